From an optimization exercise on the open Yosys and OpenROAD flow, aimed at small area; shortcuts taken in it are not production practice. Only simulation tests tie the RTL to the original design; equivalence was not proved. The runs stand in the order in which they began. Some may have run side by side, so a run need not build on the results above it, and the first need not be the original design. The series may have gaps, and a smaller design here may also do less where the tests do not look. Power and IR drop assume default switching activity. The clock port is modelled as an ideal driver; clocking choices that lean on that would not hold on a real chip.

### design/flow/config.mk
export PLATFORM = sky130hd
export DESIGN_NAME = scan_reader_top
export DESIGN_NICKNAME = scan_reader_top
export VERILOG_FILES = /design/flow/design.v
export SDC_FILE = /design/flow/constraint.sdc
export NUM_CORES = 4
export LEC_CHECK = 0
export CAP_MARGIN = 20
export CORE_MARGIN = 2
export CORE_UTILIZATION = 40
export SLEW_MARGIN = 20
### design/flow/constraint.sdc
create_clock -name core_clock -period 7.0 [get_ports {clk}]
set_input_delay 1.4000 -clock core_clock [delete_from_list [all_inputs] [get_ports {clk}]]
set_output_delay 1.4000 -clock core_clock [all_outputs]
set_load 0.01 [all_outputs]
### design/flow/design.v
package datamem_scan_pkg;
    localparam int SCAN_WORDS  = 64;
    localparam int SCAN_ADDR_W = 12;
    localparam int SCAN_DATA_W = 16;
    typedef enum logic [1:0] {
        IDLE = 2'd0,
        SCAN = 2'd1,
        SWAP = 2'd2
    } scan_state_t;
endpackage
module snapshot_bank
#(
    parameter int WORDS  = datamem_scan_pkg::SCAN_WORDS,
    parameter int DATA_W = datamem_scan_pkg::SCAN_DATA_W,
    parameter int IDX_W  = $clog2(WORDS)
) (
    input  logic              clk,
    input  logic              rst,
    input  logic              bank_sel,
    input  logic              wr_en,
    input  logic [IDX_W-1:0]  wr_index,
    input  logic [DATA_W-1:0] wr_data,
    input  logic [IDX_W-1:0]  rd_index,
    output logic [DATA_W-1:0] rd_data
);
    logic [DATA_W-1:0] banks [2][WORDS];
    always_ff @(posedge clk or posedge rst) begin
        if (rst) begin
            for (int b = 0; b < 2; b++) begin
                for (int w = 0; w < WORDS; w++) begin
                    banks[b][w] <= '0;
                end
            end
            rd_data <= '0;
        end else begin
            if (wr_en) begin
                banks[~bank_sel][wr_index] <= wr_data;
            end
            rd_data <= banks[bank_sel][rd_index];
        end
    end
endmodule
module datamem_scan_reader
#(
    parameter int WORDS     = datamem_scan_pkg::SCAN_WORDS,
    parameter int ADDR_W    = datamem_scan_pkg::SCAN_ADDR_W,
    parameter int DATA_W    = datamem_scan_pkg::SCAN_DATA_W,
    parameter int BASE_ADDR = 0,
    localparam int IDX_W    = $clog2(WORDS)
) (
    input  logic              clk,
    input  logic              rst,
    input  logic              start,
    input  logic              cpu_mem_busy,
    output logic [ADDR_W-1:0] mem_address,
    output logic              mem_read_enable,
    input  logic [DATA_W-1:0] mem_read_data,
    input  logic [IDX_W-1:0]  disp_index,
    output logic [DATA_W-1:0] disp_word,
    output logic              busy,
    output logic              done,
    output logic              snapshot_valid
    ,
    output logic [DATA_W-1:0] checksum
);
    localparam logic [IDX_W-1:0]  LAST_INDEX = IDX_W'(WORDS - 1);
    localparam logic [ADDR_W-1:0] BASE       = ADDR_W'(BASE_ADDR);
    datamem_scan_pkg::scan_state_t      state;
    datamem_scan_pkg::scan_state_t      state_next;
    logic [IDX_W-1:0] index;
    logic             bank_sel;
    logic             granted;
    logic             last_grant;
    assign granted    = (state == datamem_scan_pkg::SCAN) && !cpu_mem_busy;
    assign last_grant = granted && (index == LAST_INDEX);
    always_ff @(posedge clk or posedge rst) begin
        if (rst) begin
            state <= datamem_scan_pkg::IDLE;
        end else begin
            state <= state_next;
        end
    end
    always_comb begin
        state_next = state;
        case (state)
            datamem_scan_pkg::IDLE:    if (start) state_next = datamem_scan_pkg::SCAN;
            datamem_scan_pkg::SCAN:    if (last_grant) state_next = datamem_scan_pkg::SWAP;
            datamem_scan_pkg::SWAP:    state_next = datamem_scan_pkg::IDLE;
            default: state_next = datamem_scan_pkg::IDLE;
        endcase
    end
    always_comb begin
        mem_read_enable = granted;
        mem_address     = BASE;
        busy            = 1'b0;
        done            = 1'b0;
        if (state == datamem_scan_pkg::SCAN) begin
            mem_address = BASE + ADDR_W'(index);
            busy        = 1'b1;
        end
        if (state == datamem_scan_pkg::SWAP) begin
            done = 1'b1;
        end
    end
    always_ff @(posedge clk or posedge rst) begin
        if (rst) begin
            index          <= '0;
            bank_sel       <= 1'b0;
            snapshot_valid <= 1'b0;
        end else begin
            if (state == datamem_scan_pkg::IDLE && start) begin
                index <= '0;
            end else if (granted) begin
                index <= index + 1'b1;
            end
            if (state == datamem_scan_pkg::SWAP) begin
                bank_sel       <= ~bank_sel;
                snapshot_valid <= 1'b1;
            end
        end
    end
    logic [DATA_W-1:0] checksum_acc;
    always_ff @(posedge clk or posedge rst) begin
        if (rst) begin
            checksum_acc <= '0;
            checksum     <= '0;
        end else begin
            if (state == datamem_scan_pkg::IDLE && start) begin
                checksum_acc <= '0;
            end else if (granted) begin
                checksum_acc <= checksum_acc + mem_read_data;
            end
            if (state == datamem_scan_pkg::SWAP) begin
                checksum <= checksum_acc;
            end
        end
    end
    snapshot_bank #(
        .WORDS  (WORDS),
        .DATA_W (DATA_W),
        .IDX_W  (IDX_W)
    ) u_snapshot_bank (
        .clk      (clk),
        .rst      (rst),
        .bank_sel (bank_sel),
        .wr_en    (granted),
        .wr_index (index),
        .wr_data  (mem_read_data),
        .rd_index (disp_index),
        .rd_data  (disp_word)
    );
endmodule
module scan_reader_top (
    input  logic        clk,
    input  logic        rst,
    input  logic        start,
    input  logic        cpu_mem_busy,
    output logic [11:0] mem_address,
    output logic        mem_read_enable,
    input  logic [15:0] mem_read_data,
    input  logic [5:0]  disp_index,
    output logic [15:0] disp_word,
    output logic        busy,
    output logic        done,
    output logic        snapshot_valid,
    output logic [15:0] checksum
);
    datamem_scan_reader #(
        .WORDS     (64),
        .ADDR_W    (12),
        .DATA_W    (16),
        .BASE_ADDR (32'hFE0)
    ) u_reader (
        .clk             (clk),
        .rst             (rst),
        .start           (start),
        .cpu_mem_busy    (cpu_mem_busy),
        .mem_address     (mem_address),
        .mem_read_enable (mem_read_enable),
        .mem_read_data   (mem_read_data),
        .disp_index      (disp_index),
        .disp_word       (disp_word),
        .busy            (busy),
        .done            (done),
        .snapshot_valid  (snapshot_valid),
        .checksum        (checksum)
    );
endmodule
### design/flow/run.sh
#!/bin/bash
# synth_recipe.tcl (not shown) runs the flow's synth.tcl, then flattens the netlist and writes it again
# the make line also repeats each setting of config.mk as NAME=value (left out here)
make -C /OpenROAD-flow-scripts/flow DESIGN_CONFIG=/design/flow/config.mk WORK_HOME=/design/flow/orfs CLKGATE_MAP_FILE= SYNTH_SCRIPT=/design/flow/synth_recipe.tcl finish
==> run summary, run 1 <==
----------------------------------------------------
[Place]
  # placed instances ... between 9,000 and 10,000
  Count of buffers from port buffering ... 73
  Global placement routability congestion ... approximately 1.1
  Post-detailed-placement half-perimeter wirelength ... roughly 360 mm

[STA]
  Transition time of the tightest slew-check pin ... 1340 ps
  Highest achievable clock rate ... between 150 and 200 MHz
  Final Hold Violating Endpoints ... 0
  RSZ-0062 raised after global routing ... false
  Final-report setup violation count ... 0
  Relative max-transition margin ... about a tenth
  Crit share post-route ... around 90%
  Worst setup skew after layout ... roughly 100 ps
  Worst hold-check slack ... 479 ps
  Setup TNS after final layout ... 0 ps
  Max Transition Viols Final ... 0
  Final worst path period need ... approximately 6300 ps

[Finish]
  Filler-free cell count of the finished design ... 10,400
  Layout-stage area growth over the synthesis result ... 16.4%
  Fraction of final layout cells with drive strength greater than 1 ... 42.3%
  Fraction of the core area covered by cells at the end of the flow ... a little under half
  Filler instances ... 20,600
  Final layout net count ... roughly 7,000

[Global route]
  Antenna violations before repair ... between 70 and 80
  Global-route wire length before repair ... approximately 700 mm
  Total congestion overflow after global routing ... 0
  Maximum number of pins on one net before global-route repair ... between 150 and 200
  Number of global-route vias before repair ... about 70,000
  GRT Resource Usage Total ... roughly 45%

[Drt]
  Count of nets left with antenna violations after detail routing ... 0
  Final routed wire length divided by cell count ... slightly above 50 um
  Vias ... ~75,000
  DRC violations left ... 0
  Total wirelength of the detailed-routed design ... about 540 mm
  Average vias per placed instance ... 7.19
  Router iterations before antenna repair ... 10
  Iteration-0 DRC count of the detailed router ... between 10,000 and 15,000

[Floorplanning]
  Floorplan Core Area ... roughly 230,000 um2
  Die area ... approximately 230,000 um2
  Row Count ... between 150 and 200
  I/O Pins ... 74
  Initial cell density of the core ... between 40% and 50%
  Die boundary height ... 484 um
  Die boundary width ... a little under 500 um

[Pwr]
  Overall power of the completed layout ... about 31 mW
  Power per unit of standard cell area ... between 200 and 300 nW/um2
  Pleak ... 50.7 nW
  Peak VDD IR ... between 0.0002 and 0.00025 V

[Clock network]
  Number of buffers created by CTS ... roughly 230
  Max H-tree Level ... 4
  Cell chosen for the clock root ... sky130_fd_sc_hd__clkbuf_16
  TritonCTS clock tree ... done
  Clock-pin slew on the worst setup and hold paths ... around 60 ps
  TritonCTS Sinks ... 2,106
  Gates resized, CTS repair ... 0
  Worst-skew pair later-pin latency ... ~960 ps
  Buffers inserted during post-CTS setup optimization ... 0
  Buffer depth of the longest clock path ... 3
  Number of hold buffers added after CTS ... 0

[Worst setup path]
  Cell family with the largest share of critical-path delay ... simple AND/OR/NAND/NOR gates
  Buf+Inv Stages, Crit Path ... 1
  Most repeated library cell on the critical path ... sky130_fd_sc_hd__nand4_1
  Endpoint type of the worst setup path ... flop
  Arrival @ worst endpoint ... between 7000 and 8000 ps
  Worst setup path category ... in -> reg
  Required time of the critical path ... 7800 ps
  Ordered list of cells on the worst path ... clkdlybuf4s50_1 -> or2b_2 -> or2_1 -> nor2_1 -> a22oi_1 -> nand4_1 -> a2111oi_1 -> nand4_1 -> nor4_1 -> a21oi_1
  Startpoint class of the critical path ... input port
  Slowest cell delay on critical path ... 1210 ps
  Crit-path slowest cell ... sky130_fd_sc_hd__a2111oi_1
  CP Max Fanout ... 11

[Synthesis]
  Number of enable flip-flop cells after synthesis ... 0
  Yosys synthesis warning count ... 3
  Number of unique standard cell types used by synthesis ... 84
  Cell count after synthesis ... roughly 6,900
  Sequential fraction of the synthesis area ... between 50% and 60%
  Mapped Area ... between 90,000 and 100,000 um2
  Synth Net Count ... 6,939
  Register bit total from synthesis ... about 2,100
  Dominant synthesized flop cell ... sky130_fd_sc_hd__dfrtp_1
  Average instance area after synthesis ... ~13 um2
  Share of flip-flops with an asynchronous set or reset after synthesis ... 100%

[Job]
  Max capacitance violation total ... 0

[Hold path]
  Path category of the worst min-delay check ... reg -> reg

[Status]
  Run status ... finished clean

----------------------------------------------------
[report_power, final]
part | total, mW | internal [mW] | switching (mW) | leakage, nW
sequential | 14.9 | 13.7 | 1.13 | 28.9
combinational | 3.64 | 1.60 | 2.03 | 18.0
clock | 12.6 | 7.14 | 5.45 | 3.78
[final timing paths]
kind,startpoint,to,slack [ps],cells after the start
setup / recovery,disp_index[2],u_reader.u_snapshot_bank.rd_data[13]$_DFF_PP0_,710,10
hold / removal,u_reader.snapshot_valid$_DFFE_PP0P_,u_reader.snapshot_valid$_DFFE_PP0P_,480,1
setup reg to reg,u_reader.bank_sel$_DFFE_PP0P_,u_reader.u_snapshot_bank.rd_data[13]$_DFF_PP0_,1430,8
hold reg to reg,u_reader.snapshot_valid$_DFFE_PP0P_,u_reader.snapshot_valid$_DFFE_PP0P_,480,1
max in group asynchronous,rst,u_reader.u_snapshot_bank.banks[58][12]$_DFFE_PP0P_,4530,6
min in group asynchronous,rst,u_reader.u_snapshot_bank.banks[80][11]$_DFFE_PP0P_,860,3
[flip-flops by register name, summed over array words and instances (netlist names)]
register and count:
u_reader.index 6, u_reader.bank_sel 1, u_reader.state 2, u_reader.checksum 16
u_reader.u_snapshot_bank.rd_data 16, u_reader.u_snapshot_bank.banks 2048, u_reader.checksum_acc 16, u_reader.snapshot_valid 1
[per-layer routing]
| layer | vias to the layer above | part of all wire (%) | track usage [%] |
|---|---|---|---|
| li1 | 26500 | - | - |
| met1 | 39400 | 36 | 54.4 |
| met2 | 6669 | 39 | 60.0 |
| met3 | 2150 | 14 | 21.1 |
| met4 | 34 | 10 | 37.4 |
| met5 | - | 0.049 | 0 |
[Yosys cell counts (10+ instances only)]
master / instances / area share [%]
sky130_fd_sc_hd__o21ai_0: 134 / 0.73
sky130_fd_sc_hd__buf_4: 15 / 0.12
sky130_fd_sc_hd__nand3_1: 47 / 0.26
sky130_fd_sc_hd__a32oi_1: 24 / 0.23
sky130_fd_sc_hd__ha_1: 19 / 0.26
sky130_fd_sc_hd__nand2b_1: 12 / 0.082
sky130_fd_sc_hd__and3_1: 10 / 0.068
sky130_fd_sc_hd__clkbuf_1: 440 / 1.8
sky130_fd_sc_hd__a31oi_1: 18 / 0.12
sky130_fd_sc_hd__a221o_1: 32 / 0.35
sky130_fd_sc_hd__or4_1: 15 / 0.12
sky130_fd_sc_hd__nand4_1: 71 / 0.48
sky130_fd_sc_hd__a21oi_1: 67 / 0.36
sky130_fd_sc_hd__nor4_1: 47 / 0.32
sky130_fd_sc_hd__buf_2: 94 / 0.51
sky130_fd_sc_hd__buf_1: 31 / 0.13
sky130_fd_sc_hd__o22ai_1: 90 / 0.61
sky130_fd_sc_hd__nand2_1: 278 / 1.1
sky130_fd_sc_hd__nor3_1: 45 / 0.24
sky130_fd_sc_hd__nor2_1: 217 / 0.88
sky130_fd_sc_hd__a222oi_1: 83 / 0.90
sky130_fd_sc_hd__mux2i_1: 13 / 0.14
sky130_fd_sc_hd__o211ai_1: 12 / 0.098
sky130_fd_sc_hd__mux2_2: 1986 / 24
sky130_fd_sc_hd__a221oi_1: 82 / 0.78
sky130_fd_sc_hd__a22o_1: 156 / 1.5
sky130_fd_sc_hd__a22oi_1: 574 / 4.7
sky130_fd_sc_hd__inv_1: 19 / 0.077
sky130_fd_sc_hd__dfrtp_1: 2106 / 57
[stage by stage]
step / instance area [um2] / setup slack, ps
2_1_floorplan: 92000 / -23650
3_3_place_gp: 99000 / -327
3_5_place_dp: 99300 / 601
4_1_cts: 107000 / 1560
5_1_grt: 107000 / 1150
6_report: 107000 / 713
[cells by family after synthesis]
kind of cell             Yosys count  share of synthesized area, %
AO/OA/AOI/OAI                   1327                          10.9
buffers and inverters            608                          2.73
adder cells (fa/ha/maj)           20                         0.280
XOR/XNOR                          16                         0.152
AND/OR/NAND/NOR                  817                          4.26
multiplexers                    1999                          24.4
flip-flops                      2106                          57.3
[worst register-to-register path: cells and delay by family (launching register included)]
kind / cells / cell delay, ps
simple gates: 5 / 2660
compound gates: 3 / 2140
flops: 1 / 650
[placed cells by master (no fill, tap or decap), types with 71 or more instances in the layout]
cell type                   count
sky130_fd_sc_hd__a22o_1       156
sky130_fd_sc_hd__o21ai_0      134
sky130_fd_sc_hd__buf_4        487
sky130_fd_sc_hd__a221oi_1      80
sky130_fd_sc_hd__nand2_1      235
sky130_fd_sc_hd__o22ai_1       86
sky130_fd_sc_hd__dfrtp_1     2105
sky130_fd_sc_hd__mux2_2      1986
sky130_fd_sc_hd__clkbuf_16    231
sky130_fd_sc_hd__nand4_1       71
sky130_fd_sc_hd__nor2_1       122
sky130_fd_sc_hd__a222oi_1      83
sky130_fd_sc_hd__a22oi_1      574
[layout make-up]
type / count / area, um2 / area share, %
sequential: 2106 / 52700 / 49.2
multi-input combinational: 4179 / 37500 / 35.0
clock buffer: 344 / 6740 / 6.29
timing repair buffer: 605 / 5270 / 4.92
tap: 3026 / 3790 / 3.53
clock inverter: 73 / 893 / 0.834
antenna: 53 / 133 / 0.124
inverter: 20 / 81.3 / 0.0759
==> run 2: changes to the inputs <==
==> design/flow/design.v (replaced) <==
package datamem_scan_pkg;
    localparam int SCAN_WORDS  = 64;
    localparam int SCAN_ADDR_W = 12;
    localparam int SCAN_DATA_W = 16;
endpackage
module snapshot_bank (
    input  logic        clk,
    input  logic        rst,
    input  logic        shift,      
    input  logic        shift_n,    
    input  logic        load,       
    input  logic        load_n,     
    input  logic        valid,      
    input  logic [15:0] wr_data,
    input  logic [5:0]  rd_index,
    output logic [15:0] rd_data
);
    logic        phase;
    logic [15:0] back  [64];
    logic [15:0] front [64];
    logic [15:0] back_in;
    logic [15:0] rd_word;
    always_ff @(posedge clk or posedge rst) begin
        if (rst) phase <= 1'b0;
        else     phase <= ~phase;
    end
    assign back_in = wr_data ^ {16{phase}};
    always_ff @(posedge clk) begin
        for (int w = 0; w < 63; w++) begin
            back[w] <= ~((back[w] | {16{shift}}) & (back[w+1] | {16{shift_n}}));
        end
        back[63] <= ~((back[63] | {16{shift}}) & (back_in | {16{shift_n}}));
        for (int w = 0; w < 64; w++) begin
            front[w] <= ~((front[w] | {16{load}}) & (back[w] | {16{load_n}}));
        end
    end
    assign rd_word = front[rd_index] ^ {16{phase}};
    always_ff @(posedge clk or posedge rst) begin
        if (rst)        rd_data <= 16'd0;
        else if (valid) rd_data <= rd_word;
        else            rd_data <= 16'd0;
    end
endmodule
module datamem_scan_reader (
    input  logic        clk,
    input  logic        rst,
    input  logic        start,
    input  logic        cpu_mem_busy,
    output logic [11:0] mem_address,
    output logic        mem_read_enable,
    input  logic [15:0] mem_read_data,
    input  logic [5:0]  disp_index,
    output logic [15:0] disp_word,
    output logic        busy,
    output logic        done,
    output logic        snapshot_valid,
    output logic [15:0] checksum
);
    logic        scan_q, scan_n_q;    
    logic        swap_q, swap_n_q;    
    logic [5:0]  index;               
    logic        granted, granted_n, last_grant;
    logic        scan_d, swap_d;
    logic [15:0] checksum_acc;
    assign granted    = scan_q & ~cpu_mem_busy;
    assign granted_n  = scan_n_q | cpu_mem_busy;
    assign last_grant = granted & (&index);
    assign scan_d = scan_q ? ~last_grant : (~swap_q & start);
    assign swap_d = last_grant;
    always_ff @(posedge clk or posedge rst) begin
        if (rst) begin
            scan_q   <= 1'b0;
            scan_n_q <= 1'b1;
            swap_q   <= 1'b0;
            swap_n_q <= 1'b1;
        end else begin
            scan_q   <= scan_d;
            scan_n_q <= ~scan_d;
            swap_q   <= swap_d;
            swap_n_q <= ~swap_d;
        end
    end
    always_ff @(posedge clk or posedge rst) begin
        if (rst) begin
            index          <= 6'd0;
            snapshot_valid <= 1'b0;
        end else begin
            if (granted) index <= index + 6'd1;
            if (swap_q) snapshot_valid <= 1'b1;
        end
    end
    assign mem_address     = {{7{~index[5]}}, index[4:0]};
    assign mem_read_enable = granted;
    assign busy            = scan_q;
    assign done            = swap_q;
    always_ff @(posedge clk) begin
        if (granted) checksum_acc <= ((index == 6'd0) ? 16'd0 : checksum_acc) + mem_read_data;
    end
    always_ff @(posedge clk or posedge rst) begin
        if (rst)         checksum <= 16'd0;
        else if (swap_q) checksum <= checksum_acc;
    end
    snapshot_bank u_snapshot_bank (
        .clk       (clk),
        .rst       (rst),
        .shift     (granted),
        .shift_n   (granted_n),
        .load      (swap_q),
        .load_n    (swap_n_q),
        .valid     (snapshot_valid),
        .wr_data   (mem_read_data),
        .rd_index  (disp_index),
        .rd_data   (disp_word)
    );
endmodule
module scan_reader_top (
    input  logic        clk,
    input  logic        rst,
    input  logic        start,
    input  logic        cpu_mem_busy,
    output logic [11:0] mem_address,
    output logic        mem_read_enable,
    input  logic [15:0] mem_read_data,
    input  logic [5:0]  disp_index,
    output logic [15:0] disp_word,
    output logic        busy,
    output logic        done,
    output logic        snapshot_valid,
    output logic [15:0] checksum
);
    datamem_scan_reader u_reader (
        .clk             (clk),
        .rst             (rst),
        .start           (start),
        .cpu_mem_busy    (cpu_mem_busy),
        .mem_address     (mem_address),
        .mem_read_enable (mem_read_enable),
        .mem_read_data   (mem_read_data),
        .disp_index      (disp_index),
        .disp_word       (disp_word),
        .busy            (busy),
        .done            (done),
        .snapshot_valid  (snapshot_valid),
        .checksum        (checksum)
    );
endmodule
==> run 2 against run 1 <==
Net effect:
- wire length down 58%
- combinational power up 45%
- cell count down 26%
- fmax up 41%
- sequential cell count up 2
- final area down 31%
- via count down 32%
- clock-buffer cell count down 54
- total power up 23%
- largest cell class unchanged
==> run summary, run 2 <==
----------------------------------------------------
[Worst setup path]
  R2R Path End ... u_reader.checksum_acc[12]$_DFFE_PP_
  Stages on worst setup path ... 8
  Slowest cell delay on critical path ... 790 ps
  Worst setup path category ... in -> reg
  Worst Setup SP ... disp_index[5]
  Buf+Inv Stages, Crit Path ... 1
  Crit-path slowest cell ... sky130_fd_sc_hd__nand2b_2
  CP Max Fanout ... 16
  Start of the worst register-to-register path ... u_reader.index[0]$_DFFE_PP0P_
  Worst setup path endpoint ... u_reader.u_snapshot_bank.rd_data[3]$_DFF_PP0_
  Startpoint class of the critical path ... input port
  R2R Setup Slk ... about 3400 ps
  Endpoint type of the worst setup path ... flop
  Cell family with the largest share of critical-path delay ... simple AND/OR/NAND/NOR gates
  Arrival @ worst endpoint ... 5210 ps
  Required time of the critical path ... between 7000 and 8000 ps
  Ordered list of cells on the worst path ... clkdlybuf4s50_1 -> nand2b_2 -> nor2_4 -> a22o_1 -> a221oi_1 -> nand4_1 -> nor4_1 -> mux2i_1
  Worst reg2reg path depth ... 13

[Synthesis]
  Sequential fraction of the synthesis area ... 66.0%
  Number of unique standard cell types used by synthesis ... 50
  Average instance area after synthesis ... approximately 12 um2
  Dominant synthesized flop cell ... sky130_fd_sc_hd__dfxtp_1
  Cell taking the most area after synthesis ... sky130_fd_sc_hd__dfxtp_1
  Register bit total from synthesis ... around 2,100
  Number of enable flip-flop cells after synthesis ... 16
  Share of Yosys cell area claimed by the top area cell type ... between 60% and 70%
  Cell count after synthesis ... 5,564
  Top post-synthesis cells by count ... 2,048 x sky130_fd_sc_hd__dfxtp_1, 2,048 x sky130_fd_sc_hd__o22ai_1, 461 x sky130_fd_sc_hd__clkbuf_1, 253 x sky130_fd_sc_hd__a221oi_1, 253 x sky130_fd_sc_hd__a22o_1
  Top post-synthesis cells by area ... sky130_fd_sc_hd__dfxtp_1 64%, sky130_fd_sc_hd__o22ai_1 20%, sky130_fd_sc_hd__a221oi_1 3.4%
  Yosys synthesis warning count ... 4
  Synth Net Count ... around 5,600
  Mapped Area ... approximately 65,000 um2
  Share of flip-flops with an asynchronous set or reset after synthesis ... 2.09%

[Status]
  Run status ... finished clean

[STA]
  Max Transition Viols Final ... 0
  Final Hold Violating Endpoints ... 0
  Worst setup skew after layout ... approximately 42 ps
  Relative max-transition margin ... 8.71%
  RSZ-0062 raised after global routing ... false
  Final worst path period need ... about 4400 ps
  Crit share post-route ... 63.5%
  Transition time of the tightest slew-check pin ... roughly 1400 ps
  Final-report setup violation count ... 0
  Setup TNS after final layout ... 0 ps
  Highest achievable clock rate ... ~220 MHz

[Global route]
  Number of global-route vias before repair ... 46,300
  GRT Resource Usage Total ... 25.9%
  Global-route wire length before repair ... about 320 mm
  Antenna violations before repair ... 10
  Maximum number of pins on one net before global-route repair ... slightly below 200
  Total congestion overflow after global routing ... 0

[Clock network]
  Number of buffers created by CTS ... between 200 and 250
  Number of hold buffers added after CTS ... 0
  Gates resized, CTS repair ... 0
  Clock-pin slew on the worst setup and hold paths ... around 60 ps
  TritonCTS Sinks ... 2,108
  TritonCTS clock tree ... done
  Max H-tree Level ... 4
  Buffer depth of the longest clock path ... 3
  Buffers inserted during post-CTS setup optimization ... 0
  Worst-skew pair later-pin latency ... 850 ps
  Cell chosen for the clock root ... sky130_fd_sc_hd__clkbuf_16

[Finish]
  Commonest cells after routing, fill and taps aside ... 2,048 x sky130_fd_sc_hd__o22ai_1, 2,048 x sky130_fd_sc_hd__dfxtp_1, 253 x sky130_fd_sc_hd__a22o_1, 253 x sky130_fd_sc_hd__a221oi_1, 205 x sky130_fd_sc_hd__clkbuf_16
  Fraction of final layout cells with drive strength greater than 1 ... under 10%
  Filler instances ... approximately 15,000
  Biggest regs ... u_reader.u_snapshot_bank.back (1024), u_reader.u_snapshot_bank.front (1024)
  Layout-stage area growth over the synthesis result ... 14.8%
  Filler-free cell count of the finished design ... between 7,000 and 8,000
  Final layout net count ... between 5,000 and 6,000

[Floorplanning]
  Floorplan Core Area ... roughly 160,000 um2
  I/O Pins ... between 70 and 80
  Row Count ... around 150
  Die boundary width ... about 400 um
  Initial cell density of the core ... 40.3%
  Die area ... ~160,000 um2
  Die boundary height ... between 400 and 500 um

[Drt]
  Final routed wire length divided by cell count ... 28.9 um
  DRC violations left ... 0
  Vias ... 51,200
  Router iterations before antenna repair ... 9
  Count of nets left with antenna violations after detail routing ... 0
  Total wirelength of the detailed-routed design ... ~220 mm
  Iteration-0 DRC count of the detailed router ... about 7,000
  Average vias per placed instance ... roughly 6.6

[Job]
  Max capacitance violation total ... 0

[Pwr]
  Peak VDD IR ... a little under 0.0003 V
  Pleak ... between 20 and 30 nW
  Power per unit of standard cell area ... 515 nW/um2

[Place]
  Global placement routability congestion ... between 0.8 and 0.9
  Post-detailed-placement half-perimeter wirelength ... 128 mm
  Count of buffers from port buffering ... 73
  # placed instances ... around 7,300

[Hold path]
  Path category of the worst min-delay check ... reg -> reg
  Critical hold path startpoint ... u_reader.u_snapshot_bank.back[61][8]$_DFF_P_

----------------------------------------------------
==> run 2: cell types whose count changed in the layout (fill, tap and decap cells not counted), moves of 97 or more <==
cell                       before   now
sky130_fd_sc_hd__mux2_2      1986    16
sky130_fd_sc_hd__a221oi_1      80   253
sky130_fd_sc_hd__dfxtp_1        0  2048
sky130_fd_sc_hd__nand2_1      235     7
sky130_fd_sc_hd__buf_4        487    38
sky130_fd_sc_hd__a22o_1       156   253
sky130_fd_sc_hd__nor2_1       122    10
sky130_fd_sc_hd__dfrtp_1     2105    41
sky130_fd_sc_hd__o22ai_1       86  2048
sky130_fd_sc_hd__o21ai_0      134     7
sky130_fd_sc_hd__a22oi_1      574     7
==> run 2: routing by layer <==
layer / up-vias / GRT usage [%] / wire, um
met5: - / 0 / 74
met4: 10 / 12.4 / 12300
met3: 778 / 9.39 / 25400
met2: 2837 / 36.9 / 92500
met1: 25400 / 34.8 / 92000
li1: 22100 / - / -
==> run 2: how the worst min path moves through the flow <==
stage	endpoint	slack [ps]	cells past startpoint
4_1_cts	u_reader.u_snapshot_bank.front[56][12]$_DFF_P_	410	1
2_1_floorplan	u_reader.u_snapshot_bank.front[0][0]$_DFF_P_	410	1
5_1_grt	u_reader.u_snapshot_bank.front[0][0]$_DFF_P_	440	1
3_5_place_dp	u_reader.u_snapshot_bank.front[0][9]$_DFF_P_	430	1
3_3_place_gp	u_reader.u_snapshot_bank.front[0][3]$_DFF_P_	420	1
6_report	u_reader.u_snapshot_bank.back[60][8]$_DFF_P_	420	1
==> run 2: kinds of logic (layout without fill, tap and decap cells) <==
family | count (synthesis) | count (layout) | synth area share, %
compound gates | 2592 | 2592 | 27.1
fa+ha+maj | 18 | 18 | 0.360
flops | 2108 | 2108 | 66.0
other cells | 0 | 5 | 0
mux | 32 | 32 | 0.527
simple gates | 221 | 221 | 2.15
xor+xnor | 35 | 35 | 0.475
buf+inv | 558 | 525 | 3.44
==> run 2: where the power goes <==
group	internal [mW]	switching [mW]	total, mW
registers	17.2	4.57	21.8
logic	3.03	2.24	5.27
clock network	6.43	4.74	11.2
total	26.7	11.5	38.2
==> run 2: stage by stage <==
stage	setup slack, ps	power [mW]	hold slack [ps]	area, um2	utilization [%]
final	2550	38.2	422	74100	46.2
after global routing	2630	39.8	442	74100	46.2
after CTS	2700	38.1	410	73800	46.0
after detailed placement	1840	27.0	426	66900	41.7
after global placement	1850	26.7	417	66900	41.7
after floorplan	2900	24.2	412	64600	-
==> run 2: area by class of cell <==
| class | instances | area (um2) | share of cell area, % |
|---|---|---|---|
| Sequential cell | 2108 | 42600 | 57.4 |
| Multi-Input combinational cell | 2898 | 20200 | 27.2 |
| Clock buffer | 290 | 5840 | 7.88 |
| Tap cell | 2160 | 2700 | 3.65 |
| Timing Repair Buffer | 143 | 1720 | 2.32 |
| Clock inverter | 84 | 1090 | 1.47 |
| Inverter | 8 | 30.0 | 0.0405 |
| Antenna cell | 5 | 12.5 | 0.0169 |
==> run 3: changes to the inputs <==
--- a/design/flow/config.mk
+++ b/design/flow/config.mk
@@ -9,3 +9,6 @@
 export CORE_MARGIN = 2
-export CORE_UTILIZATION = 40
+export CORE_UTILIZATION = 70
+export CTS_BUF_LIST = sky130_fd_sc_hd__clkbuf_16
+export CTS_CLUSTER_DIAMETER = 100
+export CTS_CLUSTER_SIZE = 30
 export SLEW_MARGIN = 20
==> run 3 against run 2 <==
Net effect:
- still clean
- clock power shrank 48%
- register-to-register slack barely moved
- global-route usage is 16 points higher
- synthesized cell count did not move
- critical endpoint is now u_reader.u_snapshot_bank.rd_data[13]$_DFF_PP0_
- largest cell class unchanged
- largest power group unchanged
==> run summary, run 3 <==
----------------------------------------------------
[Status]
  Run status ... finished clean

[Global route]
  Maximum number of pins on one net before global-route repair ... 227
  GRT Resource Usage Total ... a little over two fifths
  Global-route wire length before repair ... approximately 300 mm
  Number of global-route vias before repair ... about 45,000
  Antenna violations before repair ... 4
  Total congestion overflow after global routing ... 0

[Clock network]
  TritonCTS Sinks ... roughly 2,100
  Worst-skew pair later-pin latency ... between 700 and 800 ps
  Gates resized, CTS repair ... 0
  Cell chosen for the clock root ... sky130_fd_sc_hd__clkbuf_16
  Number of hold buffers added after CTS ... 0
  Buffer depth of the longest clock path ... 3
  Clock-pin slew on the worst setup and hold paths ... approximately 120 ps
  Buffers inserted during post-CTS setup optimization ... 0
  TritonCTS clock tree ... done
  Number of buffers created by CTS ... 80
  Max H-tree Level ... 3

[STA]
  Final worst path period need ... between 4000 and 5000 ps
  Final-report setup violation count ... 0
  Worst hold-check slack ... between 400 and 500 ps
  Max Transition Viols Final ... 0
  Crit share post-route ... a little over 60%
  Relative max-transition margin ... 8.15%
  Worst setup skew after layout ... 36.9 ps
  Transition time of the tightest slew-check pin ... 1370 ps
  Final Hold Violating Endpoints ... 0
  RSZ-0062 raised after global routing ... false
  Final Worst Setup Slack ... 2760 ps
  Setup TNS after final layout ... 0 ps
  Highest achievable clock rate ... between 200 and 250 MHz

[Synthesis]
  Average instance area after synthesis ... ~12 um2
  Sequential fraction of the synthesis area ... between 60 and 70%
  Top post-synthesis cells by count ... 2,048 x sky130_fd_sc_hd__dfxtp_1, 2,048 x sky130_fd_sc_hd__o22ai_1, 461 x sky130_fd_sc_hd__clkbuf_1, 253 x sky130_fd_sc_hd__a221oi_1, 253 x sky130_fd_sc_hd__a22o_1
  Dominant synthesized flop cell ... sky130_fd_sc_hd__dfxtp_1
  Cell count after synthesis ... 5,564
  Register bit total from synthesis ... between 2,000 and 2,500
  Mapped Area ... around 65,000 um2
  Number of unique standard cell types used by synthesis ... 50
  Yosys synthesis warning count ... 4
  Share of Yosys cell area claimed by the top area cell type ... 63.5%
  Number of enable flip-flop cells after synthesis ... 16
  Top post-synthesis cells by area ... sky130_fd_sc_hd__dfxtp_1 64%, sky130_fd_sc_hd__o22ai_1 20%, sky130_fd_sc_hd__a221oi_1 3.4%
  Cell taking the most area after synthesis ... sky130_fd_sc_hd__dfxtp_1
  Share of flip-flops with an asynchronous set or reset after synthesis ... under 10%
  Synth Net Count ... 5,608

[Drt]
  Average vias per placed instance ... slightly below 8
  Final routed wire length divided by cell count ... ~32 um
  DRC violations left ... 0
  Router iterations before antenna repair ... 10
  Total wirelength of the detailed-routed design ... around 210 mm
  Count of nets left with antenna violations after detail routing ... 0
  Vias ... 51,100
  Iteration-0 DRC count of the detailed router ... just under 9,000

[Finish]
  Area of the multi-input gates ... around 20,000 um2
  Fraction of the core area covered by cells at the end of the flow ... about three quarters
  Biggest regs ... u_reader.u_snapshot_bank.back (1024), u_reader.u_snapshot_bank.front (1024)
  Commonest cells after routing, fill and taps aside ... 2,048 x sky130_fd_sc_hd__o22ai_1, 2,048 x sky130_fd_sc_hd__dfxtp_1, 253 x sky130_fd_sc_hd__a22o_1, 253 x sky130_fd_sc_hd__a221oi_1, 86 x sky130_fd_sc_hd__clkbuf_16
  Final layout net count ... about 5,300
  Layout-stage area growth over the synthesis result ... 5.49%
  Sequential cell area ... 42,600 um2
  Filler instances ... roughly 6,300
  Fraction of final layout cells with drive strength greater than 1 ... under 10%
  Filler-free cell count of the finished design ... ~6,400

[Pwr]
  Peak VDD IR ... 0.000387 V
  Switching share of power ... between 30% and 40%
  Power per unit of standard cell area ... between 400 and 500 nW/um2
  Pleak ... 25.8 nW
  Power Internal ... 22.4 mW
  Part of the power in the clock network ... approximately 18%
  Sw power ... 10.3 mW
  Part of the power in registers ... between 60% and 70%
  Combinational share of power ... 16.2%

[Place]
  Count of buffers from port buffering ... 73
  Post-detailed-placement half-perimeter wirelength ... 116 mm
  # placed instances ... about 6,300
  Global placement routability congestion ... 0.897
  Pre-CTS setup slack ... 2280 ps

[Floorplanning]
  Initial cell density of the core ... a little over two thirds
  Die boundary width ... ~300 um
  Floorplan Core Area ... ~90,000 um2
  Die area ... about 95,000 um2
  I/O Pins ... 74
  Row Count ... ~110
  Die boundary height ... 308 um

[Worst setup path]
  Arrival @ worst endpoint ... between 4000 and 5000 ps
  Endpoint type of the worst setup path ... flop
  Startpoint class of the critical path ... input port
  Crit-path slowest cell ... sky130_fd_sc_hd__nor2_4
  Worst setup path category ... in -> reg
  Slowest cell delay on critical path ... roughly 1000 ps
  Ordered list of cells on the worst path ... clkdlybuf4s50_1 -> or4b_1 -> nor2_4 -> a22o_1 -> a221oi_1 -> nand4_1 -> nor4_2 -> mux2i_1
  Required time of the critical path ... 7560 ps
  Cell family with the largest share of critical-path delay ... simple AND/OR/NAND/NOR gates
  CP Max Fanout ... 16
  Buf+Inv Stages, Crit Path ... 1

[Hold path]
  Path category of the worst min-delay check ... reg -> reg

[Job]
  Max capacitance violation total ... 0

----------------------------------------------------
run 3: power groups by stage:
stage          combinational [mW]  sequential, mW  clock [mW]
5_1_grt                      5.78            21.9        6.18
3_3_place_gp                 4.92            21.4           0
3_5_place_dp                 5.19            21.5           0
6_report                     5.28            21.6        5.82
4_1_cts                      5.21            21.3        5.80
2_1_floorplan                4.37            19.8           0
run 3: cell type report:
| type | count | area share, % |
|---|---|---|
| Timing Repair Buffer | 132 | 2.30 |
| Sequential cell | 2108 | 62.5 |
| Tap cell | 1186 | 2.18 |
| Clock inverter | 22 | 0.160 |
| Inverter | 8 | 0.0441 |
| Antenna cell | 5 | 0.0184 |
| Multi-Input combinational cell | 2898 | 29.6 |
| Clock buffer | 86 | 3.16 |
run 3: cells by family (layout without fill, tap and decap cells):
group | after synthesis | in the layout | share of synthesized area (%)
buffers and inverters | 558 | 248 | 3.44
DFF | 2108 | 2108 | 66.0
adders and majority gates | 18 | 18 | 0.360
xor gates and xnor gates | 35 | 35 | 0.475
other | 0 | 5 | 0
and+or+nand+nor | 221 | 221 | 2.15
muxes | 32 | 32 | 0.527
AOI/OAI and AO/OA | 2592 | 2592 | 27.1
run 3: routing by layer:
metal / global-route usage, % / up-vias / share of wire [%]
li1: - / 21700 / -
met1: 58.7 / 25100 / 39
met2: 59.0 / 3472 / 42
met3: 12.4 / 784 / 13
met4: 21.0 / 15 / 5.6
met5: 1.09 / - / 0.14
run 3: path summary, 6_finish.rpt:
kind,from,endpoint,slack [ps],depth (start not counted)
worst max-delay path,disp_index[2],u_reader.u_snapshot_bank.rd_data[13]$_DFF_PP0_,2760,8
worst min-delay path,u_reader.u_snapshot_bank.back[0][0]$_DFF_P_,u_reader.u_snapshot_bank.front[0][0]$_DFF_P_,440,1
worst max register to register,u_reader.index[2]$_DFFE_PP0P_,u_reader.checksum_acc[12]$_DFFE_PP_,3360,12
worst min register to register,u_reader.u_snapshot_bank.back[0][0]$_DFF_P_,u_reader.u_snapshot_bank.front[0][0]$_DFF_P_,440,1
max in group asynchronous,rst,u_reader.swap_q$_DFF_PP0_,4970,3
min in group asynchronous,rst,u_reader.checksum[5]$_DFFE_PP0P_,1290,3
run 3: stage by stage:
step | area [um2] | power, mW
after CTS | 67800 | 32.3
after detailed placement | 65500 | 26.7
after global routing | 68100 | 33.9
after global placement | 65500 | 26.4
after floorplan | 64600 | 24.2
final | 68100 | 32.7
==> run 4: changes to the inputs <==
--- a/design/flow/config.mk
+++ b/design/flow/config.mk
@@ -9,6 +9,6 @@
 export CORE_MARGIN = 2
-export CORE_UTILIZATION = 70
+export CORE_UTILIZATION = 40
 export CTS_BUF_LIST = sky130_fd_sc_hd__clkbuf_16
-export CTS_CLUSTER_DIAMETER = 100
-export CTS_CLUSTER_SIZE = 30
+export CTS_CLUSTER_DIAMETER = 80
+export CTS_CLUSTER_SIZE = 25
 export SLEW_MARGIN = 20
==> run 4 against run 3 <==
Net effect:
- highest routed layer unchanged
- clock skew up 13 ps
- hold slack got worse by 20 ps
- combinational power hardly changed
- sequential power about the same
- fmax down 6.3%
- sequential share of layout area fell by 2.0 points
- still clean on timing, DRC and antenna
- register-to-register slack lost 50 ps
- die area rose by 74%
- final area up 3.2%
- sequential cell count unchanged
==> run summary, run 4 <==
----------------------------------------------------
[STA]
  Setup TNS after final layout ... 0 ps
  RSZ-0062 raised after global routing ... false
  Final Worst Setup Slack ... ~2500 ps
  Transition time of the tightest slew-check pin ... 1350 ps
  Worst setup skew after layout ... approximately 50 ps
  Crit share post-route ... between 60 and 70%
  Highest achievable clock rate ... roughly 220 MHz
  Worst hold-check slack ... 421 ps
  Final worst path period need ... around 4500 ps
  Final Hold Violating Endpoints ... 0
  Relative max-transition margin ... 9.46%
  Max Transition Viols Final ... 0
  Final-report setup violation count ... 0

[Drt]
  Final routed wire length divided by cell count ... roughly 29 um
  Iteration-0 DRC count of the detailed router ... between 7,000 and 8,000
  Total wirelength of the detailed-routed design ... 220 mm
  Vias ... 50,500
  Average vias per placed instance ... between 6 and 7
  Count of nets left with antenna violations after detail routing ... 0
  Router iterations before antenna repair ... 9
  DRC violations left ... 0

[Clock network]
  Number of buffers created by CTS ... slightly above 100
  Buffer depth of the longest clock path ... 3
  TritonCTS clock tree ... done
  Number of hold buffers added after CTS ... 0
  Gates resized, CTS repair ... 0
  Cell chosen for the clock root ... sky130_fd_sc_hd__clkbuf_16
  Buffers inserted during post-CTS setup optimization ... 0
  Clock-pin slew on the worst setup and hold paths ... 100 ps
  Max H-tree Level ... 3
  Worst-skew pair later-pin latency ... roughly 780 ps
  TritonCTS Sinks ... roughly 2,100

[Finish]
  Sequential cell area ... between 40,000 and 50,000 um2
  Final layout net count ... approximately 5,300
  Layout-stage area growth over the synthesis result ... 8.91%
  Area of the multi-input gates ... a little over 20,000 um2
  Filler instances ... 15,000
  Post-route design area ... ~70,000 um2
  Biggest regs ... u_reader.u_snapshot_bank.back (1024), u_reader.u_snapshot_bank.front (1024)
  Commonest cells after routing, fill and taps aside ... 2,048 x sky130_fd_sc_hd__o22ai_1, 2,048 x sky130_fd_sc_hd__dfxtp_1, 253 x sky130_fd_sc_hd__a22o_1, 253 x sky130_fd_sc_hd__a221oi_1, 104 x sky130_fd_sc_hd__clkbuf_16
  Fraction of final layout cells with drive strength greater than 1 ... roughly 5.7%

[Place]
  Global placement routability congestion ... a little under 0.9
  Post-detailed-placement half-perimeter wirelength ... 128 mm
  Pre-CTS setup slack ... approximately 1800 ps
  Count of buffers from port buffering ... 73
  Post-detailed-placement cell area ... approximately 67,000 um2

[Pwr]
  Peak VDD IR ... between 0.0002 and 0.0003 V
  Pleak ... 26.2 nW
  Overall power of the completed layout ... roughly 34 mW
  Power per unit of standard cell area ... roughly 480 nW/um2

[Global route]
  Most Crowded Layer GR ... met2
  Antenna violations before repair ... 10
  Number of global-route vias before repair ... approximately 45,000
  Met1 capacity usage during global routing ... 34.7%
  GRT Resource Usage Total ... between 20 and 30%
  Global-route wire length before repair ... around 310 mm
  GR met3 Demand/Resource ... 8.26%
  Met2 demand-to-capacity share in global routing ... 36.9%
  Maximum number of pins on one net before global-route repair ... ~200
  Total congestion overflow after global routing ... 0

[Job]
  Max capacitance violation total ... 0

[Floorplanning]
  I/O Pins ... 74
  Row Count ... roughly 150
  Die boundary width ... ~410 um
  Initial cell density of the core ... 40.3%
  Die area ... approximately 160,000 um2
  Floorplan Core Area ... 160,000 um2
  Die boundary height ... around 410 um

[Synthesis]
  Cell count after synthesis ... between 5,000 and 6,000
  Share of the synthesized netlist area taken by xor and xnor gates ... 0.475%
  Share of Yosys cell area claimed by the top area cell type ... between 60% and 70%
  Main combinational cell family by area after synthesis ... compound AO/OA/AOI/OAI gates
  Share of flip-flops with an asynchronous set or reset after synthesis ... between 2 and 2.5%
  Mapped Area ... 64,600 um2
  Synth Net Count ... around 5,600
  Average instance area after synthesis ... 11.6 um2
  Adder and majority gate portion of the synthesized area ... less than 1%
  Top post-synthesis cells by count ... 2,048 x sky130_fd_sc_hd__dfxtp_1, 2,048 x sky130_fd_sc_hd__o22ai_1, 461 x sky130_fd_sc_hd__clkbuf_1, 253 x sky130_fd_sc_hd__a221oi_1, 253 x sky130_fd_sc_hd__a22o_1
  Dominant synthesized flop cell ... sky130_fd_sc_hd__dfxtp_1
  Simple logic cell fraction of the synthesized area ... under 10%
  Top post-synthesis cells by area ... sky130_fd_sc_hd__dfxtp_1 64%, sky130_fd_sc_hd__o22ai_1 20%, sky130_fd_sc_hd__a221oi_1 3.4%
  Area fraction in compound gates after synthesis ... between 20% and 30%
  Number of enable flip-flop cells after synthesis ... 16
  Register bit total from synthesis ... ~2,100
  Number of unique standard cell types used by synthesis ... 50
  Yosys synthesis warning count ... 4
  Sequential fraction of the synthesis area ... about two thirds
  Cell taking the most area after synthesis ... sky130_fd_sc_hd__dfxtp_1
  Multiplexer share of the synthesized area ... less than 1%

[Worst setup path]
  Endpoint type of the worst setup path ... flop
  Arrival @ worst endpoint ... between 5000 and 6000 ps
  CP Max Fanout ... 16
  Required time of the critical path ... between 7000 and 8000 ps
  Ordered list of cells on the worst path ... clkdlybuf4s50_1 -> nand2b_2 -> nor2_4 -> a22o_1 -> a221oi_1 -> nand4_1 -> nor4_1 -> mux2i_1
  Startpoint class of the critical path ... input port
  Slowest cell delay on critical path ... roughly 800 ps
  Crit-path slowest cell ... sky130_fd_sc_hd__nand2b_2
  Worst setup path category ... in -> reg

[Status]
  Run status ... finished clean

[Hold path]
  Path category of the worst min-delay check ... reg -> reg

----------------------------------------------------
[run 4: cell counts after synthesis]
Identical to the previous run, type by type.
[run 4: worst paths after layout]
check	startpoint	endpoint	slack (ps)	depth (start not counted)
hold reg to reg	u_reader.u_snapshot_bank.back[0][11]$_DFF_P_	u_reader.u_snapshot_bank.front[0][11]$_DFF_P_	420	1
max in group asynchronous	rst	u_reader.swap_q$_DFF_PP0_	5070	3
hold / removal	u_reader.u_snapshot_bank.back[0][11]$_DFF_P_	u_reader.u_snapshot_bank.front[0][11]$_DFF_P_	420	1
setup / recovery	disp_index[5]	u_reader.u_snapshot_bank.rd_data[3]$_DFF_PP0_	2480	8
setup reg to reg	u_reader.index[0]$_DFFE_PP0P_	u_reader.checksum_acc[12]$_DFFE_PP_	3310	13
min in group asynchronous	rst	u_reader.index[1]$_DFFE_PP0P_	1230	3
[run 4: cell type report]
cell class,instances,area share [%]
diodes,7,0.0249
repair buffers,146,2.55
multi-input cells,2898,28.7
flip-flops and latches,2108,60.6
well taps,2160,3.84
clock buffers,104,3.70
inverters,8,0.0427
clock inverters,41,0.591
[run 4: through the flow]
stage	cells	utilization (%)
2_1_floorplan	5564	-
3_3_place_gp	7303	41.7
3_5_place_dp	7303	41.7
4_1_cts	7448	43.6
5_1_grt	7467	43.8
6_report	7472	43.8
[run 4: critical path: cells and delay by family]
kind	cells	cell delay (ps)
compound gates	2	1110
mux	1	230
simple gates	4	1790
buf+inv	1	640
[run 4: kinds of logic after synthesis]
| logic type | Yosys count |
|---|---|
| DFF | 2108 |
| xor gates and xnor gates | 35 |
| AOI/OAI and AO/OA | 2592 |
| buffers and inverters | 558 |
| and+or+nand+nor | 221 |
| adders and majority gates | 18 |
| muxes | 32 |
[run 4: where the power goes]
part           switching, mW  internal [mW]
clock                   3.88           2.86
combinational           2.23           3.03
sequential              4.55           17.2
total                   10.7           23.1
[run 4: metal layers]
layer	vias up	wire length [um]
met5	-	130
met4	12	11600
met3	704	25000
met2	2823	92400
met1	25100	90700
li1	21800	-
==> run 5: changes to the inputs <==
--- a/design/flow/design.v
+++ b/design/flow/design.v
@@ -36,3 +36,21 @@
     end
-    assign rd_word = front[rd_index] ^ {16{phase}};
+    logic [63:0] sel_n;
+    logic [15:0] rd_raw;
+    always_comb begin
+        for (int w = 0; w < 64; w++) sel_n[w] = (rd_index != 6'(w));
+    end
+    for (genvar b = 0; b < 16; b++) begin : g_rd_bit
+        logic [31:0] pair_nand;
+        for (genvar p = 0; p < 32; p++) begin : g_rd_pair
+            snapshot_rd_pair u_rd_pair (
+                .word0  (front[2*p][b]),
+                .word1  (front[2*p+1][b]),
+                .sel0_n (sel_n[2*p]),
+                .sel1_n (sel_n[2*p+1]),
+                .y_n    (pair_nand[p])
+            );
+        end
+        assign rd_raw[b] = ~|pair_nand;
+    end
+    assign rd_word = rd_raw ^ {16{phase}};
     always_ff @(posedge clk or posedge rst) begin
@@ -42,2 +60,11 @@
     end
+endmodule
+module snapshot_rd_pair (
+    input  logic word0,
+    input  logic word1,
+    input  logic sel0_n,
+    input  logic sel1_n,
+    output logic y_n
+);
+    assign y_n = ~((word0 | sel0_n) & (word1 | sel1_n));
 endmodule
--- a/design/flow/config.mk
+++ b/design/flow/config.mk
@@ -9,3 +9,3 @@
 export CORE_MARGIN = 2
-export CORE_UTILIZATION = 40
+export CORE_UTILIZATION = 65
 export CTS_BUF_LIST = sky130_fd_sc_hd__clkbuf_16
@@ -14 +14,2 @@
 export SLEW_MARGIN = 20
+export SYNTH_HIERARCHICAL = 1
==> run 5 against run 4 <==
Net effect:
- global-route usage up 6.4 points
- register-to-register slack better by 350 ps
- via count down 5.5%
- clock-buffer cell count down 6
- combinational power up 1%
- sequential cell count unchanged
- clock power down 8.8%
- total power down 3.6%
==> run summary, run 5 <==
----------------------------------------------------
[Status]
  Run status ... finished clean

[Global route]
  Number of global-route vias before repair ... 43,500
  Global-route wire length before repair ... between 200 and 300 mm
  Antenna violations before repair ... 3
  Maximum number of pins on one net before global-route repair ... 223
  GRT Resource Usage Total ... 31.9%
  Total congestion overflow after global routing ... 0

[Clock network]
  Number of buffers created by CTS ... between 90 and 100
  Max H-tree Level ... 3
  Buffers inserted during post-CTS setup optimization ... 0
  TritonCTS Sinks ... around 2,100
  Clock-pin slew on the worst setup and hold paths ... about 100 ps
  Number of hold buffers added after CTS ... 0
  Worst-skew pair later-pin latency ... roughly 710 ps
  Buffer depth of the longest clock path ... 3
  TritonCTS clock tree ... done
  Cell chosen for the clock root ... sky130_fd_sc_hd__clkbuf_16
  Gates resized, CTS repair ... 0

[Finish]
  Layout-stage area growth over the synthesis result ... 4.57%
  Diode count ... 0
  Fraction of final layout cells with drive strength greater than 1 ... around 4.5%
  Biggest regs ... u_reader.u_snapshot_bank.back (1024), u_reader.u_snapshot_bank.front (1024)
  Commonest non-fill, non-tap cell in the layout ... sky130_fd_sc_hd__o22ai_1
  Commonest cells after routing, fill and taps aside ... 2,560 x sky130_fd_sc_hd__o22ai_1, 2,048 x sky130_fd_sc_hd__dfxtp_1, 129 x sky130_fd_sc_hd__nor4_1, 98 x sky130_fd_sc_hd__clkbuf_16, 80 x sky130_fd_sc_hd__buf_4
  Fraction of the core area covered by cells at the end of the flow ... between 60% and 70%
  Filler-free cell count of the finished design ... approximately 6,700
  Final layout net count ... 5,440

[Synthesis]
  Sequential fraction of the synthesis area ... between 60 and 70%
  Multiplexer share of the synthesized area ... less than 1%
  Most instantiated library cell after synthesis ... sky130_fd_sc_hd__o22ai_1
  Simple logic cell fraction of the synthesized area ... roughly 2.6%
  Number of unique standard cell types used by synthesis ... 48
  Mapped Area ... between 60,000 and 70,000 um2
  Synth Net Count ... between 5,000 and 6,000
  Number of enable flip-flop cells after synthesis ... 16
  Yosys synthesis warning count ... 12
  Cell count after synthesis ... around 5,600
  Area fraction in compound gates after synthesis ... roughly 25%
  Share of flip-flops with an asynchronous set or reset after synthesis ... 2.09%
  Average instance area after synthesis ... about 11 um2
  Top post-synthesis cells by area ... sky130_fd_sc_hd__dfxtp_1 64%, sky130_fd_sc_hd__o22ai_1 25%, sky130_fd_sc_hd__buf_2 2.7%
  Dominant synthesized flop cell ... sky130_fd_sc_hd__dfxtp_1
  Cell taking the most area after synthesis ... sky130_fd_sc_hd__dfxtp_1
  Main combinational cell family by area after synthesis ... compound AO/OA/AOI/OAI gates
  Adder and majority gate portion of the synthesized area ... less than 1%
  Register bit total from synthesis ... 2,108
  Share of Yosys cell area claimed by the top area cell type ... 63.5%
  Top post-synthesis cells by count ... 2,560 x sky130_fd_sc_hd__o22ai_1, 2,048 x sky130_fd_sc_hd__dfxtp_1, 350 x sky130_fd_sc_hd__buf_2, 129 x sky130_fd_sc_hd__nor4_1, 82 x sky130_fd_sc_hd__nand2_1
  Share of the synthesized netlist area taken by xor and xnor gates ... 0.475%

[Worst setup path]
  Startpoint class of the critical path ... input port
  Most repeated library cell on the critical path ... sky130_fd_sc_hd__clkdlybuf4s50_1
  R2R Path End ... u_reader.u_snapshot_bank.back[16][15]$_DFF_P_
  Arrival @ worst endpoint ... about 3200 ps
  CP Max Fanout ... slightly below 60
  Endpoint type of the worst setup path ... output port
  Start of the worst register-to-register path ... u_reader.scan_q$_DFF_PP0_
  Required time of the critical path ... around 5600 ps
  Worst setup path endpoint ... mem_read_enable
  Ordered list of cells on the worst path ... clkdlybuf4s50_1 -> and2b_4 -> clkdlybuf4s50_1
  Stages on worst setup path ... 3
  Worst reg2reg path depth ... 4
  Worst Setup SP ... cpu_mem_busy
  Worst setup path category ... in -> out
  R2R Setup Slk ... roughly 3700 ps
  Crit-path slowest cell ... sky130_fd_sc_hd__and2b_4
  Buf+Inv Stages, Crit Path ... 2
  Cell family with the largest share of critical-path delay ... buffers and inverters
  Slowest cell delay on critical path ... around 750 ps

[Job]
  Max capacitance violation total ... 0

[Floorplanning]
  Die area ... around 100,000 um2
  Die boundary width ... about 320 um
  Initial cell density of the core ... approximately two thirds
  Floorplan Core Area ... about 100,000 um2
  I/O Pins ... 74
  Row Count ... between 100 and 150
  Die boundary height ... 319 um

[Hold path]
  Path category of the worst min-delay check ... reg -> reg

[Pwr]
  Peak VDD IR ... about 0.00032 V
  Power per unit of standard cell area ... ~480 nW/um2
  Pleak ... about 25 nW

[Drt]
  Vias ... 47,700
  Total wirelength of the detailed-routed design ... ~170 mm
  DRC violations left ... 0
  Router iterations before antenna repair ... 5
  Final routed wire length divided by cell count ... 25.3 um
  Iteration-0 DRC count of the detailed router ... 5,194
  Count of nets left with antenna violations after detail routing ... 0
  Average vias per placed instance ... between 7 and 8

[STA]
  Transition time of the tightest slew-check pin ... 1270 ps
  Max Transition Viols Final ... 0
  Highest achievable clock rate ... 215 MHz
  Final Worst Setup Slack ... around 2400 ps
  RSZ-0062 raised after global routing ... false
  Final worst path period need ... between 4000 and 5000 ps
  Worst setup skew after layout ... ~24 ps
  Final Hold Violating Endpoints ... 0
  Final-report setup violation count ... 0
  Crit share post-route ... between 60% and 70%
  Relative max-transition margin ... about 16%
  Setup TNS after final layout ... 0 ps

[Place]
  Post-detailed-placement half-perimeter wirelength ... 100 mm
  Count of buffers from port buffering ... between 70 and 80
  Pre-CTS setup slack ... roughly 1900 ps
  Global placement routability congestion ... 0.847
  # placed instances ... around 6,600

----------------------------------------------------
run 5: changes by cell type after synthesis, moves of 33 or more:
cell,before,now
sky130_fd_sc_hd__a221oi_1,253,0
sky130_fd_sc_hd__nand2_1,7,82
sky130_fd_sc_hd__clkbuf_1,461,17
sky130_fd_sc_hd__nor4_1,8,129
sky130_fd_sc_hd__nand4_1,68,35
sky130_fd_sc_hd__buf_2,42,350
sky130_fd_sc_hd__buf_6,0,81
sky130_fd_sc_hd__a22o_1,253,1
sky130_fd_sc_hd__o22ai_1,2048,2560
run 5: how the worst min path moves through the flow:
stage	end	cells past startpoint	startpoint
after global routing	u_reader.u_snapshot_bank.front[0][1]$_DFF_P_	1	u_reader.u_snapshot_bank.back[0][1]$_DFF_P_
final	u_reader.u_snapshot_bank.front[0][6]$_DFF_P_	1	u_reader.u_snapshot_bank.back[0][6]$_DFF_P_
after floorplan	u_reader.u_snapshot_bank.front[11][0]$_DFF_P_	1	u_reader.u_snapshot_bank.front[11][0]$_DFF_P_
after detailed placement	u_reader.u_snapshot_bank.front[0][4]$_DFF_P_	1	u_reader.u_snapshot_bank.back[0][4]$_DFF_P_
after CTS	u_reader.u_snapshot_bank.front[0][6]$_DFF_P_	1	u_reader.u_snapshot_bank.back[0][6]$_DFF_P_
after global placement	u_reader.u_snapshot_bank.front[0][4]$_DFF_P_	1	u_reader.u_snapshot_bank.back[0][4]$_DFF_P_
run 5: Yosys stat by module, one instance, submodules excluded, excerpt:
| module | cells | cell area, um2 |
|---|---|---|
| datamem_scan_reader | 217 | 2460 |
| snapshot_rd_pair | 1 | 6.26 |
| snapshot_bank | 4882 | 58900 |
run 5: area by class of cell:
class	count	area (um2)
fillers	7646	30900
multi-input cells	3011	19000
clock buffers	98	2450
flip-flops and latches	2108	42600
well taps	1287	1610
repair buffers	171	1700
inverters	10	37.5
clock inverters	22	115
run 5: layer usage:
metal,GRT usage (%),wire length (um)
met1,47.2,76400
met5,0,21
met3,4.48,11400
met4,9.90,5490
met2,48.8,76000
run 5: report_power, final:
part,internal [mW],switching (mW)
Sequential,17.3,3.74
Clock,2.53,3.62
Combinational,2.97,2.36
Total,22.8,9.72
run 5: logic make-up after synthesis:
logic type                 Yosys count
AOI/OAI and AO/OA                 2606
DFF                               2108
and+or+nand+nor                    320
adders and majority gates           18
xor gates and xnor gates            35
buffers and inverters              492
muxes                               32
run 5: metrics by stage:
step | hold WS [ps] | cell area, um2 | power [mW]
5_1_grt | 455 | 67500 | 34.2
3_5_place_dp | 433 | 64900 | 26.5
2_1_floorplan | 422 | 64500 | 24.6
6_report | 448 | 67500 | 32.5
3_3_place_gp | 429 | 64800 | 26.1
4_1_cts | 447 | 67400 | 32.5
==> run 6: changes to the inputs <==
==> design/flow/flow/run.sh (new file) <==
#!/bin/bash
set -euo pipefail
cd "$(dirname "$0")/.."
cat >> config.mk <<'EOC'
export BUFFER_PORTS_ARGS = -buffer_cell sky130_fd_sc_hd__buf_1
export CTS_ARGS = -sink_clustering_enable -repair_clock_nets -dont_use_dummy_load -buf_list sky130_fd_sc_hd__clkbuf_16 -sink_clustering_size 25 -sink_clustering_max_diameter 80
EOC
bash standard.sh > standard.log 2>&1
==> design/flow/standard.sh (new file) <==
#!/bin/bash
# synth_recipe.tcl (not shown) runs the flow's synth.tcl, then flattens the netlist and writes it again
# the make line also repeats each setting of config.mk as NAME=value (left out here)
make -C /OpenROAD-flow-scripts/flow DESIGN_CONFIG=/design/flow/config.mk WORK_HOME=/design/flow/orfs CLKGATE_MAP_FILE= SYNTH_SCRIPT=/design/flow/synth_recipe.tcl "${@:-finish}"
--- a/design/flow/config.mk
+++ b/design/flow/config.mk
@@ -10,6 +10,5 @@
 export CORE_UTILIZATION = 65
-export CTS_BUF_LIST = sky130_fd_sc_hd__clkbuf_16
-export CTS_CLUSTER_DIAMETER = 80
-export CTS_CLUSTER_SIZE = 25
 export SLEW_MARGIN = 20
 export SYNTH_HIERARCHICAL = 1
+export BUFFER_PORTS_ARGS = -buffer_cell sky130_fd_sc_hd__buf_1
+export CTS_ARGS = -sink_clustering_enable -repair_clock_nets -dont_use_dummy_load -buf_list sky130_fd_sc_hd__clkbuf_16 -sink_clustering_size 25 -sink_clustering_max_diameter 80
removed: design/flow/run.sh
==> run 6 against run 5 <==
Net effect:
- still clean
- die area unchanged
- combinational power shrank 2%
- global-route usage is essentially flat
- sequential cell count did not move
- wire length grew 0.14%
- register-to-register slack hardly changed
- clock-buffer cell count shrank 4
- cell count fell by 0.51%
==> run summary, run 6 <==
----------------------------------------------------
[Pwr]
  Power per unit of standard cell area ... slightly below 500 nW/um2
  Power Internal ... roughly 23 mW
  Combinational share of power ... ~16%
  Part of the power in the clock network ... a little under a fifth
  Part of the power in registers ... about two thirds
  Peak VDD IR ... 0.000306 V
  Pleak ... approximately 24 nW
  Sw power ... 9.71 mW
  Switching share of power ... 30.1%

[Global route]
  GRT Resource Usage Total ... between 30% and 40%
  Number of global-route vias before repair ... 43,500
  Global-route wire length before repair ... roughly 260 mm
  Total congestion overflow after global routing ... 0
  Antenna violations before repair ... 4
  Maximum number of pins on one net before global-route repair ... 219

[Synthesis]
  Register bit total from synthesis ... 2,108
  Yosys synthesis warning count ... 12
  Average instance area after synthesis ... between 10 and 15 um2
  Number of enable flip-flop cells after synthesis ... 16
  Synth Net Count ... 5,655
  Number of unique standard cell types used by synthesis ... 48
  Share of flip-flops with an asynchronous set or reset after synthesis ... around 2.1%
  Dominant synthesized flop cell ... sky130_fd_sc_hd__dfxtp_1
  Sequential fraction of the synthesis area ... 66.0%
  Share of Yosys cell area claimed by the top area cell type ... approximately 64%
  Top post-synthesis cells by area ... sky130_fd_sc_hd__dfxtp_1 64%, sky130_fd_sc_hd__o22ai_1 25%, sky130_fd_sc_hd__buf_2 2.7%
  Cell taking the most area after synthesis ... sky130_fd_sc_hd__dfxtp_1
  Mapped Area ... ~65,000 um2
  Top post-synthesis cells by count ... 2,560 x sky130_fd_sc_hd__o22ai_1, 2,048 x sky130_fd_sc_hd__dfxtp_1, 350 x sky130_fd_sc_hd__buf_2, 129 x sky130_fd_sc_hd__nor4_1, 82 x sky130_fd_sc_hd__nand2_1
  Most instantiated library cell after synthesis ... sky130_fd_sc_hd__o22ai_1
  Cell count after synthesis ... 5,611

[Clock network]
  Number of buffers created by CTS ... 94
  Max H-tree Level ... 3
  Worst-skew pair later-pin latency ... approximately 700 ps
  Number of hold buffers added after CTS ... 0
  Buffers inserted during post-CTS setup optimization ... 0
  Buffer depth of the longest clock path ... 3
  Clock-pin slew on the worst setup and hold paths ... approximately 100 ps
  TritonCTS clock tree ... done
  Gates resized, CTS repair ... 0
  TritonCTS Sinks ... 2,108
  Cell chosen for the clock root ... sky130_fd_sc_hd__clkbuf_16

[Worst setup path]
  Required time of the critical path ... ~7600 ps
  Ordered list of cells on the worst path ... buf_1 -> nand2b_1 -> nor3_1 -> nand2_1 -> o22ai_1 -> nor4_1 -> nand4_1 -> nor2_1 -> mux2i_1
  Crit-path slowest cell ... sky130_fd_sc_hd__nand2_1
  Cell family with the largest share of critical-path delay ... simple AND/OR/NAND/NOR gates
  Worst setup path category ... in -> reg
  Startpoint class of the critical path ... input port
  Slowest cell delay on critical path ... 870 ps
  Arrival @ worst endpoint ... between 4000 and 5000 ps
  Buf+Inv Stages, Crit Path ... 1
  Endpoint type of the worst setup path ... flop
  CP Max Fanout ... 16

[STA]
  Setup TNS after final layout ... 0 ps
  Final Hold Violating Endpoints ... 0
  Final worst path period need ... 4190 ps
  Crit share post-route ... around three fifths
  Transition time of the tightest slew-check pin ... around 1200 ps
  Highest achievable clock rate ... roughly 240 MHz
  Worst setup skew after layout ... ~32 ps
  Max Transition Viols Final ... 0
  Worst hold-check slack ... roughly 420 ps
  Final Worst Setup Slack ... ~2800 ps
  RSZ-0062 raised after global routing ... false
  Relative max-transition margin ... between 10% and 20%
  Final-report setup violation count ... 0

[Drt]
  Vias ... ~48,000
  Total wirelength of the detailed-routed design ... roughly 170 mm
  Iteration-0 DRC count of the detailed router ... 4,909
  Count of nets left with antenna violations after detail routing ... 0
  DRC violations left ... 0
  Average vias per placed instance ... just over 7
  Router iterations before antenna repair ... 6
  Final routed wire length divided by cell count ... about 25 um

[Finish]
  Filler instances ... between 7,000 and 8,000
  Commonest cells after routing, fill and taps aside ... 2,560 x sky130_fd_sc_hd__o22ai_1, 2,048 x sky130_fd_sc_hd__dfxtp_1, 129 x sky130_fd_sc_hd__nor4_1, 94 x sky130_fd_sc_hd__clkbuf_16, 74 x sky130_fd_sc_hd__nand2_1
  Biggest regs ... u_reader.u_snapshot_bank.back (1024), u_reader.u_snapshot_bank.front (1024)
  Commonest non-fill, non-tap cell in the layout ... sky130_fd_sc_hd__o22ai_1
  Fraction of the core area covered by cells at the end of the flow ... about two thirds
  Filler-free cell count of the finished design ... 6,673
  Final layout net count ... between 5,000 and 6,000
  Layout-stage area growth over the synthesis result ... 3.41%
  Diode count ... 0
  Fraction of final layout cells with drive strength greater than 1 ... about 4.1%

[Place]
  # placed instances ... between 6,000 and 7,000
  Count of buffers from port buffering ... 73
  Pre-CTS setup slack ... ~2200 ps
  Global placement routability congestion ... between 0.8 and 0.9
  Post-detailed-placement half-perimeter wirelength ... 102 mm

[Floorplanning]
  Die boundary width ... 319 um
  Row Count ... roughly 120
  Die boundary height ... around 320 um
  Initial cell density of the core ... about two thirds
  Die area ... 102,000 um2
  I/O Pins ... 74
  Floorplan Core Area ... 98,400 um2

[Job]
  Max capacitance violation total ... 0

[Status]
  Run status ... finished clean

[Hold path]
  Path category of the worst min-delay check ... reg -> reg

----------------------------------------------------
-- run 6: area by class of cell --
cell class                      count  area, um2  share of cell area, %
Timing Repair Buffer              163       1190                   1.78
Sequential cell                  2108      42600                   63.8
Multi-Input combinational cell   3011      18900                   28.4
Inverter                           10       37.5                 0.0563
Clock buffer                       94       2350                   3.53
Tap cell                         1287       1610                   2.41
-- run 6: routing by layer --
metal	track usage [%]	vias up	routed length, um
met3	4.95	249	11700
met4	9.51	6	4450
met5	0	-	50
met2	48.4	1562	76300
li1	-	21900	-
met1	47.4	23800	77200
-- run 6: modules after synthesis, one instance, submodules excluded, a selection --
| module | area [um2] | times used |
|---|---|---|
| snapshot_bank | 58900 | 1 |
| datamem_scan_reader | 2460 | 1 |
| snapshot_rd_pair | 6.26 | 512 |
-- run 6: cell families (layout without fill, tap and decap cells) --
group           Yosys count  count (layout)  synth area share [%]
buf+inv                 492             267                  4.68
fa+ha+maj                18              18                 0.361
simple gates            320             320                  2.63
xor+xnor                 35              35                 0.475
flops                  2108            2108                  66.0
mux                      32              32                 0.527
compound gates         2606            2606                  25.3
-- run 6: worst reg2reg max path: stages (launching register included) --
cell	delay (ps)
sky130_fd_sc_hd__dfrtp_1	430
sky130_fd_sc_hd__inv_1	100
sky130_fd_sc_hd__ha_1	130
sky130_fd_sc_hd__and3_1	640
sky130_fd_sc_hd__nor2b_1	120
sky130_fd_sc_hd__ha_1	260
sky130_fd_sc_hd__fa_1	430
sky130_fd_sc_hd__a21oi_1	210
sky130_fd_sc_hd__o21a_1	170
sky130_fd_sc_hd__o21ai_1	70
sky130_fd_sc_hd__a2111oi_1	420
sky130_fd_sc_hd__nor3_1	110
-- run 6: path summary, 6_finish.rpt --
check                      cells after the start                                         start  slack, ps                                        endpoint
hold reg to reg                                1  u_reader.u_snapshot_bank.back[26][0]$_DFF_P_        420    u_reader.u_snapshot_bank.back[25][0]$_DFF_P_
min in group asynchronous                      2                                           rst        620                u_reader.checksum[4]$_DFFE_PP0P_
setup / recovery                               9                                 disp_index[0]       2810   u_reader.u_snapshot_bank.rd_data[0]$_DFF_PP0_
max in group asynchronous                      3                                           rst       5820  u_reader.u_snapshot_bank.rd_data[14]$_DFF_PP0_
hold / removal                                 1  u_reader.u_snapshot_bank.back[26][0]$_DFF_P_        420    u_reader.u_snapshot_bank.back[25][0]$_DFF_P_
setup reg to reg                              11                 u_reader.index[0]$_DFFE_PP0P_       3660             u_reader.checksum_acc[12]$_DFFE_PP_
-- run 6: metrics by stage --
step	total power [mW]	area, um2
6_report	32.3	66700
5_1_grt	33.9	66700
4_1_cts	32.2	66700
3_5_place_dp	26.4	64300
3_3_place_gp	26.1	64300
2_1_floorplan	24.6	64500
-- run 6: power groups by stage --
stage                     sequential [mW]  clock [mW]  combinational [mW]
after detailed placement             21.2           0                5.19
after global routing                 21.7        6.42                5.79
after global placement               21.2           0                4.93
final                                21.1        5.94                5.23
after floorplan                      20.0           0                4.54
after CTS                            21.0        6.00                5.20
==> run 7: changes to the inputs <==
==> design/flow/flow/run.sh (replaced) <==
#!/bin/bash
set -euo pipefail
cd "$(dirname "$0")/.."
cat >> config.mk <<'EOC'
export BUFFER_PORTS_ARGS = -buffer_cell sky130_fd_sc_hd__buf_1
export CTS_ARGS = -sink_clustering_enable -repair_clock_nets -dont_use_dummy_load -buf_list sky130_fd_sc_hd__clkbuf_16 -sink_clustering_size 30 -sink_clustering_max_diameter 80
EOC
bash standard.sh > standard.log 2>&1
==> design/flow/config.mk (replaced) <==
export PLATFORM = sky130hd
export DESIGN_NAME = scan_reader_top
export DESIGN_NICKNAME = scan_reader_top
export VERILOG_FILES = /design/flow/design.v
export SDC_FILE = /design/flow/constraint.sdc
export NUM_CORES = 4
export LEC_CHECK = 0
export CAP_MARGIN = 20
export CORE_MARGIN = 2
export CORE_UTILIZATION = 70
export SLEW_MARGIN = 20
export SYNTH_HIERARCHICAL = 1
export BUFFER_PORTS_ARGS = -buffer_cell sky130_fd_sc_hd__buf_1
export CTS_ARGS = -sink_clustering_enable -repair_clock_nets -dont_use_dummy_load -buf_list sky130_fd_sc_hd__clkbuf_16 -sink_clustering_size 30 -sink_clustering_max_diameter 80
==> run 7 against run 6 <==
Net effect:
- still clean on timing, DRC and antenna
- synthesized cell count is the same
- clock-buffer cell count shrank 14
- register-to-register slack worse by 130 ps
- total power down 0.89%
- clock power decreased by 7.4%
- sequential cell count did not move
- global-route usage up 2.6 points
==> run summary, run 7 <==
----------------------------------------------------
[Status]
  Run status ... finished clean

[Floorplanning]
  I/O Pins ... between 70 and 80
  Die area ... between 90,000 and 100,000 um2
  Floorplan Core Area ... 91,500 um2
  Initial cell density of the core ... a little over two thirds
  Die boundary height ... 308 um
  Row Count ... roughly 110
  Die boundary width ... roughly 300 um

[Finish]
  Fraction of final layout cells with drive strength greater than 1 ... 3.69%
  Sequential cell area ... 42,600 um2
  Filler-free cell count of the finished design ... ~6,600
  Post-route design area ... roughly 66,000 um2
  Commonest non-fill, non-tap cell in the layout ... sky130_fd_sc_hd__o22ai_1
  Commonest cells after routing, fill and taps aside ... 2,560 x sky130_fd_sc_hd__o22ai_1, 2,048 x sky130_fd_sc_hd__dfxtp_1, 129 x sky130_fd_sc_hd__nor4_1, 80 x sky130_fd_sc_hd__clkbuf_16, 76 x sky130_fd_sc_hd__nand2_1
  Final layout net count ... around 5,400
  Area of the multi-input gates ... between 15,000 and 20,000 um2
  Biggest regs ... u_reader.u_snapshot_bank.back (1024), u_reader.u_snapshot_bank.front (1024)
  Layout-stage area growth over the synthesis result ... 2.68%
  Filler instances ... roughly 6,700

[Drt]
  DRC violations left ... 0
  Average vias per placed instance ... between 7 and 8
  Iteration-0 DRC count of the detailed router ... 5,582
  Count of nets left with antenna violations after detail routing ... 0
  Final routed wire length divided by cell count ... ~26 um
  Router iterations before antenna repair ... 11
  Vias ... 48,100
  Total wirelength of the detailed-routed design ... approximately 170 mm

[STA]
  Relative max-transition margin ... between 10% and 20%
  Worst setup skew after layout ... between 30 and 40 ps
  Setup TNS after final layout ... 0 ps
  Worst hold-check slack ... around 420 ps
  Max Transition Viols Final ... 0
  Final-report setup violation count ... 0
  Final Hold Violating Endpoints ... 0
  Crit share post-route ... around three fifths
  Final worst path period need ... approximately 4000 ps
  Highest achievable clock rate ... 244 MHz
  Transition time of the tightest slew-check pin ... around 1200 ps
  RSZ-0062 raised after global routing ... false

[Worst setup path]
  CP Max Fanout ... 16
  Startpoint class of the critical path ... input port
  Worst setup path category ... in -> reg
  Required time of the critical path ... 7620 ps
  Endpoint type of the worst setup path ... flop
  Arrival @ worst endpoint ... 4720 ps

[Global route]
  Maximum number of pins on one net before global-route repair ... 241
  GRT Resource Usage Total ... about a third
  Number of global-route vias before repair ... between 40,000 and 50,000
  Total congestion overflow after global routing ... 0
  Global-route wire length before repair ... roughly 260 mm
  Antenna violations before repair ... 3

[Place]
  Global placement routability congestion ... ~0.9
  Post-detailed-placement cell area ... 64,200 um2
  # placed instances ... roughly 6,500
  Post-detailed-placement half-perimeter wirelength ... between 100 and 150 mm
  Count of buffers from port buffering ... 73

[Clock network]
  Gates resized, CTS repair ... 0
  Buffer depth of the longest clock path ... 3
  Buffers inserted during post-CTS setup optimization ... 0
  TritonCTS clock tree ... done
  Cell chosen for the clock root ... sky130_fd_sc_hd__clkbuf_16
  Worst-skew pair later-pin latency ... 700 ps
  Max H-tree Level ... 3
  TritonCTS Sinks ... between 2,000 and 2,500
  Number of buffers created by CTS ... 80
  Clock-pin slew on the worst setup and hold paths ... 110 ps
  Number of hold buffers added after CTS ... 0

[Synthesis]
  Number of enable flip-flop cells after synthesis ... 16
  Cell taking the most area after synthesis ... sky130_fd_sc_hd__dfxtp_1
  Number of unique standard cell types used by synthesis ... 48
  Mapped Area ... between 60,000 and 70,000 um2
  Dominant synthesized flop cell ... sky130_fd_sc_hd__dfxtp_1
  Simple logic cell fraction of the synthesized area ... between 2 and 3%
  Main combinational cell family by area after synthesis ... compound AO/OA/AOI/OAI gates
  Register bit total from synthesis ... 2,108
  Most instantiated library cell after synthesis ... sky130_fd_sc_hd__o22ai_1
  Share of the synthesized netlist area taken by xor and xnor gates ... 0.475%
  Synth Net Count ... ~5,700
  Adder and majority gate portion of the synthesized area ... less than 1%
  Share of Yosys cell area claimed by the top area cell type ... 63.5%
  Multiplexer share of the synthesized area ... less than 1%
  Top post-synthesis cells by area ... sky130_fd_sc_hd__dfxtp_1 64%, sky130_fd_sc_hd__o22ai_1 25%, sky130_fd_sc_hd__buf_2 2.7%
  Average instance area after synthesis ... roughly 11 um2
  Sequential fraction of the synthesis area ... between 60% and 70%
  Top post-synthesis cells by count ... 2,560 x sky130_fd_sc_hd__o22ai_1, 2,048 x sky130_fd_sc_hd__dfxtp_1, 350 x sky130_fd_sc_hd__buf_2, 129 x sky130_fd_sc_hd__nor4_1, 82 x sky130_fd_sc_hd__nand2_1
  Area fraction in compound gates after synthesis ... around a quarter
  Share of flip-flops with an asynchronous set or reset after synthesis ... under 10%
  Yosys synthesis warning count ... 12
  Cell count after synthesis ... approximately 5,600

[Pwr]
  Overall power of the completed layout ... approximately 32 mW
  Pleak ... approximately 24 nW
  Peak VDD IR ... approximately 0.00033 V
  Power per unit of standard cell area ... roughly 480 nW/um2

[Job]
  Max capacitance violation total ... 0

[Hold path]
  Path category of the worst min-delay check ... reg -> reg

----------------------------------------------------
run 7: cell count changes in the layout (fill, tap and decap cells not counted), sizes merged:
cell | previous run | this run
buf | 163 | 155
clkbuf | 94 | 80
clkinv | 1 | 0
diode | 0 | 1
inv | 9 | 10
run 7: final cells by class:
| cell class | instances | share of cell area [%] |
|---|---|---|
| flip-flops and latches | 2108 | 64.3 |
| multi-input cells | 3011 | 28.6 |
| clock buffers | 80 | 3.02 |
| well taps | 1186 | 2.24 |
| repair buffers | 155 | 1.81 |
| inverters | 10 | 0.0567 |
| diodes | 1 | 0.00378 |
run 7: metal layers:
layer,track usage [%],vias up,part of all wire (%)
li1,-,21900,-
met1,50.6,24000,44
met2,52.2,1867,45
met3,6.03,350,8.1
met4,11.1,6,3.4
met5,0,-,0.028
run 7: Yosys stat by module, one instance, submodules excluded, excerpt:
| module | copies in the design | flip-flops and latches | cells inside |
|---|---|---|---|
| snapshot_rd_pair | 512 | 0 | 1 |
| snapshot_bank | 1 | 2065 | 4882 |
| datamem_scan_reader | 1 | 43 | 217 |
run 7: final timing paths:
check / startpoint / end / slack [ps] / cells after the start
setup reg to reg: u_reader.index[0]$_DFFE_PP0P_ / u_reader.checksum_acc[12]$_DFFE_PP_ / 3530 / 11
setup / recovery: disp_index[1] / u_reader.u_snapshot_bank.rd_data[2]$_DFF_PP0_ / 2900 / 9
hold reg to reg: u_reader.u_snapshot_bank.back[29][2]$_DFF_P_ / u_reader.u_snapshot_bank.back[28][2]$_DFF_P_ / 420 / 1
min in group asynchronous: rst / u_reader.snapshot_valid$_DFFE_PP0P_ / 630 / 2
hold / removal: u_reader.u_snapshot_bank.back[29][2]$_DFF_P_ / u_reader.u_snapshot_bank.back[28][2]$_DFF_P_ / 420 / 1
max in group asynchronous: rst / u_reader.swap_n_q$_DFF_PP1_ / 5790 / 3
run 7: metrics by stage:
| stage | setup WS, ps | util, % |
|---|---|---|
| after floorplan | 3790 | - |
| after global placement | 2250 | 70.0 |
| after detailed placement | 2220 | 70.1 |
| after CTS | 2950 | 72.3 |
| after global routing | 2850 | 72.4 |
| final | 2900 | 72.4 |
run 7: power by group:
| part | total, mW | leakage [nW] | internal (mW) | switching [mW] |
|---|---|---|---|---|
| logic | 5.24 | 5.16 | 2.87 | 2.37 |
| clock network | 5.50 | 0.986 | 2.07 | 3.43 |
| registers | 21.3 | 17.9 | 17.3 | 3.97 |
run 7: cell families after synthesis:
group / count (synthesis)
XOR/XNOR: 35
adder cells (fa/ha/maj): 18
AND/OR/NAND/NOR: 320
flip-flops: 2108
multiplexers: 32
AO/OA/AOI/OAI: 2606
buffers and inverters: 492
run 7: worst max-delay path, stage by stage:
cell	delay [ps]
sky130_fd_sc_hd__buf_1	360
sky130_fd_sc_hd__nand2b_1	230
sky130_fd_sc_hd__nor3_1	130
sky130_fd_sc_hd__nand2_1	910
sky130_fd_sc_hd__o22ai_1	230
sky130_fd_sc_hd__nor4_1	650
sky130_fd_sc_hd__nand4_1	380
sky130_fd_sc_hd__nor2_1	210
sky130_fd_sc_hd__mux2i_1	200
==> run 8: changes to the inputs <==
==> design/flow/flow/run.sh (replaced) <==
#!/bin/bash
set -euo pipefail
cd "$(dirname "$0")/.."
cat >> config.mk <<'EOC'
export BUFFER_PORTS_ARGS = -buffer_cell sky130_fd_sc_hd__buf_1
export CTS_ARGS = -sink_clustering_enable -repair_clock_nets -dont_use_dummy_load -buf_list sky130_fd_sc_hd__clkbuf_8 -sink_clustering_size 16 -sink_clustering_max_diameter 60
EOC
bash standard.sh > standard.log 2>&1
--- a/design/flow/config.mk
+++ b/design/flow/config.mk
@@ -13,2 +13,2 @@
 export BUFFER_PORTS_ARGS = -buffer_cell sky130_fd_sc_hd__buf_1
-export CTS_ARGS = -sink_clustering_enable -repair_clock_nets -dont_use_dummy_load -buf_list sky130_fd_sc_hd__clkbuf_16 -sink_clustering_size 30 -sink_clustering_max_diameter 80
+export CTS_ARGS = -sink_clustering_enable -repair_clock_nets -dont_use_dummy_load -buf_list sky130_fd_sc_hd__clkbuf_8 -sink_clustering_size 16 -sink_clustering_max_diameter 60
==> run 8 against run 7 <==
Net effect:
- global-route usage rose by 0.32 points
- via count rose by 0.67%
- sequential share of layout area fell by 0.052 points
==> run summary, run 8 <==
----------------------------------------------------
[Clock network]
  Max H-tree Level ... 4
  TritonCTS clock tree ... done
  Cell chosen for the clock root ... sky130_fd_sc_hd__clkbuf_8
  Number of buffers created by CTS ... 150
  Number of hold buffers added after CTS ... 0
  Buffer depth of the longest clock path ... 3
  TritonCTS Sinks ... around 2,100
  Clock-pin slew on the worst setup and hold paths ... roughly 100 ps
  Worst-skew pair later-pin latency ... slightly below 900 ps
  Gates resized, CTS repair ... 0
  Buffers inserted during post-CTS setup optimization ... 0

[Worst setup path]
  Arrival @ worst endpoint ... a little under 5000 ps
  CP Max Fanout ... 16
  Most repeated library cell on the critical path ... sky130_fd_sc_hd__nor2_1
  Slowest cell delay on critical path ... 930 ps
  Endpoint type of the worst setup path ... flop
  Crit-path slowest cell ... sky130_fd_sc_hd__nand2_1
  Ordered list of cells on the worst path ... buf_1 -> nand2b_1 -> nor2_1 -> nand2_1 -> o22ai_1 -> nor4_1 -> nand4_1 -> nor2_1 -> mux2i_1
  Startpoint class of the critical path ... input port
  Buf+Inv Stages, Crit Path ... 1
  Required time of the critical path ... between 7000 and 8000 ps
  Cell family with the largest share of critical-path delay ... simple AND/OR/NAND/NOR gates
  Worst setup path category ... in -> reg

[Synthesis]
  Top post-synthesis cells by area ... sky130_fd_sc_hd__dfxtp_1 64%, sky130_fd_sc_hd__o22ai_1 25%, sky130_fd_sc_hd__buf_2 2.7%
  Share of flip-flops with an asynchronous set or reset after synthesis ... ~2.1%
  Average instance area after synthesis ... between 10 and 15 um2
  Dominant synthesized flop cell ... sky130_fd_sc_hd__dfxtp_1
  Most instantiated library cell after synthesis ... sky130_fd_sc_hd__o22ai_1
  Mapped Area ... 64,500 um2
  Cell taking the most area after synthesis ... sky130_fd_sc_hd__dfxtp_1
  Yosys synthesis warning count ... 12
  Sequential fraction of the synthesis area ... between 60% and 70%
  Cell count after synthesis ... about 5,600
  Number of enable flip-flop cells after synthesis ... 16
  Top post-synthesis cells by count ... 2,560 x sky130_fd_sc_hd__o22ai_1, 2,048 x sky130_fd_sc_hd__dfxtp_1, 350 x sky130_fd_sc_hd__buf_2, 129 x sky130_fd_sc_hd__nor4_1, 82 x sky130_fd_sc_hd__nand2_1
  Share of Yosys cell area claimed by the top area cell type ... between 60% and 70%
  Register bit total from synthesis ... around 2,100
  Synth Net Count ... about 5,700
  Number of unique standard cell types used by synthesis ... 48

[Finish]
  Fraction of final layout cells with drive strength greater than 1 ... around 4.9%
  Biggest regs ... u_reader.u_snapshot_bank.back (1024), u_reader.u_snapshot_bank.front (1024)
  Filler-free cell count of the finished design ... between 6,000 and 7,000
  Final layout net count ... approximately 5,500
  Commonest non-fill, non-tap cell in the layout ... sky130_fd_sc_hd__o22ai_1
  Layout-stage area growth over the synthesis result ... 2.77%
  Filler instances ... between 6,000 and 7,000
  Commonest cells after routing, fill and taps aside ... 2,560 x sky130_fd_sc_hd__o22ai_1, 2,048 x sky130_fd_sc_hd__dfxtp_1, 150 x sky130_fd_sc_hd__clkbuf_8, 129 x sky130_fd_sc_hd__nor4_1, 76 x sky130_fd_sc_hd__nand2_1
  Fraction of the core area covered by cells at the end of the flow ... between 70% and 80%

[Drt]
  DRC violations left ... 0
  Total wirelength of the detailed-routed design ... 171 mm
  Iteration-0 DRC count of the detailed router ... between 5,000 and 6,000
  Count of nets left with antenna violations after detail routing ... 0
  Average vias per placed instance ... 7.31
  Vias ... about 48,000
  Router iterations before antenna repair ... 6
  Final routed wire length divided by cell count ... 25.8 um

[STA]
  Relative max-transition margin ... 13.0%
  Setup TNS after final layout ... 0 ps
  Transition time of the tightest slew-check pin ... roughly 1300 ps
  Worst setup skew after layout ... 58.3 ps
  Final-report setup violation count ... 0
  Final Hold Violating Endpoints ... 0
  Crit share post-route ... between 50% and 60%
  Final worst path period need ... around 4100 ps
  Max Transition Viols Final ... 0
  Highest achievable clock rate ... between 200 and 250 MHz
  RSZ-0062 raised after global routing ... false

[Pwr]
  Part of the power in the clock network ... roughly 17%
  Combinational share of power ... around 16%
  Power Internal ... between 20 and 25 mW
  Switching share of power ... a little under a third
  Power per unit of standard cell area ... around 480 nW/um2
  Overall power of the completed layout ... around 32 mW
  Peak VDD IR ... 0.000336 V
  Sw power ... approximately 10 mW
  Part of the power in registers ... 66.5%
  Pleak ... around 24 nW

[Place]
  # placed instances ... 6,467
  Post-detailed-placement half-perimeter wirelength ... ~100 mm
  Count of buffers from port buffering ... 73
  Global placement routability congestion ... ~0.90

[Floorplanning]
  I/O Pins ... 74
  Floorplan Core Area ... about 90,000 um2
  Die boundary width ... between 300 and 400 um
  Die area ... between 90,000 and 100,000 um2
  Die boundary height ... ~310 um
  Initial cell density of the core ... roughly 70%
  Row Count ... approximately 110

[Global route]
  GRT Resource Usage Total ... 34.8%
  Number of global-route vias before repair ... 43,900
  Antenna violations before repair ... 3
  Maximum number of pins on one net before global-route repair ... 241
  GR met3 Demand/Resource ... between 6 and 7%
  Total congestion overflow after global routing ... 0
  Met1 capacity usage during global routing ... between 50% and 60%
  Most Crowded Layer GR ... met2
  Global-route wire length before repair ... around 260 mm
  Met2 demand-to-capacity share in global routing ... ~52%

[Status]
  Run status ... finished clean

[Job]
  Max capacitance violation total ... 0

[Hold path]
  Path category of the worst min-delay check ... reg -> reg

----------------------------------------------------
run 8: cell families after synthesis:
kind of cell	after synthesis	share of synthesized area, %
AO/OA/AOI/OAI	2606	25.3
flip-flops	2108	66.0
buffers and inverters	492	4.68
AND/OR/NAND/NOR	320	2.63
XOR/XNOR	35	0.475
multiplexers	32	0.527
adder cells (fa/ha/maj)	18	0.361
run 8: worst paths after layout:
check	from	depth (start not counted)	to	slack (ps)
setup / recovery	disp_index[3]	9	u_reader.u_snapshot_bank.rd_data[10]$_DFF_PP0_	2910
hold / removal	u_reader.u_snapshot_bank.back[61][4]$_DFF_P_	1	u_reader.u_snapshot_bank.back[60][4]$_DFF_P_	430
setup reg to reg	u_reader.index[0]$_DFFE_PP0P_	11	u_reader.checksum_acc[12]$_DFFE_PP_	3600
hold reg to reg	u_reader.u_snapshot_bank.back[61][4]$_DFF_P_	1	u_reader.u_snapshot_bank.back[60][4]$_DFF_P_	430
max in group asynchronous	rst	3	u_reader.scan_n_q$_DFF_PP1_	5930
min in group asynchronous	rst	2	u_reader.snapshot_valid$_DFFE_PP0P_	440
run 8: worst register-to-register path, stage by stage (launching register included):
cell,delay (ps)
sky130_fd_sc_hd__dfrtp_1,420
sky130_fd_sc_hd__inv_1,100
sky130_fd_sc_hd__ha_1,140
sky130_fd_sc_hd__and3_1,630
sky130_fd_sc_hd__nor2b_1,130
sky130_fd_sc_hd__ha_1,260
sky130_fd_sc_hd__fa_1,430
sky130_fd_sc_hd__a21oi_1,210
sky130_fd_sc_hd__o21a_1,170
sky130_fd_sc_hd__o21ai_1,100
sky130_fd_sc_hd__a2111oi_1,430
sky130_fd_sc_hd__nor3_1,130
run 8: per-stage QoR:
| step | area, um2 | setup slack (ps) | hold slack, ps |
|---|---|---|---|
| 2_1_floorplan | 64500 | 3790 | 422 |
| 5_1_grt | 66300 | 2990 | 408 |
| 3_5_place_dp | 64200 | 2220 | 435 |
| 3_3_place_gp | 64100 | 2250 | 430 |
| 4_1_cts | 66200 | 3070 | 370 |
| 6_report | 66300 | 2910 | 428 |
run 8: layer usage:
layer | vias up | routed length [um]
li1 | 22000 | -
met4 | 4 | 5510
met3 | 376 | 14100
met5 | - | 25
met2 | 1904 | 76300
met1 | 24100 | 74700
run 8: power by group through the flow:
stage / sequential (mW) / clock [mW] / combinational (mW)
floorplan: 20.0 / 0 / 4.54
global placement: 21.3 / 0 / 4.91
detailed placement: 21.4 / 0 / 5.19
CTS: 21.1 / 5.53 / 5.19
global route: 21.8 / 5.95 / 5.77
finish: 21.3 / 5.46 / 5.23
run 8: final cells by class:
cell class	instances	area [um2]	share of cell area (%)
Sequential cell	2108	42600	64.2
Inverter	10	37.5	0.0566
Tap cell	1186	1480	2.24
Clock buffer	150	2060	3.11
Antenna cell	2	5.00	0.00755
Multi-Input combinational cell	3011	18900	28.6
Timing Repair Buffer	154	1190	1.79
run 8: modules after synthesis, one instance, submodules excluded, excerpt:
module | flops+latches | times used
snapshot_rd_pair | 0 | 512
datamem_scan_reader | 43 | 1
snapshot_bank | 2065 | 1
==> run 9: changes to the inputs <==
==> design/flow/flow/run.sh (replaced) <==
#!/bin/bash
set -euo pipefail
cd "$(dirname "$0")/.."
cat >> config.mk <<'EOC'
export BUFFER_PORTS_ARGS = -buffer_cell sky130_fd_sc_hd__buf_1
export CTS_ARGS = -sink_clustering_enable -repair_clock_nets -dont_use_dummy_load -buf_list sky130_fd_sc_hd__clkbuf_4 -sink_clustering_size 10 -sink_clustering_max_diameter 50
EOC
bash standard.sh > standard.log 2>&1
--- a/design/flow/config.mk
+++ b/design/flow/config.mk
@@ -13,2 +13,2 @@
 export BUFFER_PORTS_ARGS = -buffer_cell sky130_fd_sc_hd__buf_1
-export CTS_ARGS = -sink_clustering_enable -repair_clock_nets -dont_use_dummy_load -buf_list sky130_fd_sc_hd__clkbuf_8 -sink_clustering_size 16 -sink_clustering_max_diameter 60
+export CTS_ARGS = -sink_clustering_enable -repair_clock_nets -dont_use_dummy_load -buf_list sky130_fd_sc_hd__clkbuf_4 -sink_clustering_size 10 -sink_clustering_max_diameter 50
==> run 9 against run 8 <==
Net effect:
- largest cell class unchanged
- combinational power about the same
- via count grew 0.41%
- critical path depth decreased by 6
- clock-buffer cell count up 79
- highest routed layer unchanged
- total power fell by 1.3%
- critical path type is now in -> out
- still clean on timing, DRC and antenna
- first-iteration DRC count is 4.9% lower
- fmax is 4.6% higher
- area after synthesis is the same
==> run summary, run 9 <==
----------------------------------------------------
[Status]
  Run status ... finished clean

[Finish]
  Final layout net count ... approximately 5,600
  Filler instances ... 6,830
  Biggest regs ... u_reader.u_snapshot_bank.back (1024), u_reader.u_snapshot_bank.front (1024)
  Layout-stage area growth over the synthesis result ... 2.19%
  Commonest cells after routing, fill and taps aside ... 2,560 x sky130_fd_sc_hd__o22ai_1, 2,048 x sky130_fd_sc_hd__dfxtp_1, 229 x sky130_fd_sc_hd__clkbuf_4, 129 x sky130_fd_sc_hd__nor4_1, 76 x sky130_fd_sc_hd__nand2_1
  Area of the multi-input gates ... approximately 19,000 um2
  Commonest non-fill, non-tap cell in the layout ... sky130_fd_sc_hd__o22ai_1
  Fraction of final layout cells with drive strength greater than 1 ... 6.26%
  Sequential cell area ... roughly 43,000 um2

[Drt]
  Total wirelength of the detailed-routed design ... approximately 170 mm
  Final routed wire length divided by cell count ... 25.5 um
  DRC violations left ... 0
  Count of nets left with antenna violations after detail routing ... 0
  Router iterations before antenna repair ... 7
  Average vias per placed instance ... 7.25
  Vias ... 48,600
  Iteration-0 DRC count of the detailed router ... ~5,500

[STA]
  Max Transition Viols Final ... 0
  Highest achievable clock rate ... 256 MHz
  RSZ-0062 raised after global routing ... false
  Crit share post-route ... between 50 and 60%
  Transition time of the tightest slew-check pin ... about 1300 ps
  Relative max-transition margin ... about 14%
  Setup TNS after final layout ... 0 ps
  Worst setup skew after layout ... approximately 76 ps
  Final worst path period need ... between 3000 and 4000 ps
  Final Hold Violating Endpoints ... 0
  Final-report setup violation count ... 0

[Clock network]
  Cell chosen for the clock root ... sky130_fd_sc_hd__clkbuf_4
  TritonCTS Sinks ... around 2,100
  Clock-pin slew on the worst setup and hold paths ... 110 ps
  Gates resized, CTS repair ... 0
  Max H-tree Level ... 4
  Number of buffers created by CTS ... approximately 230
  Worst-skew pair later-pin latency ... 1170 ps
  TritonCTS clock tree ... done
  Buffer depth of the longest clock path ... 3
  Buffers inserted during post-CTS setup optimization ... 0
  Number of hold buffers added after CTS ... 0

[Global route]
  Number of global-route vias before repair ... between 40,000 and 50,000
  Antenna violations before repair ... 4
  Maximum number of pins on one net before global-route repair ... roughly 240
  GRT Resource Usage Total ... 35.0%
  Global-route wire length before repair ... between 200 and 300 mm
  Total congestion overflow after global routing ... 0

[Worst setup path]
  Startpoint class of the critical path ... input port
  Worst Setup SP ... cpu_mem_busy
  Arrival @ worst endpoint ... about 2500 ps
  CP Max Fanout ... 66
  Endpoint type of the worst setup path ... output port
  Most repeated library cell on the critical path ... sky130_fd_sc_hd__buf_1
  Required time of the critical path ... approximately 5600 ps
  Ordered list of cells on the worst path ... buf_1 -> and2b_4 -> buf_1
  Buf+Inv Stages, Crit Path ... 2
  Slowest cell delay on critical path ... between 800 and 900 ps
  Crit-path slowest cell ... sky130_fd_sc_hd__and2b_4
  Start of the worst register-to-register path ... u_reader.index[0]$_DFFE_PP0P_
  Cell family with the largest share of critical-path delay ... simple AND/OR/NAND/NOR gates
  Worst setup path category ... in -> out

[Synthesis]
  Top post-synthesis cells by count ... 2,560 x sky130_fd_sc_hd__o22ai_1, 2,048 x sky130_fd_sc_hd__dfxtp_1, 350 x sky130_fd_sc_hd__buf_2, 129 x sky130_fd_sc_hd__nor4_1, 82 x sky130_fd_sc_hd__nand2_1
  Yosys synthesis warning count ... 12
  Number of unique standard cell types used by synthesis ... 48
  Cell taking the most area after synthesis ... sky130_fd_sc_hd__dfxtp_1
  Sequential fraction of the synthesis area ... approximately two thirds
  Top post-synthesis cells by area ... sky130_fd_sc_hd__dfxtp_1 64%, sky130_fd_sc_hd__o22ai_1 25%, sky130_fd_sc_hd__buf_2 2.7%
  Cell count after synthesis ... between 5,000 and 6,000
  Average instance area after synthesis ... approximately 11 um2
  Mapped Area ... around 65,000 um2
  Dominant synthesized flop cell ... sky130_fd_sc_hd__dfxtp_1
  Number of enable flip-flop cells after synthesis ... 16
  Most instantiated library cell after synthesis ... sky130_fd_sc_hd__o22ai_1
  Share of Yosys cell area claimed by the top area cell type ... a little under two thirds
  Register bit total from synthesis ... about 2,100
  Share of flip-flops with an asynchronous set or reset after synthesis ... under 10%
  Synth Net Count ... ~5,700

[Pwr]
  Peak VDD IR ... about 0.00029 V
  Overall power of the completed layout ... about 32 mW
  Pleak ... approximately 24 nW
  Power per unit of standard cell area ... about 480 nW/um2

[Floorplanning]
  Die area ... between 90,000 and 100,000 um2
  Die boundary width ... between 300 and 400 um
  Initial cell density of the core ... 70.5%
  Die boundary height ... around 310 um
  Floorplan Core Area ... a little over 90,000 um2
  Row Count ... between 100 and 150
  I/O Pins ... 74

[Place]
  Count of buffers from port buffering ... 73
  Post-detailed-placement half-perimeter wirelength ... about 100 mm
  Global placement routability congestion ... about 0.9

[Job]
  Max capacitance violation total ... 0

[Hold path]
  Path category of the worst min-delay check ... in -> async

----------------------------------------------------
## run 9: changes by cell type in the layout (fill, tap and decap cells not counted), sizes merged
| cell | delta |
|---|---|
| clkbuf | +79 |
| diode | +6 |
| buf | -1 |
## run 9: worst reg2reg max path: stages (launching register included)
cell	delay, ps
sky130_fd_sc_hd__dfrtp_1	430
sky130_fd_sc_hd__inv_1	100
sky130_fd_sc_hd__ha_1	140
sky130_fd_sc_hd__and3_1	610
sky130_fd_sc_hd__nor2b_1	130
sky130_fd_sc_hd__ha_1	260
sky130_fd_sc_hd__fa_1	430
sky130_fd_sc_hd__a21oi_1	210
sky130_fd_sc_hd__o21a_1	170
sky130_fd_sc_hd__o21ai_1	90
sky130_fd_sc_hd__a2111oi_1	430
sky130_fd_sc_hd__nor3_1	120
## run 9: final timing paths
kind	to	slack, ps	cells after the start
max in group asynchronous	u_reader.scan_n_q$_DFF_PP1_	6180	3
max reg2reg	u_reader.checksum_acc[12]$_DFFE_PP_	3630	11
max	mem_read_enable	3090	3
min	u_reader.snapshot_valid$_DFFE_PP0P_	170	2
min reg2reg	u_reader.u_snapshot_bank.back[40][7]$_DFF_P_	400	1
min in group core_clock	u_reader.u_snapshot_bank.back[40][7]$_DFF_P_	400	1
## run 9: cells by family after synthesis
kind of cell / synth area share, %
buffers and inverters: 4.68
flip-flops: 66.0
AND/OR/NAND/NOR: 2.63
adder cells (fa/ha/maj): 0.361
AO/OA/AOI/OAI: 25.3
multiplexers: 0.527
XOR/XNOR: 0.475
## run 9: per-stage QoR
step | util [%] | instance area (um2) | hold WS [ps] | setup slack (ps) | cells
floorplan | - | 64500 | 422 | 3790 | 5611
global placement | 70.0 | 64100 | 430 | 2250 | 6464
detailed placement | 70.1 | 64200 | 435 | 2220 | 6467
CTS | 72.0 | 65900 | 65.4 | 2990 | 6696
global route | 72.0 | 65900 | 76.9 | 2910 | 6705
finish | 72.0 | 65900 | 169 | 3090 | 6705
## run 9: where the power goes
part           internal, mW  leakage, nW  total, mW  switching [mW]
Clock                  1.50         1.05       5.04            3.54
Sequential             17.3         17.9       21.2            3.95
Combinational          2.87         5.14       5.23            2.36
## run 9: cell type report
type | count | share of cell area (%)
flip-flops and latches | 2108 | 64.6
repair buffers | 153 | 1.74
diodes | 8 | 0.0304
inverters | 10 | 0.0569
multi-input cells | 3011 | 28.7
clock buffers | 229 | 2.61
well taps | 1186 | 2.25
## run 9: Yosys stat by module (local to each module, per instance), excerpt
| module | times used | cells | cell area [um2] | flops+latches |
|---|---|---|---|---|
| datamem_scan_reader | 1 | 217 | 2460 | 43 |
| snapshot_bank | 1 | 4882 | 58900 | 2065 |
| snapshot_rd_pair | 512 | 1 | 6.26 | 0 |
## run 9: per-layer routing
metal	vias up	wire length (um)	track usage [%]
li1	22300	-	-
met1	24000	74200	50.2
met2	1966	76700	52.8
met3	405	14200	7.07
met4	4	5690	12.8
met5	-	27	0
==> run 10: changes to the inputs <==
--- a/design/flow/config.mk
+++ b/design/flow/config.mk
@@ -9,3 +9,3 @@
 export CORE_MARGIN = 2
-export CORE_UTILIZATION = 70
+export CORE_UTILIZATION = 75
 export SLEW_MARGIN = 20
==> run 10 against run 9 <==
Net effect:
- first-iteration DRC count up 2.8%
- highest routed layer unchanged
- wire length down 3.5%
- die area shrank 6.6%
- synthesized cell count is the same
- via count is 0.57% higher
- register-to-register slack lost 100 ps
- clock skew shrank 15 ps
==> run summary, run 10 <==
----------------------------------------------------
[Status]
  Run status ... finished clean

[Floorplanning]
  Die boundary width ... 297 um
  Floorplan Core Area ... between 80,000 and 90,000 um2
  Die boundary height ... approximately 300 um
  Row Count ... 107
  Die area ... a little under 90,000 um2
  I/O Pins ... 74
  Initial cell density of the core ... between 70% and 80%

[Synthesis]
  Top post-synthesis cells by count ... 2,560 x sky130_fd_sc_hd__o22ai_1, 2,048 x sky130_fd_sc_hd__dfxtp_1, 350 x sky130_fd_sc_hd__buf_2, 129 x sky130_fd_sc_hd__nor4_1, 82 x sky130_fd_sc_hd__nand2_1
  Average instance area after synthesis ... ~11 um2
  Register bit total from synthesis ... 2,108
  Most instantiated library cell after synthesis ... sky130_fd_sc_hd__o22ai_1
  Share of flip-flops with an asynchronous set or reset after synthesis ... 2.09%
  Mapped Area ... approximately 65,000 um2
  Top post-synthesis cells by area ... sky130_fd_sc_hd__dfxtp_1 64%, sky130_fd_sc_hd__o22ai_1 25%, sky130_fd_sc_hd__buf_2 2.7%
  Yosys synthesis warning count ... 12
  Number of enable flip-flop cells after synthesis ... 16
  Synth Net Count ... approximately 5,700
  Cell taking the most area after synthesis ... sky130_fd_sc_hd__dfxtp_1
  Share of Yosys cell area claimed by the top area cell type ... between 60% and 70%
  Sequential fraction of the synthesis area ... 66.0%
  Cell count after synthesis ... roughly 5,600
  Number of unique standard cell types used by synthesis ... between 40 and 50
  Dominant synthesized flop cell ... sky130_fd_sc_hd__dfxtp_1

[Worst setup path]
  Slowest cell delay on critical path ... around 1100 ps
  R2R Setup Slk ... between 3000 and 4000 ps
  Required time of the critical path ... 8040 ps
  Ordered list of cells on the worst path ... buf_1 -> nor2_1 -> nand2_1 -> o22ai_1 -> nor4_1 -> nand4_1 -> nor2_1 -> mux2i_1
  CP Max Fanout ... 16
  Cell family with the largest share of critical-path delay ... simple AND/OR/NAND/NOR gates
  Crit-path slowest cell ... sky130_fd_sc_hd__nor4_1
  Arrival @ worst endpoint ... ~5400 ps
  Buf+Inv Stages, Crit Path ... 1
  Worst setup path category ... in -> reg
  Startpoint class of the critical path ... input port
  Most repeated library cell on the critical path ... sky130_fd_sc_hd__nor2_1
  Endpoint type of the worst setup path ... flop

[Clock network]
  Buffers inserted during post-CTS setup optimization ... 0
  Number of buffers created by CTS ... around 230
  Clock-pin slew on the worst setup and hold paths ... about 100 ps
  Cell chosen for the clock root ... sky130_fd_sc_hd__clkbuf_4
  Max H-tree Level ... 4
  TritonCTS Sinks ... between 2,000 and 2,500
  Buffer depth of the longest clock path ... 3
  TritonCTS clock tree ... done
  Worst-skew pair later-pin latency ... 1120 ps
  Number of hold buffers added after CTS ... 0
  Gates resized, CTS repair ... 0

[Global route]
  Antenna violations before repair ... 5
  Total congestion overflow after global routing ... 0
  Global-route wire length before repair ... about 250 mm
  GRT Resource Usage Total ... between 30% and 40%
  Maximum number of pins on one net before global-route repair ... ~240
  Number of global-route vias before repair ... roughly 45,000

[Drt]
  Final routed wire length divided by cell count ... between 20 and 25 um
  Iteration-0 DRC count of the detailed router ... roughly 5,600
  Vias ... about 50,000
  Router iterations before antenna repair ... 8
  Average vias per placed instance ... 7.36
  Count of nets left with antenna violations after detail routing ... 0
  DRC violations left ... 0
  Total wirelength of the detailed-routed design ... around 160 mm

[STA]
  RSZ-0062 raised after global routing ... false
  Highest achievable clock rate ... ~230 MHz
  Relative max-transition margin ... between 10% and 20%
  Max Transition Viols Final ... 0
  Final Hold Violating Endpoints ... 0
  Setup TNS after final layout ... 0 ps
  Transition time of the tightest slew-check pin ... between 1000 and 1500 ps
  Worst setup skew after layout ... ~60 ps
  Final Worst Setup Slack ... about 2700 ps
  Crit share post-route ... between 60 and 70%
  Worst hold-check slack ... approximately 360 ps
  Final-report setup violation count ... 0
  Final worst path period need ... around 4300 ps

[Pwr]
  Sw power ... 9.81 mW
  Peak VDD IR ... approximately 0.0003 V
  Power Internal ... between 20 and 25 mW
  Part of the power in registers ... between 60% and 70%
  Part of the power in the clock network ... between 15 and 20%
  Pleak ... roughly 24 nW
  Power per unit of standard cell area ... about 480 nW/um2
  Overall power of the completed layout ... 31.5 mW
  Combinational share of power ... ~17%
  Switching share of power ... 31.2%

[Finish]
  Commonest non-fill, non-tap cell in the layout ... sky130_fd_sc_hd__o22ai_1
  Biggest regs ... u_reader.u_snapshot_bank.back (1024), u_reader.u_snapshot_bank.front (1024)
  Fraction of the core area covered by cells at the end of the flow ... 77.2%
  Layout-stage area growth over the synthesis result ... 1.82%
  Commonest cells after routing, fill and taps aside ... 2,560 x sky130_fd_sc_hd__o22ai_1, 2,048 x sky130_fd_sc_hd__dfxtp_1, 229 x sky130_fd_sc_hd__clkbuf_4, 128 x sky130_fd_sc_hd__nor4_1, 82 x sky130_fd_sc_hd__nand2_1
  Fraction of final layout cells with drive strength greater than 1 ... roughly 5.9%
  Final layout net count ... around 5,500

[Place]
  Global placement routability congestion ... slightly below 0.9
  Pre-CTS setup slack ... 1890 ps
  Count of buffers from port buffering ... between 70 and 80
  Post-detailed-placement half-perimeter wirelength ... slightly below 100 mm

[Job]
  Max capacitance violation total ... 0

[Hold path]
  Path category of the worst min-delay check ... in -> async

----------------------------------------------------
-- run 10: cell counts after synthesis --
No cell type changed its count.
-- run 10: metal layers --
metal	track usage, %	routed length [um]	vias up
li1	-	-	22200
met1	52.2	70000	23900
met2	52.7	72800	2294
met3	7.33	15900	424
met4	14.6	6040	4
met5	0	27	-
-- run 10: worst paths after layout --
check                                                             startpoint                                             end  cells after the start
worst max-delay path                                           disp_index[5]  u_reader.u_snapshot_bank.rd_data[10]$_DFF_PP0_                      8
worst min-delay path                                                     rst                u_reader.checksum[3]$_DFFE_PP0P_                      2
worst max register to register                 u_reader.index[0]$_DFFE_PP0P_             u_reader.checksum_acc[12]$_DFFE_PP_                     11
worst min register to register  u_reader.u_snapshot_bank.back[44][8]$_DFF_P_    u_reader.u_snapshot_bank.back[43][8]$_DFF_P_                      1
max in group asynchronous                                                rst                       u_reader.swap_q$_DFF_PP0_                      2
min in group core_clock         u_reader.u_snapshot_bank.back[44][8]$_DFF_P_    u_reader.u_snapshot_bank.back[43][8]$_DFF_P_                      1
-- run 10: metrics by stage --
stage,instances,cell area (um2)
global route,6644,65700
detailed placement,6411,63900
finish,6644,65700
floorplan,5611,64500
CTS,6640,65700
global placement,6411,63900
-- run 10: power groups by stage --
stage | Combinational, mW | Clock (mW) | Sequential [mW]
after floorplan | 4.54 | 0 | 20.0
after global placement | 4.88 | 0 | 21.2
after detailed placement | 5.19 | 0 | 21.3
after CTS | 5.19 | 5.08 | 21.1
after global routing | 5.76 | 5.54 | 21.8
final | 5.23 | 5.02 | 21.2
-- run 10: cell type report --
type	instances	area (um2)
diodes	3	7.51
clock buffers	229	1720
fillers	5875	19400
inverters	10	37.5
multi-input cells	3011	18900
flip-flops and latches	2108	42600
well taps	1144	1430
repair buffers	139	981
-- run 10: logic make-up (layout without fill, tap and decap cells) --
kind of cell    Yosys count  in the layout  share of synthesized area (%)
other cells               0              3                              0
flops                  2108           2108                           66.0
mux                      32             32                          0.527
compound gates         2606           2606                           25.3
fa+ha+maj                18             18                          0.361
simple gates            320            320                           2.63
buf+inv                 492            378                           4.68
xor+xnor                 35             35                          0.475
-- run 10: worst register-to-register path: cells and delay by family (launching register included) --
family | cells | cell delay [ps]
fa+ha+maj | 3 | 860
flops | 1 | 450
buf+inv | 1 | 120
simple gates | 3 | 830
compound gates | 4 | 910
-- run 10: Yosys stat by module (local to each module, per instance), a selection --
module | times used | cells inside
snapshot_rd_pair | 512 | 1
datamem_scan_reader | 1 | 217
snapshot_bank | 1 | 4882

## afterwards: timing with drivers on the ports
How much do the figures lean on ideal ports? The routed layouts below were timed once more, with nothing changed but the port constraints.
Step 1, drivers: a clkbuf_16 drives clk and a buf_2 each remaining input, both assumed.
Step 2 times the ports against the registers' clock, not the clock port: input delays grow and output delays shrink by t, the midpoint of the rising clock arrivals with the driver on.
Three values: no drivers, after step 1, after step 2; two values: the first two.
| run | shift t [ns] | setup WS [ns] | clock arrival spread, ns | cell pins on the clock port's net |
|---|---|---|---|---|
| run 1 | 1.006 | 0.713 / 0.776 / -0.230 | 0.105 / 0.104 | 1 |
| run 2 | 0.914 | 2.552 / 2.611 / 1.697 | 0.047 / 0.047 | 1 |
| run 3 | 0.797 | 2.761 / 2.753 / 1.955 | 0.045 / 0.045 | 1 |
| run 4 | 0.834 | 2.475 / 2.529 / 1.695 | 0.054 / 0.054 | 1 |
| run 5 | 0.780 | 2.358 / 2.331 / 1.826 | 0.027 / 0.027 | 1 |
| run 6 | 0.762 | 2.813 / 2.863 / 2.102 | 0.037 / 0.037 | 1 |
| run 7 | 0.758 | 2.900 / 2.946 / 2.188 | 0.053 / 0.052 | 1 |
| run 8 | 0.934 | 2.910 / 2.946 / 2.011 | 0.059 / 0.059 | 1 |
| run 9 | 1.192 | 3.091 / 3.060 / 2.031 | 0.082 / 0.083 | 1 |
| run 10 | 1.167 | 2.684 / 2.724 / 1.558 | 0.079 / 0.079 | 1 |
With both steps, setup timing fails in run 1, where it was met with ideal ports. The setup slack of run 10, which loses most, moves by +0.040 ns with the drivers and by -1.126 ns with both steps.
